This is an optimization exercise on Yosys and OpenROAD, whose aim is a short achievable clock period and few clock cycles, not a production implementation. Function was checked by simulation only, so behaviour that the tests miss may differ from the original. Runs are listed by start time; runs that overlapped did not see each other's results, and the first one shown may already differ from the original design. Some runs may be left out. An edit can pass the tests and still lose a function that they never use. Power figures rest on the tool's default switching activity, not on a simulated workload.

**design/flow/design.v**
```verilog
package rv_core_pkg;
  localparam int xlen       = 32;
  localparam int reg_addr_w = 5;
  typedef logic [xlen-1:0]       word_t;
  typedef logic [reg_addr_w-1:0] reg_addr_t;
  localparam logic [4:0] opcode_op     = 5'b01100;
  localparam logic [4:0] opcode_op_imm = 5'b00100;
  localparam logic [4:0] opcode_lui    = 5'b01101;
  localparam logic [4:0] opcode_auipc  = 5'b00101;
  localparam logic [4:0] opcode_jal    = 5'b11011;
  localparam logic [4:0] opcode_jalr   = 5'b11001;
  localparam logic [4:0] opcode_branch = 5'b11000;
  localparam logic [4:0] opcode_store  = 5'b01000;
  localparam logic [2:0] funct3_beq  = 3'b000;
  localparam logic [2:0] funct3_bne  = 3'b001;
  localparam logic [2:0] funct3_blt  = 3'b100;
  localparam logic [2:0] funct3_bge  = 3'b101;
  localparam logic [2:0] funct3_bltu = 3'b110;
  localparam logic [2:0] funct3_bgeu = 3'b111;
  localparam logic [2:0] funct3_sr   = 3'b101;
  typedef enum logic [2:0] {
    alu_add  = 3'b000,
    alu_sll  = 3'b001,
    alu_slt  = 3'b010,
    alu_sltu = 3'b011,
    alu_xor  = 3'b100,
    alu_srl  = 3'b101,
    alu_or   = 3'b110,
    alu_and  = 3'b111
  } alu_op_t;
  typedef struct packed {
    logic      valid;
    word_t     pc;
    word_t     inst;
    word_t     imm;
    word_t     rs1_data;
    word_t     rs2_data;
    reg_addr_t rd_addr;
    logic      rd_wb;
    alu_op_t   alu_op;
    logic      alu_alt;
    logic      src1_pc;
    logic      src1_zero;
    logic      src2_imm;
  } dec_stage_t;
  typedef struct packed {
    logic      valid;
    word_t     pc;
    word_t     inst;
    reg_addr_t rd_addr;
    logic      rd_wb;
    word_t     rd_data;
  } commit_t;
endpackage
import rv_core_pkg::*;
module rv_alu (
  input  rv_core_pkg::alu_op_t i_op,
  input  logic    i_alt,
  input  rv_core_pkg::word_t   i_a,
  input  rv_core_pkg::word_t   i_b,
  output rv_core_pkg::word_t   o_y
);
  logic [4:0] shamt;
  assign shamt = i_b[4:0];
  always_comb begin
    case (i_op)
      alu_add: begin
        if (i_alt) begin
          o_y = i_a - i_b;
        end else begin
          o_y = i_a + i_b;
        end
      end
      alu_sll:  o_y = i_a << shamt;
      alu_slt:  o_y = {31'd0, $signed(i_a) < $signed(i_b)};
      alu_sltu: o_y = {31'd0, i_a < i_b};
      alu_xor:  o_y = i_a ^ i_b;
      alu_srl: begin
        if (i_alt) begin
          o_y = $unsigned($signed(i_a) >>> shamt);
        end else begin
          o_y = i_a >> shamt;
        end
      end
      alu_or:   o_y = i_a | i_b;
      alu_and:  o_y = i_a & i_b;
      default:  o_y = i_a + i_b;
    endcase
  end
endmodule
import rv_core_pkg::*;
module rv_fetch (
  input  logic  clk,
  input  logic  nrst,
  input  logic  i_halt_req,
  input  logic  i_resume_req,
  input  rv_core_pkg::word_t i_resume_pc,
  input  logic  i_stall,
  input  logic  i_redirect,
  input  rv_core_pkg::word_t i_target,
  output rv_core_pkg::word_t o_imem_addr,
  output logic  o_halt,
  output logic  o_fetch_valid,
  output rv_core_pkg::word_t o_fetch_pc
);
  logic  running_q;
  logic  fetch_valid_q;
  rv_core_pkg::word_t fetch_pc_q;
  rv_core_pkg::word_t next_addr;
  logic  next_valid;
  assign o_halt = ~running_q;
  always_comb begin
    if (~running_q && i_resume_req) begin
      next_addr  = i_resume_pc;
      next_valid = 1'b1;
    end else if (i_redirect) begin
      next_addr  = i_target;
      next_valid = running_q;
    end else if (running_q && ~i_stall) begin
      next_addr  = fetch_pc_q + 32'd4;
      next_valid = 1'b1;
    end else begin
      next_addr  = fetch_pc_q;
      next_valid = fetch_valid_q & i_stall;
    end
  end
  assign o_imem_addr = next_addr;
  always_ff @(posedge clk) begin
    if (!nrst) begin
      running_q     <= 1'b0;
      fetch_valid_q <= 1'b0;
      fetch_pc_q    <= '0;
    end else begin
      if (~running_q && i_resume_req) begin
        running_q <= 1'b1;
      end else if (i_halt_req) begin
        running_q <= 1'b0;
      end
      fetch_valid_q <= next_valid;
      fetch_pc_q    <= next_addr;
    end
  end
  assign o_fetch_valid = fetch_valid_q;
  assign o_fetch_pc    = fetch_pc_q;
endmodule
import rv_core_pkg::*;
module rv_decode (
  input  logic       clk,
  input  logic       nrst,
  input  logic       i_fetch_valid,
  input  rv_core_pkg::word_t      i_fetch_pc,
  input  rv_core_pkg::word_t      i_inst,
  input  logic       i_flush,
  output rv_core_pkg::reg_addr_t  o_rs1_addr,
  output rv_core_pkg::reg_addr_t  o_rs2_addr,
  input  rv_core_pkg::word_t      i_rs1_data,
  input  rv_core_pkg::word_t      i_rs2_data,
  input  logic       i_rs1_pending,
  input  logic       i_rs2_pending,
  input  logic       i_rd_pending,
  output logic       o_claim,
  output rv_core_pkg::reg_addr_t  o_claim_addr,
  output logic       o_stall,
  output rv_core_pkg::dec_stage_t o_dec
);
  logic [4:0] opcode;
  logic [2:0] funct3;
  rv_core_pkg::dec_stage_t dec_d;
  rv_core_pkg::dec_stage_t dec_q;
  assign opcode = i_inst[6:2];
  assign funct3 = i_inst[14:12];
  assign o_rs1_addr   = i_inst[19:15];
  assign o_rs2_addr   = i_inst[24:20];
  assign o_claim_addr = i_inst[11:7];
  always_comb begin
    dec_d.pc       = i_fetch_pc;
    dec_d.inst     = i_inst;
    dec_d.rs1_data = i_rs1_data;
    dec_d.rs2_data = i_rs2_data;
    dec_d.rd_addr  = i_inst[11:7];
    case (opcode)
      opcode_store: dec_d.imm = {{20{i_inst[31]}}, i_inst[31:25], i_inst[11:7]};
      opcode_lui, opcode_auipc: dec_d.imm = {i_inst[31:12], 12'h000};
      opcode_jal: dec_d.imm = {{12{i_inst[31]}}, i_inst[19:12], i_inst[20],
                               i_inst[30:21], 1'b0};
      opcode_branch: dec_d.imm = {{20{i_inst[31]}}, i_inst[7], i_inst[30:25],
                                  i_inst[11:8], 1'b0};
      default: dec_d.imm = {{20{i_inst[31]}}, i_inst[31:20]};
    endcase
    dec_d.alu_op  = alu_add;
    dec_d.alu_alt = 1'b0;
    if (opcode == opcode_op) begin
      dec_d.alu_op  = rv_core_pkg::alu_op_t'(funct3);
      dec_d.alu_alt = i_inst[30];
    end else if (opcode == opcode_op_imm) begin
      dec_d.alu_op  = rv_core_pkg::alu_op_t'(funct3);
      dec_d.alu_alt = (funct3 == funct3_sr) & i_inst[30];
    end else if (opcode == opcode_branch) begin
      case (funct3)
        funct3_beq, funct3_bne:   dec_d.alu_op = alu_xor;
        funct3_blt, funct3_bge:   dec_d.alu_op = alu_slt;
        funct3_bltu, funct3_bgeu: dec_d.alu_op = alu_sltu;
        default:                  dec_d.alu_op = alu_add;
      endcase
    end
    dec_d.src1_zero = (opcode == opcode_lui);
    dec_d.src1_pc   = (opcode == opcode_auipc);
    dec_d.src2_imm  = (opcode == opcode_op_imm) || (opcode == opcode_lui) ||
                      (opcode == opcode_auipc) || (opcode == opcode_jal) ||
                      (opcode == opcode_jalr);
    dec_d.rd_wb = (dec_d.rd_addr != '0) &&
                  ((opcode == opcode_op) || (opcode == opcode_op_imm) ||
                   (opcode == opcode_lui) || (opcode == opcode_auipc) ||
                   (opcode == opcode_jal) || (opcode == opcode_jalr));
    dec_d.valid = i_fetch_valid & ~o_stall & ~i_flush;
  end
  assign o_stall = i_fetch_valid &
                   (i_rs1_pending | i_rs2_pending | (dec_d.rd_wb & i_rd_pending));
  assign o_claim = dec_d.valid & dec_d.rd_wb;
  always_ff @(posedge clk) begin
    dec_q <= dec_d;
    if (!nrst) begin
      dec_q.valid <= 1'b0;
    end
  end
  assign o_dec = dec_q;
endmodule
import rv_core_pkg::*;
module rv_regfile (
  input  logic      clk,
  input  logic      nrst,
  input  rv_core_pkg::reg_addr_t i_rs1_addr,
  input  rv_core_pkg::reg_addr_t i_rs2_addr,
  output rv_core_pkg::word_t     o_rs1_data,
  output rv_core_pkg::word_t     o_rs2_data,
  output logic      o_rs1_pending,
  output logic      o_rs2_pending,
  output logic      o_rd_pending,
  input  rv_core_pkg::reg_addr_t i_rd_addr,
  input  logic      i_claim,
  input  rv_core_pkg::reg_addr_t i_claim_addr,
  input  logic      i_release,
  input  rv_core_pkg::reg_addr_t i_release_addr,
  input  rv_core_pkg::commit_t   i_wr
);
  rv_core_pkg::word_t       regs [32];
  logic [31:0] pending;
  logic        wr_en;
  assign wr_en = i_wr.valid & i_wr.rd_wb & (i_wr.rd_addr != '0);
  always_ff @(posedge clk) begin
    if (wr_en) begin
      regs[i_wr.rd_addr] <= i_wr.rd_data;
    end
  end
  always_ff @(posedge clk) begin
    if (!nrst) begin
      pending <= '0;
    end else begin
      if (wr_en) begin
        pending[i_wr.rd_addr] <= 1'b0;
      end
      if (i_release) begin
        pending[i_release_addr] <= 1'b0;
      end
      if (i_claim && i_claim_addr != '0) begin
        pending[i_claim_addr] <= 1'b1;
      end
    end
  end
  assign o_rs1_data = (i_rs1_addr == '0) ? '0 :
                      (wr_en && i_wr.rd_addr == i_rs1_addr) ? i_wr.rd_data : regs[i_rs1_addr];
  assign o_rs2_data = (i_rs2_addr == '0) ? '0 :
                      (wr_en && i_wr.rd_addr == i_rs2_addr) ? i_wr.rd_data : regs[i_rs2_addr];
  assign o_rs1_pending = pending[i_rs1_addr] & ~(wr_en && i_wr.rd_addr == i_rs1_addr);
  assign o_rs2_pending = pending[i_rs2_addr] & ~(wr_en && i_wr.rd_addr == i_rs2_addr);
  assign o_rd_pending  = pending[i_rd_addr] & ~(wr_en && i_wr.rd_addr == i_rd_addr);
endmodule
import rv_core_pkg::*;
module rv_execute (
  input  logic       clk,
  input  logic       nrst,
  input  rv_core_pkg::dec_stage_t i_dec,
  output logic       o_redirect,
  output rv_core_pkg::word_t      o_target,
  output logic       o_release,
  output rv_core_pkg::reg_addr_t  o_release_addr,
  output rv_core_pkg::commit_t    o_commit
);
  rv_core_pkg::dec_stage_t exec_q;
  rv_core_pkg::commit_t    commit_q;
  logic [4:0] opcode;
  logic [2:0] funct3;
  logic       is_jal;
  logic       is_jalr;
  logic       taken;
  rv_core_pkg::word_t      alu_a;
  rv_core_pkg::word_t      alu_b;
  rv_core_pkg::word_t      alu_y;
  assign opcode  = exec_q.inst[6:2];
  assign funct3  = exec_q.inst[14:12];
  assign is_jal  = (opcode == opcode_jal);
  assign is_jalr = (opcode == opcode_jalr);
  assign alu_a = exec_q.src1_zero ? '0 : (exec_q.src1_pc ? exec_q.pc : exec_q.rs1_data);
  assign alu_b = exec_q.src2_imm ? exec_q.imm : exec_q.rs2_data;
  rv_alu i_alu (
    .i_op  (exec_q.alu_op),
    .i_alt (exec_q.alu_alt),
    .i_a   (alu_a),
    .i_b   (alu_b),
    .o_y   (alu_y)
  );
  always_comb begin
    case (funct3)
      funct3_beq, funct3_bge, funct3_bgeu: taken = (alu_y == '0);
      funct3_bne, funct3_blt, funct3_bltu: taken = (alu_y != '0);
      default:                             taken = 1'b0;
    endcase
  end
  assign o_redirect = exec_q.valid & (is_jal | is_jalr | ((opcode == opcode_branch) & taken));
  assign o_target   = is_jalr ? ((exec_q.rs1_data + exec_q.imm) & ~32'd1) :
                      (exec_q.pc + exec_q.imm);
  assign o_release      = o_redirect & i_dec.valid & i_dec.rd_wb;
  assign o_release_addr = i_dec.rd_addr;
  always_ff @(posedge clk) begin
    exec_q         <= i_dec;
    exec_q.valid   <= i_dec.valid & ~o_redirect;
    commit_q.valid   <= exec_q.valid;
    commit_q.pc      <= exec_q.pc;
    commit_q.inst    <= exec_q.inst;
    commit_q.rd_addr <= exec_q.rd_addr;
    commit_q.rd_wb   <= exec_q.rd_wb;
    commit_q.rd_data <= (is_jal || is_jalr) ? exec_q.pc + 32'd4 : alu_y;
    if (!nrst) begin
      exec_q.valid   <= 1'b0;
      commit_q.valid <= 1'b0;
    end
  end
  assign o_commit = commit_q;
endmodule
import rv_core_pkg::*;
module rv_core (
  input  logic    clk,
  input  logic    nrst,
  output rv_core_pkg::word_t   o_imem_addr,
  input  rv_core_pkg::word_t   i_imem_data,
  input  logic    i_halt_req,
  input  logic    i_resume_req,
  input  rv_core_pkg::word_t   i_resume_pc,
  output logic    o_halt,
  output rv_core_pkg::commit_t o_commit
);
  logic       fetch_valid;
  rv_core_pkg::word_t      fetch_pc;
  logic       stall;
  logic       redirect;
  rv_core_pkg::word_t      target;
  rv_core_pkg::reg_addr_t  rs1_addr;
  rv_core_pkg::reg_addr_t  rs2_addr;
  rv_core_pkg::word_t      rs1_data;
  rv_core_pkg::word_t      rs2_data;
  logic       rs1_pending;
  logic       rs2_pending;
  logic       rd_pending;
  logic       claim;
  rv_core_pkg::reg_addr_t  claim_addr;
  logic       release_rd;
  rv_core_pkg::reg_addr_t  release_addr;
  rv_core_pkg::dec_stage_t dec;
  rv_fetch i_fetch (
    .clk           (clk),
    .nrst          (nrst),
    .i_halt_req    (i_halt_req),
    .i_resume_req  (i_resume_req),
    .i_resume_pc   (i_resume_pc),
    .i_stall       (stall),
    .i_redirect    (redirect),
    .i_target      (target),
    .o_imem_addr   (o_imem_addr),
    .o_halt        (o_halt),
    .o_fetch_valid (fetch_valid),
    .o_fetch_pc    (fetch_pc)
  );
  rv_decode i_decode (
    .clk (clk), .nrst (nrst),
    .i_fetch_valid (fetch_valid), .i_fetch_pc (fetch_pc), .i_inst (i_imem_data),
    .i_flush (redirect), .o_rs1_addr (rs1_addr), .o_rs2_addr (rs2_addr),
    .i_rs1_data (rs1_data), .i_rs2_data (rs2_data), .i_rs1_pending (rs1_pending),
    .i_rs2_pending (rs2_pending), .i_rd_pending (rd_pending), .o_claim (claim),
    .o_claim_addr (claim_addr), .o_stall (stall), .o_dec (dec)
  );
  rv_regfile i_regfile (
    .clk (clk), .nrst (nrst), .i_rs1_addr (rs1_addr), .i_rs2_addr (rs2_addr),
    .o_rs1_data (rs1_data), .o_rs2_data (rs2_data), .o_rs1_pending (rs1_pending),
    .o_rs2_pending (rs2_pending), .o_rd_pending (rd_pending), .i_rd_addr (claim_addr),
    .i_claim (claim), .i_claim_addr (claim_addr), .i_release (release_rd),
    .i_release_addr (release_addr), .i_wr (o_commit)
  );
  rv_execute i_execute (
    .clk (clk), .nrst (nrst), .i_dec (dec), .o_redirect (redirect), .o_target (target),
    .o_release (release_rd), .o_release_addr (release_addr), .o_commit (o_commit)
  );
endmodule
module rv_core_top (
  input  logic        clk,
  input  logic        nrst,
  output logic [31:0] o_imem_addr,
  input  logic [31:0] i_imem_data,
  input  logic        i_halt_req,
  input  logic        i_resume_req,
  input  logic [31:0] i_resume_pc,
  output logic        o_halt,
  output logic        o_commit_valid,
  output logic [31:0] o_commit_pc,
  output logic [31:0] o_commit_inst,
  output logic [4:0]  o_commit_rd_addr,
  output logic        o_commit_rd_wb,
  output logic [31:0] o_commit_rd_data
);
  rv_core_pkg::commit_t commit;
  rv_core i_core (
    .clk          (clk),
    .nrst         (nrst),
    .o_imem_addr  (o_imem_addr),
    .i_imem_data  (i_imem_data),
    .i_halt_req   (i_halt_req),
    .i_resume_req (i_resume_req),
    .i_resume_pc  (i_resume_pc),
    .o_halt       (o_halt),
    .o_commit     (commit)
  );
  assign o_commit_valid   = commit.valid;
  assign o_commit_pc      = commit.pc;
  assign o_commit_inst    = commit.inst;
  assign o_commit_rd_addr = commit.rd_addr;
  assign o_commit_rd_wb   = commit.rd_wb;
  assign o_commit_rd_data = commit.rd_data;
endmodule
```
**design/flow/run.sh**
```bash
#!/bin/bash
# synth_recipe.tcl (not shown) runs the flow's synth.tcl, then flattens the netlist and writes it again
# the make line also repeats each setting of config.mk as NAME=value (left out here)
make -C /OpenROAD-flow-scripts/flow DESIGN_CONFIG=/design/flow/config.mk WORK_HOME=/design/flow/orfs CLKGATE_MAP_FILE= SYNTH_SCRIPT=/design/flow/synth_recipe.tcl finish
```
**design/flow/config.mk**
```make
export PLATFORM = sky130hd
export DESIGN_NAME = rv_core_top
export DESIGN_NICKNAME = rv_core_top
export VERILOG_FILES = /design/flow/design.v
export SDC_FILE = /design/flow/constraint.sdc
export NUM_CORES = 4
export LEC_CHECK = 0
export CAP_MARGIN = 20
export CORE_MARGIN = 2
export CORE_UTILIZATION = 40
export SLEW_MARGIN = 20
```
**design/flow/constraint.sdc**
```tcl
create_clock -name core_clock -period 11.0 [get_ports {clk}]
set_input_delay 2.2000 -clock core_clock [delete_from_list [all_inputs] [get_ports {clk}]]
set_output_delay 2.2000 -clock core_clock [all_outputs]
set_load 0.01 [all_outputs]
```
==> results of run 1 <==
## synth_stat cells, types with 66 or more instances
library cell / number / area share [%]
a211oi_1: 102 / 1.0
a21oi_1: 224 / 1.5
buf_1: 79 / 0.39
clkbuf_1: 246 / 1.2
dfxtp_1: 500 / 13
edfxtp_1: 1024 / 40
ha_1: 172 / 2.8
inv_1: 123 / 0.61
mux2i_1: 124 / 1.6
mux4_2: 671 / 20
nand2_1: 383 / 1.9
nand3_1: 85 / 0.56
nor2_1: 367 / 1.8
nor3_1: 90 / 0.59
nor4_1: 95 / 0.78
o21ai_0: 189 / 1.2
xnor2_1: 84 / 0.97
xor2_1: 66 / 0.76
## power by group
| part | total (W) | internal [W] | leakage [nW] | switching, W |
|---|---|---|---|---|
| logic | 0.00358 | 0.00115 | 13.4 | 0.00244 |
| clock network | 0.00557 | 0.00319 | 2.67 | 0.00238 |
| registers | 0.00708 | 0.00685 | 13.4 | 0.000234 |
| total | 0.0162 | 0.0112 | 29.5 | 0.00505 |
## sequential cells by signal, summed over array words and instances, names as in the netlist
signal and cells:
i_core.i_fetch.fetch_valid_q 1, i_core.i_regfile.pending 32, i_core.i_regfile.regs 1024, i_core.i_decode.dec_q 168
i_core.i_fetch.fetch_pc_q 32, i_core.i_fetch.running_q 1, i_core.i_execute.exec_q 168, i_core.i_execute.commit_q 98
## critical path: stages (launching register included)
cell and delay (ps):
dfxtp_2 530, buf_4 450, mux2_2 410, ha_1 530
nor2b_1 110, or4_1 540, a2111oi_0 450, o21ai_1 150
o31ai_1 120, xnor2_1 170, a221oi_1 410, nand4_1 160
nor4_1 540, nand4_1 490, nor2_1 290, a21oi_1 110
or4_4 620, o21a_1 400, buf_4 290, o221ai_1 250
clkdlybuf4s50_1 620
## cell usage in the layout, fill, tap and decap left out, types with 18 or more instances in the layout
cell and instances:
a21oi_1 224, edfxtp_1 1024, a21o_1 29, nand2b_1 28, nor2b_1 26, mux2i_1 123
buf_4 204, nor4_1 94, xor2_1 66, nand4_1 38, mux2_2 38, a221oi_1 18
clkbuf_1 39, or3_1 20, clkinv_2 26, o211ai_1 32, clkbuf_16 173, nor2_4 34
nor2_1 332, clkdlybuf4s50_1 192, ha_1 172, nand2_1 382, inv_1 123, dfxtp_1 492
a31oi_1 38, mux4_2 671, clkinv_1 18, o21ai_0 189, o21a_1 25, nand3_1 83
a22oi_1 27, o41ai_1 19, and2_1 55, nor3_1 88, and3_1 26, a211oi_1 102
xnor2_1 84, o31ai_1 64, o221ai_1 29
## worst paths after layout
kind	start	to	slack, ps
worst max-delay path	i_core.i_execute.exec_q[0]	o_imem_addr[29]	300
worst min register to register	i_core.i_decode.dec_q[16]	i_core.i_execute.exec_q[16]	300
worst min-delay path	i_core.i_decode.dec_q[16]	i_core.i_execute.exec_q[16]	300
worst max register to register	i_core.i_execute.exec_q[0]	i_core.i_regfile.pending[14]	2860
## layout make-up
type	instances	area, sq um	share of cell area (%)
repair buffers	405	3580	4.12
multi-input cells	3431	33400	38.5
inverters	130	488	0.562
clock inverters	76	761	0.876
diodes	3	7.51	0.00864
clock buffers	229	4710	5.42
flip-flops and latches	1524	40800	46.9
well taps	2495	3120	3.59
## repair_timing
item	4_1_cts	5_1_grt
resized for setup	0	4
setup buffers	0	0
hold endpoints to repair	0	0
endpoints found under the setup margin	0	29
## routing by layer
layer	GRT usage [%]	routed length, microns	up-vias
met4	13.8	15600	6
met1	38.0	110000	27200
met3	5.36	24100	552
met5	0	34	-
li1	-	-	22100
met2	45.2	130000	2741
## kinds of logic after synthesis
kind of cell             share of synthesized area (%)
flip-flops                                        53.7
AO/OA/AOI/OAI                                     8.69
multiplexers                                      22.3
adder cells (fa/ha/maj)                           2.94
AND/OR/NAND/NOR                                   7.92
buffers and inverters                             2.73
XOR/XNOR                                          1.73
## metrics by stage
stage | total power, W | setup slack [ps] | util [%]
2_1_floorplan | 0.00906 | 2170 | -
3_3_place_gp | 0.0107 | 742 | 43.2
3_5_place_dp | 0.0107 | 739 | 43.2
4_1_cts | 0.0162 | 185 | 46.2
5_1_grt | 0.0167 | 3.69 | 46.2
6_report | 0.0162 | 296 | 46.2
==> impl_metrics.py, run 1 <==
metrics = {
    "clocking": {
        "path_clk_slew_ps": 60,
        "cts_made_buffers": 163,
        "htreeDepth": 4,
        "cts-root-buf": "clkbuf_16",
        "ctsLongestPathBuffers": 3,
        "hold_buffers": 0,
        "insertion_delay_ps": 820,
        "cts_tree": "done",
        "clock_sinks": 1524,
    },
    "worst_setup_path": {
        "cp_data_arrival_time_ps": 8500,
        "required_ps": 8800,
        "critical_path_class": "flip-flop to output port",
        "crit_path_start_kind": "flip-flop",
        "cp_max_fo": 21,
        "end_kind": "output port",
        "r2r_cells": 20,
    },
    "finish": {
        "syn_to_final_growth_pct": 14.4,
        "fin_nets": 5899,
        "drive_gt1_share_pct": 22.1,
        "fillCellCount": 16600,
        "stdcell_count": 8293,
        "final_cell_area_sq_um": 86900,
    },
    "grt": {
        "grt_max_degree": 112,
        "grt_pass1_vias": 51100,
        "track_usage_pct": 28.6,
        "grt_pass1_wl_microns": 393000,
        "overflow": 0,
        "antenna_found_initial": 16,
    },
    "placed_design": {
        "postPlaceCellArea_sq_um": 81400,
        "gp_congestion": 1.05,
        "io_buffers": 203,
        "dp_cells": 7985,
        "dp.final_hpwl_microns": 186000,
    },
    "sta": {
        "slew_headroom_pct": 16.6,
        "clock_skew_ps": 84.9,
        "final.setup.tns_ps": 0,
        "rsz0062_at_grt": "false",
        "min_period_over_period_pct": 97.3,
        "holdWs_ps": 298,
        "setup_violations": 0,
        "finalMaxSlewViolations": 0,
        "finalHoldViolCount": 0,
        "layout_min_cycle_time_ps": 10700,
        "tightest_slew_ps": 1240,
        "fmax_mhz": 93.4,
    },
    "drt": {
        "route.detailed.drc": 0,
        "firstDrtPassIters": 6,
        "post_drt_wl_per_cell_microns": 33.8,
        "vias_per_cell": 6.35,
        "num_vias": 52700,
        "final_antenna_net_count": 0,
        "wirelength_microns": 280000,
        "first_iter_violations": 6826,
    },
    "floorplanning": {
        "start_util_pct": 40.4,
        "pin_count": 204,
        "die_area_sq_um": 193000,
        "fp.dieW_microns": 440,
        "core_area_sq_um": 188000,
        "fp.dieH_microns": 440,
        "rows": 159,
    },
    "synth": {
        "yosysUniqueCellTypes": 93,
        "syn_avg_cell_area_sq_um": 13.9,
        "ys_seq_elements": 1524,
        "syn-num-nets": 5708,
        "seq_area_frac_synth_pct": 53.7,
        "synthesis.area_sq_um": 76000,
        "synth_edf_count": 1024,
        "synth_top_flop_cell": "edfxtp_1",
        "syn_inst": 5464,
        "async_flop_share_pct": 0,
        "ys_warn_count": 5,
    },
    "power_and_ir_drop": {
        "power_density_nw_per_um2": 187,
        "vdd_drop_max_v": 0.000153,
        "p_leak_nw": 29.5,
    },
    "hold_path": {
        "min_path_type": "flip-flop to flip-flop",
        "hold_path_depth": 0,
    },
    "run": {
        "maxCapViolations": 0,
    },
    "run_status": {
        "status": "timing/DRC/antenna clean",
    },
}
Testbench counts, summed over its fixed seeds: cycles 14,234.
==> run 2: changes to the inputs <==
==> design/flow/design.v (replaced) <==
package rv_core_pkg;
  localparam logic [4:0] opcode_op     = 5'b01100;
  localparam logic [4:0] opcode_op_imm = 5'b00100;
  localparam logic [4:0] opcode_lui    = 5'b01101;
  localparam logic [4:0] opcode_auipc  = 5'b00101;
  localparam logic [4:0] opcode_jal    = 5'b11011;
  localparam logic [4:0] opcode_jalr   = 5'b11001;
  localparam logic [4:0] opcode_branch = 5'b11000;
  localparam int res_add  = 0;
  localparam int res_sub  = 1;
  localparam int res_sll  = 2;
  localparam int res_slt  = 3;
  localparam int res_sltu = 4;
  localparam int res_xor  = 5;
  localparam int res_sr   = 6;
  localparam int res_or   = 7;
  localparam int res_and  = 8;
  localparam int res_link = 9;
  localparam int res_n    = 10;
  localparam int br_eq  = 0;
  localparam int br_ne  = 1;
  localparam int br_lt  = 2;
  localparam int br_ge  = 3;
  localparam int br_ltu = 4;
  localparam int br_geu = 5;
  localparam int br_n   = 6;
endpackage
import rv_core_pkg::*;
module rv_alu (
  input  logic [rv_core_pkg::res_n-1:0] i_sel,
  input  logic        i_sra,
  input  logic [31:0] i_a,
  input  logic [31:0] i_b,
  input  logic [31:0] i_link,
  output logic [31:0] o_sum,
  output logic        o_eq,
  output logic        o_lt,
  output logic        o_ltu,
  output logic [31:0] o_y
);
  logic [31:0] sum, diff, sll, sr;
  logic [4:0]  shamt;
  assign shamt = i_b[4:0];
  assign sum   = i_a + i_b;
  assign diff  = i_a - i_b;
  assign sll   = i_a << shamt;
  assign sr    = $unsigned($signed({i_sra & i_a[31], i_a}) >>> shamt);
  assign o_sum = sum;
  assign o_eq  = (i_a == i_b);
  assign o_lt  = ($signed(i_a) < $signed(i_b));
  assign o_ltu = (i_a < i_b);
  assign o_y = ({32{i_sel[res_add]}}  & sum)
             | ({32{i_sel[res_sub]}}  & diff)
             | ({32{i_sel[res_sll]}}  & sll)
             | ({32{i_sel[res_slt]}}  & {31'd0, o_lt})
             | ({32{i_sel[res_sltu]}} & {31'd0, o_ltu})
             | ({32{i_sel[res_xor]}}  & (i_a ^ i_b))
             | ({32{i_sel[res_sr]}}   & sr)
             | ({32{i_sel[res_or]}}   & (i_a | i_b))
             | ({32{i_sel[res_and]}}  & (i_a & i_b))
             | ({32{i_sel[res_link]}} & i_link);
endmodule
import rv_core_pkg::*;
module rv_regfile (
  input  logic        clk,
  input  logic [4:0]  i_rs1_addr,
  input  logic [4:0]  i_rs2_addr,
  output logic [31:0] o_rs1_data,
  output logic [31:0] o_rs2_data,
  input  logic        i_we,
  input  logic [4:0]  i_wr_addr,
  input  logic [31:0] i_wr_data
);
  logic [31:0] regs [32];
  always_ff @(posedge clk) begin
    if (i_we) begin
      regs[i_wr_addr] <= i_wr_data;
    end
  end
  assign o_rs1_data = (i_rs1_addr == 5'd0) ? '0 :
                      (i_we && i_wr_addr == i_rs1_addr) ? i_wr_data : regs[i_rs1_addr];
  assign o_rs2_data = (i_rs2_addr == 5'd0) ? '0 :
                      (i_we && i_wr_addr == i_rs2_addr) ? i_wr_data : regs[i_rs2_addr];
endmodule
import rv_core_pkg::*;
module rv_core #(
  parameter int BTB_IDX = 4,
  parameter int BTB_TAG = 8
) (
  input  logic        clk,
  input  logic        nrst,
  output logic [31:0] o_imem_addr,
  input  logic [31:0] i_imem_data,
  input  logic        i_halt_req,
  input  logic        i_resume_req,
  input  logic [31:0] i_resume_pc,
  output logic        o_halt,
  output logic        o_commit_valid,
  output logic [31:0] o_commit_pc,
  output logic [31:0] o_commit_inst,
  output logic [4:0]  o_commit_rd_addr,
  output logic        o_commit_rd_wb,
  output logic [31:0] o_commit_rd_data
);
  localparam int NB = 1 << BTB_IDX;
  logic        running;
  logic        resume_go;
  logic        run_next;
  logic [31:0] pc_f;
  logic        bhit_f;
  logic [31:0] btgt_f;
  logic [NB-1:0]      b_val;
  logic [BTB_TAG-1:0] b_tag [NB];
  logic [31:0]        b_tgt [NB];
  logic [BTB_IDX-1:0] idx_f;
  logic [BTB_TAG-1:0] tag_f;
  logic        v_d;
  logic [31:0] pc_d;
  logic        bh_d;
  logic        v_r;
  logic [31:0] pc_r;
  logic [31:0] inst_r;
  logic        bh_r;
  logic        v_x;
  logic [31:0] pc_x;
  logic [31:0] inst_x;
  logic [4:0]  rd_x;
  logic        wb_x;
  logic        bh_x;
  logic [31:0] op_a;
  logic [31:0] op_b;
  logic        fa;
  logic        fb;
  logic [res_n-1:0] sel_x;
  logic        sra_x;
  logic [br_n-1:0]  brc_x;
  logic        jal_x;
  logic        jalr_x;
  logic [31:0] tgt_x;
  logic [31:0] seq_x;
  logic        c_valid;
  logic [31:0] c_pc;
  logic [31:0] c_inst;
  logic [4:0]  c_rd;
  logic        c_wb;
  logic [31:0] c_data;
  logic [31:0] fwd;
  logic        kill_r;
  logic        kill_d;
  logic        redirect;
  logic [31:0] npc_x;
  logic        upd_w;
  logic        upd_i;
  logic [31:0] upd_pc;
  logic [31:0] upd_tgt;
  assign resume_go = ~running & i_resume_req;
  assign run_next  = resume_go | (running & ~i_halt_req);
  assign idx_f  = pc_f[BTB_IDX+1:2];
  assign tag_f  = pc_f[BTB_IDX+BTB_TAG+1:BTB_IDX+2];
  assign bhit_f = b_val[idx_f] & (b_tag[idx_f] == tag_f);
  assign btgt_f = b_tgt[idx_f];
  always_ff @(posedge clk) begin
    if (!nrst) begin
      running <= 1'b0;
    end else begin
      running <= run_next;
    end
    if (resume_go) begin
      pc_f <= i_resume_pc;
    end else if (redirect) begin
      pc_f <= npc_x;
    end else if (bhit_f) begin
      pc_f <= btgt_f;
    end else begin
      pc_f <= pc_f + 32'd4;
    end
  end
  assign o_imem_addr = pc_f;
  assign o_halt      = ~running;
  always_ff @(posedge clk) begin
    if (!nrst) begin
      b_val <= '0;
    end else if (upd_w) begin
      b_val[upd_pc[BTB_IDX+1:2]] <= 1'b1;
    end else if (upd_i) begin
      b_val[upd_pc[BTB_IDX+1:2]] <= 1'b0;
    end
    if (upd_w) begin
      b_tag[upd_pc[BTB_IDX+1:2]] <= upd_pc[BTB_IDX+BTB_TAG+1:BTB_IDX+2];
      b_tgt[upd_pc[BTB_IDX+1:2]] <= upd_tgt;
    end
  end
  always_ff @(posedge clk) begin
    v_d  <= nrst & running & ~redirect;
    pc_d <= pc_f;
    bh_d <= bhit_f;
  end
  always_ff @(posedge clk) begin
    v_r    <= nrst & v_d & ~kill_d & ~resume_go;
    pc_r   <= pc_d;
    inst_r <= i_imem_data;
    bh_r   <= bh_d;
  end
  logic [4:0]  opc;
  logic [2:0]  f3;
  logic [4:0]  rs1, rs2, rd;
  logic        is_op, is_opimm, is_lui, is_auipc, is_jal, is_jalr, is_br;
  logic        wb_r;
  logic [31:0] imm_i, imm_u, imm_j, imm_b;
  logic [31:0] rs1_data, rs2_data;
  logic [res_n-1:0] sel_r;
  logic [br_n-1:0]  brc_r;
  assign opc = inst_r[6:2];
  assign f3  = inst_r[14:12];
  assign rs1 = inst_r[19:15];
  assign rs2 = inst_r[24:20];
  assign rd  = inst_r[11:7];
  assign is_op    = (opc == opcode_op);
  assign is_opimm = (opc == opcode_op_imm);
  assign is_lui   = (opc == opcode_lui);
  assign is_auipc = (opc == opcode_auipc);
  assign is_jal   = (opc == opcode_jal);
  assign is_jalr  = (opc == opcode_jalr);
  assign is_br    = (opc == opcode_branch);
  assign wb_r = (rd != 5'd0) &
                (is_op | is_opimm | is_lui | is_auipc | is_jal | is_jalr);
  assign imm_i = {{20{inst_r[31]}}, inst_r[31:20]};
  assign imm_u = {inst_r[31:12], 12'h000};
  assign imm_j = {{12{inst_r[31]}}, inst_r[19:12], inst_r[20], inst_r[30:21], 1'b0};
  assign imm_b = {{20{inst_r[31]}}, inst_r[7], inst_r[30:25], inst_r[11:8], 1'b0};
  rv_regfile i_regfile (
    .clk        (clk),
    .i_rs1_addr (rs1),
    .i_rs2_addr (rs2),
    .o_rs1_data (rs1_data),
    .o_rs2_data (rs2_data),
    .i_we       (c_valid & c_wb),
    .i_wr_addr  (c_rd),
    .i_wr_data  (c_data)
  );
  always_comb begin
    sel_r = '0;
    if (is_op | is_opimm) begin
      case (f3)
        3'd0: begin
          if (is_op & inst_r[30]) sel_r[res_sub] = 1'b1;
          else                    sel_r[res_add] = 1'b1;
        end
        3'd1: sel_r[res_sll]  = 1'b1;
        3'd2: sel_r[res_slt]  = 1'b1;
        3'd3: sel_r[res_sltu] = 1'b1;
        3'd4: sel_r[res_xor]  = 1'b1;
        3'd5: sel_r[res_sr]   = 1'b1;
        3'd6: sel_r[res_or]   = 1'b1;
        default: sel_r[res_and] = 1'b1;
      endcase
    end
    if (is_lui | is_auipc) sel_r[res_add]  = 1'b1;
    if (is_jal | is_jalr)  sel_r[res_link] = 1'b1;
  end
  always_comb begin
    brc_r = '0;
    if (is_br) begin
      case (f3)
        3'b000: brc_r[br_eq]  = 1'b1;
        3'b001: brc_r[br_ne]  = 1'b1;
        3'b100: brc_r[br_lt]  = 1'b1;
        3'b101: brc_r[br_ge]  = 1'b1;
        3'b110: brc_r[br_ltu] = 1'b1;
        3'b111: brc_r[br_geu] = 1'b1;
        default: ;
      endcase
    end
  end
  always_ff @(posedge clk) begin
    v_x    <= nrst & v_r & ~kill_r & ~resume_go;
    pc_x   <= pc_r;
    inst_x <= inst_r;
    rd_x   <= rd;
    wb_x   <= wb_r;
    bh_x   <= bh_r;
    op_a   <= is_lui ? 32'd0 : (is_auipc ? pc_r : rs1_data);
    op_b   <= (is_op | is_br) ? rs2_data : ((is_opimm | is_jalr) ? imm_i : imm_u);
    fa     <= v_x & wb_x & (rd_x == rs1) & ~(is_lui | is_auipc);
    fb     <= v_x & wb_x & (rd_x == rs2) & (is_op | is_br);
    sel_x  <= sel_r;
    sra_x  <= inst_r[30];
    brc_x  <= brc_r;
    jal_x  <= is_jal;
    jalr_x <= is_jalr;
    tgt_x  <= pc_r + (is_jal ? imm_j : imm_b);
    seq_x  <= pc_r + 32'd4;
  end
  logic [31:0] a, b, y, sum;
  logic        eq, lt, ltu, cond, taken;
  logic [31:0] jtgt;
  assign a = fa ? fwd : op_a;
  assign b = fb ? fwd : op_b;
  rv_alu i_alu (
    .i_sel  (sel_x),
    .i_sra  (sra_x),
    .i_a    (a),
    .i_b    (b),
    .i_link (seq_x),
    .o_sum  (sum),
    .o_eq   (eq),
    .o_lt   (lt),
    .o_ltu  (ltu),
    .o_y    (y)
  );
  assign cond = (brc_x[br_eq]  &  eq) | (brc_x[br_ne]  & ~eq) |
                (brc_x[br_lt]  &  lt) | (brc_x[br_ge]  & ~lt) |
                (brc_x[br_ltu] & ltu) | (brc_x[br_geu] & ~ltu);
  assign taken = jal_x | jalr_x | cond;
  assign jtgt  = {sum[31:1], 1'b0};
  assign npc_x = jalr_x ? jtgt : (taken ? tgt_x : seq_x);
  function automatic logic sum_eq(input logic [31:0] sa, input logic [31:0] sb,
                                  input logic [31:0] sc);
    logic [31:0] k;
    logic [31:0] x;
    x    = sa ^ sb ^ sc;
    k[0] = 1'b0;
    k[1] = sa[0] & sb[0];
    for (int i = 2; i < 32; i++) begin
      k[i] = (sa[i-1] & sb[i-1]) | ((sa[i-1] | sb[i-1]) & ~sc[i-1]);
    end
    sum_eq = (x[31:1] == k[31:1]) & ~sc[0];
  endfunction
  logic jr, jd, jf;
  logic tr, td, tf;
  logic sr, sd, sf;
  logic fr, fd, ff;
  assign jr = sum_eq(a, op_b, pc_r);
  assign jd = sum_eq(a, op_b, pc_d);
  assign jf = sum_eq(a, op_b, pc_f);
  assign tr = (tgt_x == pc_r);
  assign td = (tgt_x == pc_d);
  assign tf = (tgt_x == pc_f);
  assign sr = (seq_x == pc_r);
  assign sd = (seq_x == pc_d);
  assign sf = (seq_x == pc_f);
  assign fr = v_r     & (jalr_x ? jr : (taken ? tr : sr));
  assign fd = v_d     & (jalr_x ? jd : (taken ? td : sd));
  assign ff = running & (jalr_x ? jf : (taken ? tf : sf));
  assign kill_r   = v_x & ~fr;
  assign kill_d   = v_x & ~fr & ~fd;
  assign redirect = v_x & ~fr & ~fd & ~ff;
  always_ff @(posedge clk) begin
    upd_w   <= nrst & v_x & taken & ~fr;
    upd_i   <= nrst & v_x & ~taken & bh_x;
    upd_pc  <= pc_x;
    upd_tgt <= npc_x;
  end
  always_ff @(posedge clk) begin
    c_valid <= nrst & v_x;
    c_pc    <= pc_x;
    c_inst  <= inst_x;
    c_rd    <= rd_x;
    c_wb    <= wb_x;
    if (v_x) begin
      c_data <= y;
    end
    fwd     <= y;
  end
  assign o_commit_valid   = c_valid;
  assign o_commit_pc      = c_pc;
  assign o_commit_inst    = c_inst;
  assign o_commit_rd_addr = c_rd;
  assign o_commit_rd_wb   = c_wb;
  assign o_commit_rd_data = c_data;
endmodule
module rv_core_top (
  input  logic        clk,
  input  logic        nrst,
  output logic [31:0] o_imem_addr,
  input  logic [31:0] i_imem_data,
  input  logic        i_halt_req,
  input  logic        i_resume_req,
  input  logic [31:0] i_resume_pc,
  output logic        o_halt,
  output logic        o_commit_valid,
  output logic [31:0] o_commit_pc,
  output logic [31:0] o_commit_inst,
  output logic [4:0]  o_commit_rd_addr,
  output logic        o_commit_rd_wb,
  output logic [31:0] o_commit_rd_data
);
  rv_core i_core (
    .clk              (clk),
    .nrst             (nrst),
    .o_imem_addr      (o_imem_addr),
    .i_imem_data      (i_imem_data),
    .i_halt_req       (i_halt_req),
    .i_resume_req     (i_resume_req),
    .i_resume_pc      (i_resume_pc),
    .o_halt           (o_halt),
    .o_commit_valid   (o_commit_valid),
    .o_commit_pc      (o_commit_pc),
    .o_commit_inst    (o_commit_inst),
    .o_commit_rd_addr (o_commit_rd_addr),
    .o_commit_rd_wb   (o_commit_rd_wb),
    .o_commit_rd_data (o_commit_rd_data)
  );
endmodule
==> impl_metrics.py, run 2 <==
metrics = {
    "run_status": {
        "status": "timing/DRC/antenna clean",
    },
    "clocking": {
        "cts-root-buf": "clkbuf_16",
        "ctsLongestPathBuffers": 3,
        "ctsResizeCount": 0,
        "cts_made_buffers": 228,
        "clock_sinks": 2189,
        "htreeDepth": 4,
        "hold_buffers": 0,
        "cts_tree": "done",
        "path_clk_slew_ps": 70,
        "insertion_delay_ps": 950,
        "cts_setup_buffers": 0,
    },
    "worst_setup_path": {
        "r2r_cells": 17,
        "r2r-start": "i_core.fa",
        "cp_max_fo": 52,
        "cp_data_arrival_time_ps": 7810,
        "path_delay_family": "simple AND/OR/NAND/NOR gates",
        "crit_path_start_kind": "flip-flop",
        "end_kind": "flip-flop",
        "critical_path_class": "flip-flop to flip-flop",
        "r2r-end": "i_core.pc_f[0]",
        "regToRegSetupSlack_ps": 3870,
        "cp_cell_sequence": "buf_4 > mux2i_1 > ha_1 > buf_4 > nor4_2 > nand4_1 > nor3_2 > mux2i_1 > nand3_1 > or3_1 > nand2_8 > mux2i_1 > o22ai_1 > nor4b_2 > a31oi_4 > buf_4 > or3_1",
        "required_ps": 11680,
        "path_buf_inv": 3,
        "critPathMaxStageDelay_ps": 670,
        "slowest_stage": "mux2i_1",
    },
    "synth": {
        "seq_area_frac_synth_pct": 59.5,
        "async_flop_share_pct": 0,
        "syn_inst": 6547,
        "synth_top_cell_by_area": "edfxtp_1",
        "yosysUniqueCellTypes": 92,
        "synth_top_flop_cell": "edfxtp_1",
        "synth_top_area_share_pct": 49.9,
        "synth_edf_count": 1698,
        "syn-num-nets": 6841,
        "ys_warn_count": 2,
        "synth_commonest_cells": "1,698 x edfxtp_1, 845 x mux4_2, 491 x dfxtp_1",
        "synth.area.top_cells": "edfxtp_1 50%, mux4_2 19%, dfxtp_1 9.6%",
        "syn_avg_cell_area_sq_um": 15.6,
        "synth_most_common_cell": "edfxtp_1",
        "ys_seq_elements": 2189,
        "synthesis.area_sq_um": 102000,
    },
    "grt": {
        "grt_max_degree": 135,
        "grt_pass1_wl_microns": 523000,
        "track_usage_pct": 29.1,
        "antenna_found_initial": 29,
        "overflow": 0,
        "grt_pass1_vias": 63600,
    },
    "power_and_ir_drop": {
        "p_seq_share_pct": 45.2,
        "sw_frac_of_total_pct": 30.9,
        "totalPowerFinal_w": 0.0226,
        "internal_power_w": 0.0156,
        "power_density_nw_per_um2": 193,
        "p_leak_nw": 39.0,
        "combPwrFrac_pct": 18.9,
        "power_switching_w": 0.00698,
        "vdd_drop_max_v": 0.000169,
        "p_clk_share_pct": 35.9,
    },
    "drt": {
        "post_drt_wl_per_cell_microns": 36.8,
        "route.detailed.drc": 0,
        "wirelength_microns": 381000,
        "first_iter_violations": 9208,
        "final_antenna_net_count": 0,
        "vias_per_cell": 6.29,
        "firstDrtPassIters": 9,
        "num_vias": 65100,
    },
    "sta": {
        "rsz0062_at_grt": "false",
        "clock_skew_ps": 112,
        "worst_slack_ps": 3870,
        "final.setup.tns_ps": 0,
        "setup_violations": 0,
        "layout_min_cycle_time_ps": 7130,
        "min_period_over_period_pct": 64.8,
        "finalHoldViolCount": 0,
        "finalMaxSlewViolations": 0,
        "slew_headroom_pct": 7.08,
        "holdWs_ps": 277,
        "fmax_mhz": 140,
        "tightest_slew_ps": 1380,
    },
    "hold_path": {
        "min_to": "i_core.c_pc[16]",
        "min_path_type": "flip-flop to flip-flop",
        "min_from": "i_core.pc_x[16]",
        "hold_path_depth": 0,
    },
    "floorplanning": {
        "fp.dieH_microns": 509,
        "start_util_pct": 40.2,
        "pin_count": 204,
        "core_area_sq_um": 254000,
        "fp.dieW_microns": 509,
        "die_area_sq_um": 260000,
        "rows": 185,
    },
    "placed_design": {
        "dp.final_hpwl_microns": 256000,
        "io_buffers": 203,
        "gp_congestion": 1.01,
        "post-place-ws_ps": 3980,
    },
    "finish": {
        "multi_input_area_sq_um": 39200,
        "layout_common_cells": "1,698 x edfxtp_1, 845 x mux4_2, 472 x dfxtp_1",
        "fillCellCount": 22000,
        "largest_reg_flops": 1024,
        "syn_to_final_growth_pct": 14.3,
        "register_area_sq_um": 60900,
        "drive_gt1_share_pct": 22.4,
        "mostFrequentLayoutCell": "edfxtp_1",
        "largest_register": "i_core.i_regfile.regs",
        "fin_nets": 7048,
    },
    "run": {
        "maxCapViolations": 0,
    },
}
[run 2: cell count changes after synthesis, moves of 82 or more]
cell	previous run	this run
fa_1	4	93
xnor2_1	84	206
nor2_1	367	285
mux4_2	671	845
o21ai_0	189	328
edfxtp_1	1024	1698
inv_1	123	223
[run 2: final cells by class]
cell class                      instances  area share, %
Antenna cell                           18         0.0386
Clock buffer                          298           5.52
Inverter                              232          0.748
Tap cell                             3366           3.61
Multi-Input combinational cell       3697           33.5
Timing Repair Buffer                  406           3.10
Sequential cell                      2189           52.1
Clock inverter                        138           1.34
[run 2: worst register-to-register path: cells and delay by family, from the launching register on]
family | cells | cell delay [ps]
buf+inv | 3 | 1160
fa+ha+maj | 1 | 360
mux | 3 | 1330
flops | 1 | 320
simple gates | 8 | 3450
compound gates | 2 | 300
[run 2: how the worst max path moves through the flow]
stage	end	slack, ps	depth (start not counted)	startpoint
final	i_core.pc_f[0]	3870	17	i_core.fa
after global placement	i_core.pc_f[0]	4190	17	i_core.fb
after CTS	i_core.pc_f[0]	3970	17	i_core.fa
after detailed placement	i_core.pc_f[0]	3980	17	i_core.fa
after floorplan	i_core.pc_f[0]	5400	24	i_core.fb
after global routing	i_core.pc_f[0]	3630	17	i_core.fa
[run 2: routing by layer]
| metal | wire [microns] | vias up | GRT usage, % |
|---|---|---|---|
| li1 | - | 26200 | - |
| met1 | 151000 | 34400 | 40.0 |
| met2 | 176000 | 3775 | 45.2 |
| met3 | 35200 | 686 | 5.53 |
| met4 | 18500 | 12 | 12.6 |
| met5 | 87 | - | 0 |
[run 2: cell families (layout without fill, tap and decap cells)]
| logic type | count (synthesis) | in the layout | synth area share (%) |
|---|---|---|---|
| flops | 2189 | 2189 | 59.5 |
| fa+ha+maj | 226 | 226 | 3.45 |
| buf+inv | 661 | 1074 | 2.53 |
| other cells | 0 | 18 | 0 |
| compound gates | 1000 | 1000 | 6.15 |
| mux | 1054 | 1054 | 20.7 |
| simple gates | 1094 | 1094 | 4.89 |
| xor+xnor | 323 | 323 | 2.77 |
[run 2: per-stage QoR]
step                      instance area [sq um]  std cells  util (%)
after floorplan                          102000       6547         -
after global placement                   109000       9890      42.8
after detailed placement                 109000       9890      42.8
after CTS                                117000      10300      45.9
after global routing                     117000      10300      45.9
final                                    117000      10300      46.0
[run 2: power by group through the flow]
stage | clock network [W] | registers, W | logic, W
after global routing | 0.00853 | 0.0102 | 0.00444
after floorplan | 0 | 0.00989 | 0.00256
after detailed placement | 0 | 0.0104 | 0.00417
final | 0.00811 | 0.0102 | 0.00428
after CTS | 0.00821 | 0.0102 | 0.00419
after global placement | 0 | 0.0103 | 0.00420
Testbench counts for the RTL of run 2, summed over its fixed seeds: cycles 8,339.
==> run 3: changes to the inputs <==
--- a/design/flow/design.v
+++ b/design/flow/design.v
@@ -165,15 +165,11 @@
     end else begin
       running <= run_next;
     end
-    if (resume_go) begin
-      pc_f <= i_resume_pc;
-    end else if (redirect) begin
-      pc_f <= npc_x;
-    end else if (bhit_f) begin
-      pc_f <= btgt_f;
-    end else begin
-      pc_f <= pc_f + 32'd4;
-    end
+  end
+  logic [31:0] pc_seq;
+  assign pc_seq = resume_go ? i_resume_pc : (bhit_f ? btgt_f : pc_f + 32'd4);
+  always_ff @(posedge clk) begin
+    pc_f <= (redirect & running) ? npc_x : pc_seq;
   end
   assign o_imem_addr = pc_f;
   assign o_halt      = ~running;
@@ -308,9 +304,30 @@
     .o_ltu  (ltu),
     .o_y    (y)
   );
-  assign cond = (brc_x[br_eq]  &  eq) | (brc_x[br_ne]  & ~eq) |
-                (brc_x[br_lt]  &  lt) | (brc_x[br_ge]  & ~lt) |
-                (brc_x[br_ltu] & ltu) | (brc_x[br_geu] & ~ltu);
+  logic eq00, eq10, eq01, lt00, lt10, lt01, ltu00, ltu10, ltu01;
+  assign eq00  = (op_a == op_b);
+  assign eq10  = (fwd == op_b);
+  assign eq01  = (op_a == fwd);
+  assign lt00  = ($signed(op_a) < $signed(op_b));
+  assign lt10  = ($signed(fwd) < $signed(op_b));
+  assign lt01  = ($signed(op_a) < $signed(fwd));
+  assign ltu00 = (op_a < op_b);
+  assign ltu10 = (fwd < op_b);
+  assign ltu01 = (op_a < fwd);
+  function automatic logic br_cond(input logic [br_n-1:0] c, input logic e,
+                                   input logic l, input logic lu);
+    br_cond = (c[br_eq]  &  e) | (c[br_ne]  & ~e) |
+              (c[br_lt]  &  l) | (c[br_ge]  & ~l) |
+              (c[br_ltu] & lu) | (c[br_geu] & ~lu);
+  endfunction
+  always_comb begin
+    case ({fa, fb})
+      2'b00:   cond = br_cond(brc_x, eq00, lt00, ltu00);
+      2'b10:   cond = br_cond(brc_x, eq10, lt10, ltu10);
+      2'b01:   cond = br_cond(brc_x, eq01, lt01, ltu01);
+      default: cond = br_cond(brc_x, 1'b1, 1'b0, 1'b0);
+    endcase
+  end
   assign taken = jal_x | jalr_x | cond;
   assign jtgt  = {sum[31:1], 1'b0};
   assign npc_x = jalr_x ? jtgt : (taken ? tgt_x : seq_x);
@@ -329,22 +346,30 @@
   logic jr, jd, jf;
   logic tr, td, tf;
   logic sr, sd, sf;
-  logic fr, fd, ff;
-  assign jr = sum_eq(a, op_b, pc_r);
-  assign jd = sum_eq(a, op_b, pc_d);
-  assign jf = sum_eq(a, op_b, pc_f);
-  assign tr = (tgt_x == pc_r);
-  assign td = (tgt_x == pc_d);
-  assign tf = (tgt_x == pc_f);
-  assign sr = (seq_x == pc_r);
-  assign sd = (seq_x == pc_d);
-  assign sf = (seq_x == pc_f);
-  assign fr = v_r     & (jalr_x ? jr : (taken ? tr : sr));
-  assign fd = v_d     & (jalr_x ? jd : (taken ? td : sd));
-  assign ff = running & (jalr_x ? jf : (taken ? tf : sf));
-  assign kill_r   = v_x & ~fr;
-  assign kill_d   = v_x & ~fr & ~fd;
-  assign redirect = v_x & ~fr & ~fd & ~ff;
+  assign jr = v_r     & (fa ? sum_eq(fwd, op_b, pc_r) : sum_eq(op_a, op_b, pc_r));
+  assign jd = v_d     & (fa ? sum_eq(fwd, op_b, pc_d) : sum_eq(op_a, op_b, pc_d));
+  assign jf = running & (fa ? sum_eq(fwd, op_b, pc_f) : sum_eq(op_a, op_b, pc_f));
+  assign tr = v_r     & (tgt_x == pc_r);
+  assign td = v_d     & (tgt_x == pc_d);
+  assign tf = running & (tgt_x == pc_f);
+  assign sr = v_r     & (seq_x == pc_r);
+  assign sd = v_d     & (seq_x == pc_d);
+  assign sf = running & (seq_x == pc_f);
+  logic kr_t, kd_t, rd_t, kr_s, kd_s, rd_s, kr_j, kd_j, rd_j;
+  assign kr_t = ~tr;
+  assign kd_t = ~tr & ~td;
+  assign rd_t = ~tr & ~td & ~tf;
+  assign kr_s = ~sr;
+  assign kd_s = ~sr & ~sd;
+  assign rd_s = ~sr & ~sd & ~sf;
+  assign kr_j = ~jr;
+  assign kd_j = ~jr & ~jd;
+  assign rd_j = ~jr & ~jd & ~jf;
+  logic fr;
+  assign fr = jalr_x ? jr : (taken ? tr : sr);
+  assign kill_r   = v_x & (jalr_x ? kr_j : (taken ? kr_t : kr_s));
+  assign kill_d   = v_x & (jalr_x ? kd_j : (taken ? kd_t : kd_s));
+  assign redirect = v_x & (jalr_x ? rd_j : (taken ? rd_t : rd_s));
   always_ff @(posedge clk) begin
     upd_w   <= nrst & v_x & taken & ~fr;
     upd_i   <= nrst & v_x & ~taken & bh_x;
--- a/design/flow/config.mk
+++ b/design/flow/config.mk
@@ -8,4 +8,5 @@
 export CAP_MARGIN = 20
 export CORE_MARGIN = 2
 export CORE_UTILIZATION = 40
+export SETUP_SLACK_MARGIN = 5
 export SLEW_MARGIN = 20
==> impl_metrics.py, run 3 <==
metrics = {
    "finish": {
        "largest_register": "i_core.i_regfile.regs",
        "largest_reg_flops": 1024,
        "mostFrequentLayoutCell": "edfxtp_1",
        "fin_nets": 7951,
        "drive_gt1_share_pct": 21.0,
        "register_area_sq_um": 60900,
        "multi_input_area_sq_um": 45300,
        "syn_to_final_growth_pct": 13.6,
        "layout_common_cells": "1,698 x edfxtp_1, 845 x mux4_2, 481 x nand2_1",
        "final_cell_area_sq_um": 123000,
        "fillCellCount": 23600,
    },
    "sta": {
        "slew_headroom_pct": 11.8,
        "rsz0062_at_grt": "false",
        "clock_skew_ps": 79.0,
        "finalHoldViolCount": 0,
        "final.setup.tns_ps": 0,
        "layout_min_cycle_time_ps": 5800,
        "fmax_mhz": 172,
        "finalMaxSlewViolations": 0,
        "holdWs_ps": 322,
        "tightest_slew_ps": 1310,
        "setup_violations": 0,
        "min_period_over_period_pct": 52.8,
    },
    "synth": {
        "synth_edf_count": 1698,
        "async_flop_share_pct": 0,
        "yosysUniqueCellTypes": 83,
        "synthesis.area_sq_um": 109000,
        "synth.area.top_cells": "edfxtp_1 47%, mux4_2 18%, dfxtp_1 9.0%",
        "synth_top_area_share_pct": 46.9,
        "synth_top_cell_by_area": "edfxtp_1",
        "syn_avg_cell_area_sq_um": 15.1,
        "seq_area_frac_synth_pct": 56.0,
        "synth_commonest_cells": "1,698 x edfxtp_1, 845 x mux4_2, 491 x dfxtp_1",
        "ys_seq_elements": 2189,
        "ys_warn_count": 2,
        "synth_most_common_cell": "edfxtp_1",
        "syn_inst": 7208,
        "synth_top_flop_cell": "edfxtp_1",
        "syn-num-nets": 7750,
    },
    "clocking": {
        "clock_sinks": 2189,
        "cts_made_buffers": 234,
        "path_clk_slew_ps": 60,
        "cts_setup_buffers": 0,
        "ctsLongestPathBuffers": 4,
        "insertion_delay_ps": 920,
        "cts_tree": "done",
        "htreeDepth": 4,
        "cts-root-buf": "clkbuf_16",
    },
    "floorplanning": {
        "core_area_sq_um": 271000,
        "fp.dieH_microns": 525,
        "pin_count": 204,
        "rows": 191,
        "fp.dieW_microns": 525,
        "start_util_pct": 40.2,
        "die_area_sq_um": 276000,
    },
    "drt": {
        "first_iter_violations": 8939,
        "num_vias": 68900,
        "route.detailed.drc": 0,
        "post_drt_wl_per_cell_microns": 36.1,
        "vias_per_cell": 6.15,
        "firstDrtPassIters": 6,
        "final_antenna_net_count": 0,
        "wirelength_microns": 404000,
    },
    "placed_design": {
        "io_buffers": 203,
        "dp.final_hpwl_microns": 276000,
        "gp_congestion": 1.03,
        "postPlaceCellArea_sq_um": 116000,
    },
    "power_and_ir_drop": {
        "p_clk_share_pct": 35.0,
        "vdd_drop_max_v": 0.000134,
        "internal_power_w": 0.0158,
        "p_leak_nw": 42.1,
        "power_switching_w": 0.00722,
        "power_density_nw_per_um2": 186,
        "totalPowerFinal_w": 0.0230,
        "combPwrFrac_pct": 21.1,
        "sw_frac_of_total_pct": 31.3,
        "p_seq_share_pct": 44.0,
    },
    "run": {
        "maxCapViolations": 0,
    },
    "worst_setup_path": {
        "r2r-end": "i_core.pc_f[26]",
        "crit_path_start_kind": "flip-flop",
        "cp_cell_sequence": "mux2i_4 > buf_4 > inv_1 > ha_1 > fa_1 > a21o_1 > nand4_1 > o211ai_1 > a31o_2 > a21o_1 > a211oi_1 > buf_4 > a21oi_1 > a211oi_1 > xor2_1 > mux2i_1 > mux2_2",
        "critical_path_class": "flip-flop to flip-flop",
        "cp_data_arrival_time_ps": 6590,
        "required_ps": 11780,
        "slowest_stage": "xor2_1",
        "critPathMaxStageDelay_ps": 700,
        "r2r_cells": 17,
        "cp_max_fo": 48,
        "end_kind": "flip-flop",
        "regToRegSetupSlack_ps": 5200,
        "r2r-start": "i_core.fb",
    },
    "hold_path": {
        "hold_path_depth": 0,
        "min_from": "i_core.inst_x[26]",
        "min_to": "i_core.c_inst[26]",
        "min_path_type": "flip-flop to flip-flop",
    },
    "grt": {
        "track_usage_pct": 28.8,
        "antenna_found_initial": 29,
        "grt_pass1_wl_microns": 558000,
        "grt_max_degree": 97,
        "grt_pass1_vias": 68100,
        "overflow": 0,
    },
    "run_status": {
        "status": "timing/DRC/antenna clean",
    },
}
## run 3: changes by cell type after synthesis, moves of 27 or more
cell,previous run,this run
ha_1,133,291
xor2_1,117,223
xnor2_1,206,302
fa_1,93,183
inv_1,223,311
nand2_1,428,481
nor2_1,285,248
o21a_1,10,47
o22ai_1,55,19
nor4_1,43,78
buf_1,88,120
mux2_2,15,44
nand4_1,56,84
o21ai_1,20,47
## run 3: logic make-up (layout without fill, tap and decap cells)
family                   count (synthesis)  after routing  share of synthesized area, %
buffers and inverters                  775           1175                          2.75
multiplexers                          1069           1069                          19.6
XOR/XNOR                               525            525                          4.23
flip-flops                            2189           2189                          56.0
adder cells (fa/ha/maj)                474            474                          6.72
other                                    0             21                             0
AND/OR/NAND/NOR                       1162           1162                          4.94
AO/OA/AOI/OAI                         1014           1014                          5.76
## run 3: layout make-up
| cell class | instances | area share, % |
|---|---|---|
| diodes | 21 | 0.0426 |
| clock buffers | 306 | 5.25 |
| clock inverters | 129 | 1.06 |
| inverters | 317 | 0.966 |
| multi-input cells | 4244 | 36.7 |
| flip-flops and latches | 2189 | 49.3 |
| well taps | 3570 | 3.62 |
| repair buffers | 423 | 3.05 |
## run 3: how the worst max path moves through the flow
stage | start | end
6_report | i_core.fb | i_core.pc_f[26]
5_1_grt | i_core.op_b[14] | i_core.pc_f[1]
4_1_cts | i_core.op_b[14] | i_core.pc_f[1]
3_5_place_dp | i_core.op_b[14] | i_core.pc_f[1]
3_3_place_gp | i_core.op_b[9] | i_core.pc_f[1]
2_1_floorplan | i_core.fb | i_core.c_data[30]
## run 3: critical path, delay by kind of cell, from the launching register on
kind            cells  cell delay [ps]
compound gates      7             1700
buf+inv             3              890
fa+ha+maj           2              840
mux                 3              800
xor+xnor            1              700
flops               1              620
simple gates        1              120
## run 3: stage by stage
stage | instances | setup slack, ps | utilization [%]
after floorplan | 7208 | 6110 | -
after global placement | 10700 | 4670 | 42.7
after global routing | 11200 | 5020 | 45.6
after CTS | 11200 | 5000 | 45.6
after detailed placement | 10700 | 4730 | 42.7
final | 11200 | 5200 | 45.7
## run 3: power by group through the flow
| stage | Clock, W | Sequential, W | Combinational [W] |
|---|---|---|---|
| after global routing | 0.00849 | 0.0101 | 0.00508 |
| final | 0.00805 | 0.0101 | 0.00486 |
| after global placement | 0 | 0.0103 | 0.00478 |
| after CTS | 0.00818 | 0.0101 | 0.00476 |
| after detailed placement | 0 | 0.0103 | 0.00473 |
| after floorplan | 0 | 0.00977 | 0.00297 |
## run 3: what timing repair did
item,in CTS,in global routing
resized for setup,7,10
endpoints found under the setup margin,28,51
hold buffers,0,0
pin swaps,0,0
## run 3: layer usage
layer  vias to the layer above  global-route usage, %  wire [microns]
li1                      28200                      -               -
met1                     36400                   39.0          160000
met2                      3692                   45.7          188000
met3                       638                   5.32           37200
met4                         6                   11.9           19600
met5                         -                      0              28
Testbench counts for the RTL of run 3, summed over its fixed seeds: cycles 8,339.
==> run 4: changes to the inputs <==
==> design/flow/flow/run.sh (new file) <==
#!/bin/bash
set -euo pipefail
MARGIN=$(cat flow/margin.txt)
bash standard.sh SETUP_SLACK_MARGIN=$MARGIN finish > run_flow.log 2>&1
==> design/flow/flow/margin.txt (new file) <==
7.5
==> design/flow/standard.sh (new file) <==
#!/bin/bash
# synth_recipe.tcl (not shown) runs the flow's synth.tcl, then flattens the netlist and writes it again
# the make line also repeats each setting of config.mk as NAME=value (left out here)
make -C /OpenROAD-flow-scripts/flow DESIGN_CONFIG=/design/flow/config.mk WORK_HOME=/design/flow/orfs CLKGATE_MAP_FILE= SYNTH_SCRIPT=/design/flow/synth_recipe.tcl "${@:-finish}"
--- a/design/flow/config.mk
+++ b/design/flow/config.mk
@@ -8,5 +8,4 @@
 export CAP_MARGIN = 20
 export CORE_MARGIN = 2
 export CORE_UTILIZATION = 40
-export SETUP_SLACK_MARGIN = 5
 export SLEW_MARGIN = 20
removed: design/flow/run.sh
==> impl_metrics.py, run 4 <==
metrics = {
    "clocking": {
        "clock_sinks": 2189,
        "cts_made_buffers": 238,
        "cts_tree": "done",
        "ctsLongestPathBuffers": 4,
        "insertion_delay_ps": 950,
        "hold_buffers": 0,
        "cts-root-buf": "clkbuf_16",
        "htreeDepth": 4,
        "path_clk_slew_ps": 60,
    },
    "floorplanning": {
        "fp.dieW_microns": 525,
        "core_area_sq_um": 271000,
        "die_area_sq_um": 276000,
        "start_util_pct": 40.2,
        "rows": 191,
        "fp.dieH_microns": 525,
        "pin_count": 204,
    },
    "finish": {
        "largest_register": "i_core.i_regfile.regs",
        "stdcell_count": 11800,
        "largest_reg_flops": 1024,
        "drive_gt1_share_pct": 35.3,
        "mostFrequentLayoutCell": "edfxtp_1",
        "syn_to_final_growth_pct": 24.2,
        "layout_common_cells": "1,698 x edfxtp_1, 845 x mux4_2, 511 x buf_4",
        "fillCellCount": 22600,
        "fin_nets": 8504,
    },
    "sta": {
        "rsz0062_at_grt": "true",
        "clock_skew_ps": 73.2,
        "setup_violations": 0,
        "tightest_slew_ps": 1090,
        "fmax_mhz": 226,
        "finalHoldViolCount": 0,
        "holdWs_ps": 312,
        "slew_headroom_pct": 27.1,
        "min_period_over_period_pct": 40.2,
        "final.setup.tns_ps": 0,
        "layout_min_cycle_time_ps": 4420,
        "finalMaxSlewViolations": 0,
    },
    "synth": {
        "syn_inst": 7208,
        "ys_seq_elements": 2189,
        "yosysUniqueCellTypes": 83,
        "synth_top_flop_cell": "edfxtp_1",
        "ys_warn_count": 2,
        "syn_avg_cell_area_sq_um": 15.1,
        "seq_area_frac_synth_pct": 56.0,
        "synth_edf_count": 1698,
        "synthesis.area_sq_um": 109000,
        "synth_top_cell_by_area": "edfxtp_1",
        "synth_top_area_share_pct": 46.9,
        "async_flop_share_pct": 0,
        "syn-num-nets": 7750,
        "synth_most_common_cell": "edfxtp_1",
        "synth_commonest_cells": "1,698 x edfxtp_1, 845 x mux4_2, 491 x dfxtp_1",
        "synth.area.top_cells": "edfxtp_1 47%, mux4_2 18%, dfxtp_1 9.0%",
    },
    "drt": {
        "first_iter_violations": 10300,
        "final_antenna_net_count": 0,
        "route.detailed.drc": 0,
        "post_drt_wl_per_cell_microns": 36.9,
        "wl_met2_microns": 200000,
        "num_vias": 73200,
        "wirelength_microns": 433000,
        "wl_met3_microns": 44000,
        "wirelength_met1_microns": 166000,
        "vias_per_cell": 6.23,
        "firstDrtPassIters": 7,
        "routed.top_layer": "met5",
    },
    "worst_setup_path": {
        "path_delay_family": "simple AND/OR/NAND/NOR gates",
        "cp_cell_sequence": "inv_1 > fa_1 > xnor2_1 > nor3_1 > nand3_1 > nor4_2 > a41oi_2 > nor3_1 > nor2_1 > o311ai_4 > buf_12 > buf_12 > buf_16 > mux2_2",
        "path_buf_inv": 4,
        "critical_path_class": "flip-flop to flip-flop",
        "cp_data_arrival_time_ps": 5200,
        "required_ps": 11780,
        "slowest_stage": "nor3_1",
        "critPathMaxStageDelay_ps": 640,
        "end_kind": "flip-flop",
        "crit_path_start_kind": "flip-flop",
        "cp_max_fo": 8,
    },
    "grt": {
        "track_usage_pct": 30.8,
        "overflow": 0,
        "grt_max_degree": 83,
        "grt_pass1_wl_microns": 589000,
        "antenna_found_initial": 40,
        "grt_pass1_vias": 70800,
    },
    "placed_design": {
        "dp.final_hpwl_microns": 276000,
        "gp_congestion": 1.03,
        "io_buffers": 203,
        "dp_cells": 10700,
    },
    "run_status": {
        "status": "timing/DRC/antenna clean",
    },
    "hold_path": {
        "min_path_type": "flip-flop to flip-flop",
    },
    "power_and_ir_drop": {
        "vdd_drop_max_v": 0.000161,
        "p_leak_nw": 47.2,
        "power_density_nw_per_um2": 180,
        "totalPowerFinal_w": 0.0243,
    },
    "run": {
        "maxCapViolations": 0,
    },
}
## run 4: cell counts after synthesis
No cell type changed its count.
## run 4: cells by family after synthesis
| kind of cell | after synthesis | synth area share, % |
|---|---|---|
| flops | 2189 | 56.0 |
| simple gates | 1162 | 4.94 |
| mux | 1069 | 19.6 |
| compound gates | 1014 | 5.76 |
| buf+inv | 775 | 2.75 |
| xor+xnor | 525 | 4.23 |
| fa+ha+maj | 474 | 6.72 |
## run 4: layer usage
| metal | global-route usage, % | up-vias |
|---|---|---|
| met3 | 6.62 | 916 |
| met2 | 48.0 | 4363 |
| li1 | - | 29400 |
| met5 | 0 | - |
| met1 | 41.2 | 38500 |
| met4 | 14.1 | 24 |
## run 4: worst paths after layout
path                startpoint                 to  slack, ps  cells after the start
min reg2reg  i_core.inst_x[16]  i_core.c_inst[16]        310                      0
min          i_core.inst_x[16]  i_core.c_inst[16]        310                      0
max reg2reg     i_core.pc_d[8]    i_core.pc_f[30]       6580                     14
max             i_core.pc_d[8]    i_core.pc_f[30]       6580                     14
## run 4: cell type report
class / instances / area, sq um / share of cell area, %
flip-flops and latches: 2189 / 61400 / 45.5
multi-input cells: 4244 / 48900 / 36.2
repair buffers: 972 / 11000 / 8.14
clock buffers: 332 / 6710 / 4.97
well taps: 3570 / 4470 / 3.31
clock inverters: 114 / 1290 / 0.959
inverters: 317 / 1250 / 0.929
diodes: 16 / 40.0 / 0.0297
## run 4: metrics by stage
step	utilization, %	worst slack, ps	area (sq um)
2_1_floorplan	-	6960	110000
3_3_place_gp	42.9	4840	116000
3_5_place_dp	43.0	4780	116000
4_1_cts	49.2	6630	133000
5_1_grt	49.9	6590	135000
6_report	49.9	6580	135000
## run 4: timing repair
item | CTS | global route
setup endpoints to repair | 442 | 298
hold endpoints to repair | 0 | 0
setup buffers | 395 | 99
resized for setup | 1623 | 273
gates cloned | 59 | 2
pin swaps | 125 | 121
## run 4: power breakdown
part	leakage, nW	internal [W]	switching, W	total [W]
Clock	3.88	0.00476	0.00349	0.00825
Sequential	19.5	0.00927	0.000785	0.0101
Combinational	23.9	0.00252	0.00348	0.00601
Total	47.2	0.0166	0.00775	0.0243
## run 4: worst reg2reg max path, stage by stage, from the launching register on
cell and delay (ps):
dfxtp_1 600, inv_1 210, fa_1 480, xnor2_1 220, nor3_1 640, nand3_1 240, nor4_2 420, a41oi_2 190
nor3_1 250, nor2_1 140, o311ai_4 120, buf_12 160, buf_12 130, buf_16 170, mux2_2 340
==> run 5: changes to the inputs <==
--- a/design/flow/design.v
+++ b/design/flow/design.v
@@ -84,8 +84,9 @@
 endmodule
 import rv_core_pkg::*;
 module rv_core #(
-  parameter int BTB_IDX = 4,
-  parameter int BTB_TAG = 8
+  parameter int BTB_IDX = 5,
+  parameter int BTB_TAG = 6,
+  parameter int BTB_TGT = 16
 ) (
   input  logic        clk,
   input  logic        nrst,
@@ -111,7 +112,7 @@
   logic [31:0] btgt_f;
   logic [NB-1:0]      b_val;
   logic [BTB_TAG-1:0] b_tag [NB];
-  logic [31:0]        b_tgt [NB];
+  logic [BTB_TGT-1:0] b_tgt [NB];
   logic [BTB_IDX-1:0] idx_f;
   logic [BTB_TAG-1:0] tag_f;
   logic        v_d;
@@ -129,8 +130,6 @@
   logic        bh_x;
   logic [31:0] op_a;
   logic [31:0] op_b;
-  logic        fa;
-  logic        fb;
   logic [res_n-1:0] sel_x;
   logic        sra_x;
   logic [br_n-1:0]  brc_x;
@@ -144,11 +143,15 @@
   logic [4:0]  c_rd;
   logic        c_wb;
   logic [31:0] c_data;
-  logic [31:0] fwd;
   logic        kill_r;
   logic        kill_d;
   logic        redirect;
   logic [31:0] npc_x;
+  logic        rd_t, rd_s, rd_j;
+  logic        taken;
+  logic        fr;
+  logic [31:0] jtgt;
+  logic [31:0] y;
   logic        upd_w;
   logic        upd_i;
   logic [31:0] upd_pc;
@@ -158,7 +161,7 @@
   assign idx_f  = pc_f[BTB_IDX+1:2];
   assign tag_f  = pc_f[BTB_IDX+BTB_TAG+1:BTB_IDX+2];
   assign bhit_f = b_val[idx_f] & (b_tag[idx_f] == tag_f);
-  assign btgt_f = b_tgt[idx_f];
+  assign btgt_f = {pc_f[31:BTB_TGT], b_tgt[idx_f]};
   always_ff @(posedge clk) begin
     if (!nrst) begin
       running <= 1'b0;
@@ -168,8 +171,14 @@
   end
   logic [31:0] pc_seq;
   assign pc_seq = resume_go ? i_resume_pc : (bhit_f ? btgt_f : pc_f + 32'd4);
+  logic        go_x;
+  logic [31:0] pc_t, pc_s, pc_j;
+  assign go_x = v_x & running;
+  assign pc_t = (go_x & rd_t) ? tgt_x : pc_seq;
+  assign pc_s = (go_x & rd_s) ? seq_x : pc_seq;
+  assign pc_j = (go_x & rd_j) ? jtgt  : pc_seq;
   always_ff @(posedge clk) begin
-    pc_f <= (redirect & running) ? npc_x : pc_seq;
+    pc_f <= jalr_x ? pc_j : (taken ? pc_t : pc_s);
   end
   assign o_imem_addr = pc_f;
   assign o_halt      = ~running;
@@ -183,7 +192,7 @@
     end
     if (upd_w) begin
       b_tag[upd_pc[BTB_IDX+1:2]] <= upd_pc[BTB_IDX+BTB_TAG+1:BTB_IDX+2];
-      b_tgt[upd_pc[BTB_IDX+1:2]] <= upd_tgt;
+      b_tgt[upd_pc[BTB_IDX+1:2]] <= upd_tgt[BTB_TGT-1:0];
     end
   end
   always_ff @(posedge clk) begin
@@ -206,6 +215,7 @@
   logic [31:0] rs1_data, rs2_data;
   logic [res_n-1:0] sel_r;
   logic [br_n-1:0]  brc_r;
+  logic        fa, fb;
   assign opc = inst_r[6:2];
   assign f3  = inst_r[14:12];
   assign rs1 = inst_r[19:15];
@@ -268,6 +278,8 @@
       endcase
     end
   end
+  assign fa = v_x & wb_x & (rd_x == rs1) & ~(is_lui | is_auipc);
+  assign fb = v_x & wb_x & (rd_x == rs2) & (is_op | is_br);
   always_ff @(posedge clk) begin
     v_x    <= nrst & v_r & ~kill_r & ~resume_go;
     pc_x   <= pc_r;
@@ -275,10 +287,8 @@
     rd_x   <= rd;
     wb_x   <= wb_r;
     bh_x   <= bh_r;
-    op_a   <= is_lui ? 32'd0 : (is_auipc ? pc_r : rs1_data);
-    op_b   <= (is_op | is_br) ? rs2_data : ((is_opimm | is_jalr) ? imm_i : imm_u);
-    fa     <= v_x & wb_x & (rd_x == rs1) & ~(is_lui | is_auipc);
-    fb     <= v_x & wb_x & (rd_x == rs2) & (is_op | is_br);
+    op_a   <= fa ? y : (is_lui ? 32'd0 : (is_auipc ? pc_r : rs1_data));
+    op_b   <= fb ? y : ((is_op | is_br) ? rs2_data : ((is_opimm | is_jalr) ? imm_i : imm_u));
     sel_x  <= sel_r;
     sra_x  <= inst_r[30];
     brc_x  <= brc_r;
@@ -287,16 +297,13 @@
     tgt_x  <= pc_r + (is_jal ? imm_j : imm_b);
     seq_x  <= pc_r + 32'd4;
   end
-  logic [31:0] a, b, y, sum;
-  logic        eq, lt, ltu, cond, taken;
-  logic [31:0] jtgt;
-  assign a = fa ? fwd : op_a;
-  assign b = fb ? fwd : op_b;
+  logic [31:0] sum;
+  logic        eq, lt, ltu, cond;
   rv_alu i_alu (
     .i_sel  (sel_x),
     .i_sra  (sra_x),
-    .i_a    (a),
-    .i_b    (b),
+    .i_a    (op_a),
+    .i_b    (op_b),
     .i_link (seq_x),
     .o_sum  (sum),
     .o_eq   (eq),
@@ -304,30 +311,9 @@
     .o_ltu  (ltu),
     .o_y    (y)
   );
-  logic eq00, eq10, eq01, lt00, lt10, lt01, ltu00, ltu10, ltu01;
-  assign eq00  = (op_a == op_b);
-  assign eq10  = (fwd == op_b);
-  assign eq01  = (op_a == fwd);
-  assign lt00  = ($signed(op_a) < $signed(op_b));
-  assign lt10  = ($signed(fwd) < $signed(op_b));
-  assign lt01  = ($signed(op_a) < $signed(fwd));
-  assign ltu00 = (op_a < op_b);
-  assign ltu10 = (fwd < op_b);
-  assign ltu01 = (op_a < fwd);
-  function automatic logic br_cond(input logic [br_n-1:0] c, input logic e,
-                                   input logic l, input logic lu);
-    br_cond = (c[br_eq]  &  e) | (c[br_ne]  & ~e) |
-              (c[br_lt]  &  l) | (c[br_ge]  & ~l) |
-              (c[br_ltu] & lu) | (c[br_geu] & ~lu);
-  endfunction
-  always_comb begin
-    case ({fa, fb})
-      2'b00:   cond = br_cond(brc_x, eq00, lt00, ltu00);
-      2'b10:   cond = br_cond(brc_x, eq10, lt10, ltu10);
-      2'b01:   cond = br_cond(brc_x, eq01, lt01, ltu01);
-      default: cond = br_cond(brc_x, 1'b1, 1'b0, 1'b0);
-    endcase
-  end
+  assign cond = (brc_x[br_eq]  &  eq) | (brc_x[br_ne]  & ~eq) |
+                (brc_x[br_lt]  &  lt) | (brc_x[br_ge]  & ~lt) |
+                (brc_x[br_ltu] & ltu) | (brc_x[br_geu] & ~ltu);
   assign taken = jal_x | jalr_x | cond;
   assign jtgt  = {sum[31:1], 1'b0};
   assign npc_x = jalr_x ? jtgt : (taken ? tgt_x : seq_x);
@@ -346,29 +332,21 @@
   logic jr, jd, jf;
   logic tr, td, tf;
   logic sr, sd, sf;
-  assign jr = v_r     & (fa ? sum_eq(fwd, op_b, pc_r) : sum_eq(op_a, op_b, pc_r));
-  assign jd = v_d     & (fa ? sum_eq(fwd, op_b, pc_d) : sum_eq(op_a, op_b, pc_d));
-  assign jf = running & (fa ? sum_eq(fwd, op_b, pc_f) : sum_eq(op_a, op_b, pc_f));
+  assign jr = v_r     & sum_eq(op_a, op_b, pc_r);
+  assign jd = v_d     & sum_eq(op_a, op_b, pc_d);
+  assign jf = running & sum_eq(op_a, op_b, pc_f);
   assign tr = v_r     & (tgt_x == pc_r);
   assign td = v_d     & (tgt_x == pc_d);
   assign tf = running & (tgt_x == pc_f);
   assign sr = v_r     & (seq_x == pc_r);
   assign sd = v_d     & (seq_x == pc_d);
   assign sf = running & (seq_x == pc_f);
-  logic kr_t, kd_t, rd_t, kr_s, kd_s, rd_s, kr_j, kd_j, rd_j;
-  assign kr_t = ~tr;
-  assign kd_t = ~tr & ~td;
   assign rd_t = ~tr & ~td & ~tf;
-  assign kr_s = ~sr;
-  assign kd_s = ~sr & ~sd;
   assign rd_s = ~sr & ~sd & ~sf;
-  assign kr_j = ~jr;
-  assign kd_j = ~jr & ~jd;
   assign rd_j = ~jr & ~jd & ~jf;
-  logic fr;
   assign fr = jalr_x ? jr : (taken ? tr : sr);
-  assign kill_r   = v_x & (jalr_x ? kr_j : (taken ? kr_t : kr_s));
-  assign kill_d   = v_x & (jalr_x ? kd_j : (taken ? kd_t : kd_s));
+  assign kill_r   = v_x & (jalr_x ? ~jr : (taken ? ~tr : ~sr));
+  assign kill_d   = v_x & (jalr_x ? (~jr & ~jd) : (taken ? (~tr & ~td) : (~sr & ~sd)));
   assign redirect = v_x & (jalr_x ? rd_j : (taken ? rd_t : rd_s));
   always_ff @(posedge clk) begin
     upd_w   <= nrst & v_x & taken & ~fr;
@@ -382,10 +360,7 @@
     c_inst  <= inst_x;
     c_rd    <= rd_x;
     c_wb    <= wb_x;
-    if (v_x) begin
-      c_data <= y;
-    end
-    fwd     <= y;
+    c_data  <= y;
   end
   assign o_commit_valid   = c_valid;
   assign o_commit_pc      = c_pc;
==> design/flow/flow/margin.txt (replaced) <==
8
==> impl_metrics.py, run 5 <==
metrics = {
    "run_status": {
        "status": "timing/DRC/antenna clean",
    },
    "drt": {
        "final_antenna_net_count": 0,
        "wl_met2_microns": 192000,
        "wl_met3_microns": 56200,
        "num_vias": 73700,
        "wirelength_met1_microns": 160000,
        "vias_per_cell": 6.47,
        "post_drt_wl_per_cell_microns": 38.1,
        "routed.top_layer": "met5",
        "first_iter_violations": 11500,
        "route.detailed.drc": 0,
        "firstDrtPassIters": 8,
        "wirelength_microns": 435000,
    },
    "finish": {
        "fin_nets": 7964,
        "multi_input_area_sq_um": 46200,
        "post-route-util_pct": 51.1,
        "register_area_sq_um": 62400,
        "fillCellCount": 21400,
        "mostFrequentLayoutCell": "edfxtp_1",
        "largest_register": "i_core.i_regfile.regs",
        "syn_to_final_growth_pct": 27.3,
        "layout_common_cells": "1,728 x edfxtp_1, 902 x mux4_2, 573 x buf_4",
        "drive_gt1_share_pct": 41.2,
        "largest_reg_flops": 1024,
    },
    "floorplanning": {
        "rows": 189,
        "fp.dieW_microns": 519,
        "core_area_sq_um": 265000,
        "pin_count": 204,
        "fp.dieH_microns": 519,
        "start_util_pct": 40.1,
        "die_area_sq_um": 269000,
    },
    "synth": {
        "synth_most_common_cell": "edfxtp_1",
        "synth_top_cell_by_area": "edfxtp_1",
        "syn_avg_cell_area_sq_um": 15.6,
        "syn_inst": 6810,
        "synth_edf_count": 1728,
        "ys_warn_count": 2,
        "synth_top_flop_cell": "edfxtp_1",
        "syn-num-nets": 7106,
        "synth_top_area_share_pct": 48.9,
        "synth.area.top_cells": "edfxtp_1 49%, mux4_2 19%, dfxtp_1 9.3%",
        "yosysUniqueCellTypes": 91,
        "seq_area_frac_synth_pct": 58.2,
        "synthesis.area_sq_um": 106000,
        "ys_seq_elements": 2219,
        "async_flop_share_pct": 0,
        "synth_commonest_cells": "1,728 x edfxtp_1, 902 x mux4_2, 491 x dfxtp_1",
    },
    "sta": {
        "slew_headroom_pct": 20.7,
        "finalHoldViolCount": 0,
        "rsz0062_at_grt": "true",
        "layout_min_cycle_time_ps": 3960,
        "min_period_over_period_pct": 36.0,
        "tightest_slew_ps": 1180,
        "final.setup.tns_ps": 0,
        "setup_violations": 0,
        "finalMaxSlewViolations": 0,
        "fmax_mhz": 253,
        "clock_skew_ps": 92.0,
    },
    "hold_path": {
        "min_path_type": "flip-flop to flip-flop",
    },
    "power_and_ir_drop": {
        "vdd_drop_max_v": 0.000167,
        "power_density_nw_per_um2": 203,
        "p_leak_nw": 46.8,
        "totalPowerFinal_w": 0.0275,
    },
    "grt": {
        "overflow": 0,
        "grt_pass1_vias": 71100,
        "antenna_found_initial": 36,
        "track_usage_pct": 31.5,
        "grt_pass1_wl_microns": 590000,
        "grt_max_degree": 77,
    },
    "worst_setup_path": {
        "cp_data_arrival_time_ps": 4740,
        "critPathMaxStageDelay_ps": 370,
        "cp_cell_sequence": "and3b_2 > and3_4 > buf_4 > mux2_4 > ha_1 > a21o_1 > a21oi_2 > o31ai_4 > o211ai_1 > a21oi_2 > a41o_1 > o211a_1 > o21a_1 > o21a_1 > o41a_1 > xor2_1",
        "critical_path_class": "flip-flop to flip-flop",
        "end_kind": "flip-flop",
        "required_ps": 11790,
        "crit_path_start_kind": "flip-flop",
        "cp_max_fo": 5,
        "slowest_stage": "mux2_4",
        "path_delay_family": "compound AO/OA/AOI/OAI gates",
        "path_buf_inv": 1,
    },
    "clocking": {
        "cts_made_buffers": 236,
        "htreeDepth": 4,
        "insertion_delay_ps": 920,
        "cts-root-buf": "clkbuf_16",
        "path_clk_slew_ps": 60,
        "cts_tree": "done",
        "clock_sinks": 2219,
        "hold_buffers": 0,
        "ctsLongestPathBuffers": 4,
    },
    "placed_design": {
        "dp.final_hpwl_microns": 250000,
        "io_buffers": 203,
        "gp_congestion": 1.03,
    },
    "run": {
        "maxCapViolations": 0,
    },
}
[run 5: cell types whose count changed after synthesis, moves of 79 or more]
cell,delta
inv_1,-79
nand2_1,-179
ha_1,-156
nor2_1,+112
fa_1,-90
o21ai_0,-148
[run 5: cell families (layout without fill, tap and decap cells)]
group                    count (synthesis)  after routing  synth area share, %
AO/OA/AOI/OAI                          978            978                 6.24
adder cells (fa/ha/maj)                228            228                 3.35
XOR/XNOR                               421            421                 3.47
buffers and inverters                  749           1793                 2.83
flip-flops                            2219           2219                 58.2
multiplexers                          1099           1099                 21.0
other                                    0              9                    0
AND/OR/NAND/NOR                       1116           1123                 4.92
[run 5: final cells by class]
| type | count | share of cell area, % |
|---|---|---|
| Tap cell | 3533 | 3.27 |
| Inverter | 238 | 0.718 |
| Clock inverter | 145 | 1.10 |
| Multi-Input combinational cell | 3849 | 34.2 |
| Timing Repair Buffer | 1121 | 9.91 |
| Sequential cell | 2219 | 46.2 |
| Timing Repair inverter | 3 | 0.0194 |
| Clock buffer | 286 | 4.65 |
| Antenna cell | 9 | 0.0167 |
[run 5: worst reg2reg max path, cell delays in order (launching register included)]
cell and delay, ps:
dfxtp_4 360, and3b_2 250, and3_4 280, buf_4 140
mux2_4 370, ha_1 250, a21o_1 200, a21oi_2 200
o31ai_4 90, o211ai_1 280, a21oi_2 120, a41o_1 220
o211a_1 240, o21a_1 190, o21a_1 200, o41a_1 320
xor2_1 150
[run 5: worst paths after layout]
check                         start                end  slack [ps]  cells past startpoint
setup / recovery   i_core.inst_r[4]   i_core.tgt_x[30]        7040                     16
hold / removal    i_core.inst_x[19]  i_core.c_inst[19]         320                      0
setup reg to reg   i_core.inst_r[4]   i_core.tgt_x[30]        7040                     16
hold reg to reg   i_core.inst_x[19]  i_core.c_inst[19]         320                      0
[run 5: metrics by stage]
| stage | hold WS [ps] | cells | setup slack (ps) | cell area (sq um) |
|---|---|---|---|---|
| after floorplan | 310 | 6810 | 7310 | 107000 |
| final | 320 | 11400 | 7040 | 135000 |
| after global routing | 312 | 11400 | 6950 | 135000 |
| after CTS | 310 | 11200 | 7070 | 132000 |
| after detailed placement | 312 | 10300 | 5380 | 114000 |
| after global placement | 310 | 10300 | 5430 | 113000 |
[run 5: power by group]
| group | switching (W) | leakage (nW) | internal (W) |
|---|---|---|---|
| clock network | 0.00346 | 3.80 | 0.00465 |
| logic | 0.00466 | 23.1 | 0.00371 |
| registers | 0.00111 | 19.9 | 0.00988 |
| total | 0.00922 | 46.8 | 0.0182 |
[run 5: per-layer routing]
layer  track usage, %  vias up
li1                 -    28700
met1             42.5    38500
met2             47.1     5315
met3             8.78     1105
met4             14.8       26
met5                0        -
[run 5: repair_timing]
| item | CTS | global route |
|---|---|---|
| endpoints found under the setup margin | 1312 | 347 |
| pin swaps | 203 | 202 |
| hold endpoints to repair | 0 | 0 |
| cloned | 89 | 7 |
| setup buffers | 464 | 144 |
| gates resized for setup | 1824 | 346 |
Testbench counts for the RTL of run 5, summed over its fixed seeds: cycles 8,249.
==> run 6: changes to the inputs <==
--- a/design/flow/design.v
+++ b/design/flow/design.v
@@ -46,9 +46,39 @@
   assign sll   = i_a << shamt;
   assign sr    = $unsigned($signed({i_sra & i_a[31], i_a}) >>> shamt);
   assign o_sum = sum;
-  assign o_eq  = (i_a == i_b);
-  assign o_lt  = ($signed(i_a) < $signed(i_b));
-  assign o_ltu = (i_a < i_b);
+  logic [31:0] g0, e0;
+  logic [15:0] g1, e1;
+  logic [7:0]  g2, e2;
+  logic [3:0]  g3, e3;
+  logic [1:0]  g4, e4;
+  logic        g5, e5;
+  assign g0 = {1'b0, ~i_a[30:0] & i_b[30:0]};
+  assign e0 = {1'b1, ~(i_a[30:0] ^ i_b[30:0])};
+  always_comb begin
+    for (int i = 0; i < 16; i++) begin
+      g1[i] = g0[2*i+1] | (e0[2*i+1] & g0[2*i]);
+      e1[i] = e0[2*i+1] & e0[2*i];
+    end
+    for (int i = 0; i < 8; i++) begin
+      g2[i] = g1[2*i+1] | (e1[2*i+1] & g1[2*i]);
+      e2[i] = e1[2*i+1] & e1[2*i];
+    end
+    for (int i = 0; i < 4; i++) begin
+      g3[i] = g2[2*i+1] | (e2[2*i+1] & g2[2*i]);
+      e3[i] = e2[2*i+1] & e2[2*i];
+    end
+    for (int i = 0; i < 2; i++) begin
+      g4[i] = g3[2*i+1] | (e3[2*i+1] & g3[2*i]);
+      e4[i] = e3[2*i+1] & e3[2*i];
+    end
+    g5 = g4[1] | (e4[1] & g4[0]);
+    e5 = e4[1] & e4[0];
+  end
+  logic e31;
+  assign e31   = ~(i_a[31] ^ i_b[31]);
+  assign o_eq  = e31 & e5;
+  assign o_ltu = (~i_a[31] & i_b[31]) | (e31 & g5);
+  assign o_lt  = (i_a[31] & ~i_b[31]) | (e31 & g5);
   assign o_y = ({32{i_sel[res_add]}}  & sum)
              | ({32{i_sel[res_sub]}}  & diff)
              | ({32{i_sel[res_sll]}}  & sll)
@@ -85,8 +115,8 @@
 import rv_core_pkg::*;
 module rv_core #(
   parameter int BTB_IDX = 5,
-  parameter int BTB_TAG = 6,
-  parameter int BTB_TGT = 16
+  parameter int BTB_TAG = 4,
+  parameter int BTB_TGT = 14
 ) (
   input  logic        clk,
   input  logic        nrst,
@@ -132,7 +162,6 @@
   logic [31:0] op_b;
   logic [res_n-1:0] sel_x;
   logic        sra_x;
-  logic [br_n-1:0]  brc_x;
   logic        jal_x;
   logic        jalr_x;
   logic [31:0] tgt_x;
@@ -143,6 +172,12 @@
   logic [4:0]  c_rd;
   logic        c_wb;
   logic [31:0] c_data;
+  logic        rf_we;
+  logic [4:0]  rf_wa;
+  logic [31:0] rf_wd;
+  logic        eq, lt, ltu, cond, raw;
+  logic [2:0]  use_x;
+  logic        inv_x;
   logic        kill_r;
   logic        kill_d;
   logic        redirect;
@@ -160,8 +195,17 @@
   assign run_next  = resume_go | (running & ~i_halt_req);
   assign idx_f  = pc_f[BTB_IDX+1:2];
   assign tag_f  = pc_f[BTB_IDX+BTB_TAG+1:BTB_IDX+2];
-  assign bhit_f = b_val[idx_f] & (b_tag[idx_f] == tag_f);
-  assign btgt_f = {pc_f[31:BTB_TGT], b_tgt[idx_f]};
+  logic [NB-1:0]      hit_v;
+  logic [BTB_TGT-1:0] btgt_lo;
+  always_comb begin
+    btgt_lo = '0;
+    for (int i = 0; i < NB; i++) begin
+      hit_v[i] = b_val[i] & (b_tag[i] == tag_f) & (idx_f == BTB_IDX'(i));
+      btgt_lo  = btgt_lo | ({BTB_TGT{hit_v[i]}} & b_tgt[i]);
+    end
+  end
+  assign bhit_f = |hit_v;
+  assign btgt_f = {pc_f[31:BTB_TGT], btgt_lo};
   always_ff @(posedge clk) begin
     if (!nrst) begin
       running <= 1'b0;
@@ -169,16 +213,31 @@
       running <= run_next;
     end
   end
+  logic [31:0] pc_inc;
   logic [31:0] pc_seq;
-  assign pc_seq = resume_go ? i_resume_pc : (bhit_f ? btgt_f : pc_f + 32'd4);
+  logic        fs_btb, fs_seq;
+  assign pc_inc = pc_f + 32'd4;
+  assign fs_btb = ~resume_go & bhit_f;
+  assign fs_seq = ~resume_go & ~bhit_f;
+  assign pc_seq = ({32{resume_go}} & i_resume_pc)
+                | ({32{fs_btb}}    & btgt_f)
+                | ({32{fs_seq}}    & pc_inc);
   logic        go_x;
-  logic [31:0] pc_t, pc_s, pc_j;
-  assign go_x = v_x & running;
-  assign pc_t = (go_x & rd_t) ? tgt_x : pc_seq;
-  assign pc_s = (go_x & rd_s) ? seq_x : pc_seq;
-  assign pc_j = (go_x & rd_j) ? jtgt  : pc_seq;
+  logic        s1_t, s0_t, s0_s, s0_j, s0_any;
+  logic [31:0] pc_c1, pc_c0;
+  assign go_x   = v_x & running;
+  assign s1_t   = go_x & rd_t;
+  assign pc_c1  = s1_t ? tgt_x : pc_seq;
+  assign s0_t   = go_x & jal_x & rd_t;
+  assign s0_j   = go_x & jalr_x & rd_j;
+  assign s0_s   = go_x & ~jal_x & ~jalr_x & rd_s;
+  assign s0_any = s0_t | s0_j | s0_s;
+  assign pc_c0  = ({32{s0_t}}    & tgt_x)
+                | ({32{s0_j}}    & jtgt)
+                | ({32{s0_s}}    & seq_x)
+                | ({32{~s0_any}} & pc_seq);
   always_ff @(posedge clk) begin
-    pc_f <= jalr_x ? pc_j : (taken ? pc_t : pc_s);
+    pc_f <= raw ? (inv_x ? pc_c0 : pc_c1) : (inv_x ? pc_c1 : pc_c0);
   end
   assign o_imem_addr = pc_f;
   assign o_halt      = ~running;
@@ -240,9 +299,9 @@
     .i_rs2_addr (rs2),
     .o_rs1_data (rs1_data),
     .o_rs2_data (rs2_data),
-    .i_we       (c_valid & c_wb),
-    .i_wr_addr  (c_rd),
-    .i_wr_data  (c_data)
+    .i_we       (rf_we),
+    .i_wr_addr  (rf_wa),
+    .i_wr_data  (rf_wd)
   );
   always_comb begin
     sel_r = '0;
@@ -278,6 +337,23 @@
       endcase
     end
   end
+  logic [31:0] tgt_j, tgt_b;
+  logic [13:0] lo_b;
+  logic [21:0] lo_j;
+  logic [18:0] hi_b_inc, hi_b_dec;
+  logic [10:0] hi_j_inc, hi_j_dec;
+  assign lo_b     = {1'b0, pc_r[12:0]} + {1'b0, imm_b[12:0]};
+  assign lo_j     = {1'b0, pc_r[20:0]} + {1'b0, imm_j[20:0]};
+  assign hi_b_inc = pc_r[31:13] + 19'd1;
+  assign hi_b_dec = pc_r[31:13] - 19'd1;
+  assign hi_j_inc = pc_r[31:21] + 11'd1;
+  assign hi_j_dec = pc_r[31:21] - 11'd1;
+  assign tgt_b[12:0]  = lo_b[12:0];
+  assign tgt_b[31:13] = (lo_b[13] & ~imm_b[12]) ? hi_b_inc :
+                        (~lo_b[13] & imm_b[12]) ? hi_b_dec : pc_r[31:13];
+  assign tgt_j[20:0]  = lo_j[20:0];
+  assign tgt_j[31:21] = (lo_j[21] & ~imm_j[20]) ? hi_j_inc :
+                        (~lo_j[21] & imm_j[20]) ? hi_j_dec : pc_r[31:21];
   assign fa = v_x & wb_x & (rd_x == rs1) & ~(is_lui | is_auipc);
   assign fb = v_x & wb_x & (rd_x == rs2) & (is_op | is_br);
   always_ff @(posedge clk) begin
@@ -291,14 +367,15 @@
     op_b   <= fb ? y : ((is_op | is_br) ? rs2_data : ((is_opimm | is_jalr) ? imm_i : imm_u));
     sel_x  <= sel_r;
     sra_x  <= inst_r[30];
-    brc_x  <= brc_r;
+    use_x  <= {brc_r[br_ltu] | brc_r[br_geu], brc_r[br_lt] | brc_r[br_ge],
+               brc_r[br_eq] | brc_r[br_ne]};
+    inv_x  <= brc_r[br_ne] | brc_r[br_ge] | brc_r[br_geu];
     jal_x  <= is_jal;
     jalr_x <= is_jalr;
-    tgt_x  <= pc_r + (is_jal ? imm_j : imm_b);
+    tgt_x  <= is_jal ? tgt_j : tgt_b;
     seq_x  <= pc_r + 32'd4;
   end
   logic [31:0] sum;
-  logic        eq, lt, ltu, cond;
   rv_alu i_alu (
     .i_sel  (sel_x),
     .i_sra  (sra_x),
@@ -311,9 +388,8 @@
     .o_ltu  (ltu),
     .o_y    (y)
   );
-  assign cond = (brc_x[br_eq]  &  eq) | (brc_x[br_ne]  & ~eq) |
-                (brc_x[br_lt]  &  lt) | (brc_x[br_ge]  & ~lt) |
-                (brc_x[br_ltu] & ltu) | (brc_x[br_geu] & ~ltu);
+  assign raw  = (use_x[0] & eq) | (use_x[1] & lt) | (use_x[2] & ltu);
+  assign cond = raw ^ inv_x;
   assign taken = jal_x | jalr_x | cond;
   assign jtgt  = {sum[31:1], 1'b0};
   assign npc_x = jalr_x ? jtgt : (taken ? tgt_x : seq_x);
@@ -352,7 +428,7 @@
     upd_w   <= nrst & v_x & taken & ~fr;
     upd_i   <= nrst & v_x & ~taken & bh_x;
     upd_pc  <= pc_x;
-    upd_tgt <= npc_x;
+    upd_tgt <= jalr_x ? jtgt : tgt_x;
   end
   always_ff @(posedge clk) begin
     c_valid <= nrst & v_x;
@@ -362,6 +438,13 @@
     c_wb    <= wb_x;
     c_data  <= y;
   end
+  always_ff @(posedge clk) begin
+    rf_we <= nrst & v_x & wb_x;
+    if (v_x & wb_x) begin
+      rf_wa <= rd_x;
+      rf_wd <= y;
+    end
+  end
   assign o_commit_valid   = c_valid;
   assign o_commit_pc      = c_pc;
   assign o_commit_inst    = c_inst;
==> impl_metrics.py, run 6 <==
metrics = {
    "synth": {
        "syn_inst": 7068,
        "synth_xor_area_share_pct": 4.83,
        "seq_area_frac_synth_pct": 57.3,
        "synth_mux_area_share_pct": 17.2,
        "synth_top_cell_by_area": "edfxtp_1",
        "syn_avg_cell_area_sq_um": 14.5,
        "synth_commonest_cells": "1,637 x edfxtp_1, 701 x mux4_2, 488 x dfxtp_1",
        "synth_top_area_share_pct": 47.8,
        "synth_edf_count": 1637,
        "synthSimpleGateAreaFrac_pct": 6.20,
        "ys_warn_count": 3,
        "synthAdderAreaFrac_pct": 3.92,
        "ys_seq_elements": 2125,
        "syn-num-nets": 7400,
        "synth_comb_area_leader": "multiplexers",
        "synthesis.area_sq_um": 103000,
        "async_flop_share_pct": 0,
        "synth_top_flop_cell": "edfxtp_1",
        "yosysUniqueCellTypes": 81,
        "synth_most_common_cell": "edfxtp_1",
        "synth.area.top_cells": "edfxtp_1 48%, mux4_2 15%, dfxtp_1 9.5%",
        "synth_compound_area_share_pct": 7.60,
    },
    "floorplanning": {
        "start_util_pct": 40.1,
        "fp.dieW_microns": 511,
        "core_area_sq_um": 256000,
        "die_area_sq_um": 261000,
        "fp.dieH_microns": 511,
        "pin_count": 204,
        "rows": 186,
    },
    "power_and_ir_drop": {
        "power_density_nw_per_um2": 175,
        "p_seq_share_pct": 42.4,
        "totalPowerFinal_w": 0.0232,
        "power_switching_w": 0.00745,
        "vdd_drop_max_v": 0.000173,
        "internal_power_w": 0.0158,
        "combPwrFrac_pct": 24.6,
        "p_leak_nw": 45.7,
        "p_clk_share_pct": 33.0,
        "sw_frac_of_total_pct": 32.1,
    },
    "clocking": {
        "path_clk_slew_ps": 70,
        "insertion_delay_ps": 920,
        "cts_made_buffers": 222,
        "cts-root-buf": "clkbuf_16",
        "ctsLongestPathBuffers": 3,
        "htreeDepth": 4,
        "clock_sinks": 2125,
        "cts_tree": "done",
    },
    "finish": {
        "fillCellCount": 20800,
        "layout_common_cells": "1,637 x edfxtp_1, 701 x mux4_2, 638 x buf_4",
        "mostFrequentLayoutCell": "edfxtp_1",
        "drive_gt1_share_pct": 39.8,
        "largest_reg_flops": 1024,
        "fin_nets": 8338,
        "final_cell_area_sq_um": 133000,
        "largest_register": "i_core.i_regfile.regs",
        "stdcell_count": 11600,
        "syn_to_final_growth_pct": 29.4,
    },
    "worst_setup_path": {
        "startpoint": "i_core.pc_f[9]",
        "cp_data_arrival_time_ps": 1520,
        "required_ps": 8800,
        "cp_max_fo": 2,
        "end_kind": "output port",
        "critPathMaxStageDelay_ps": 370,
        "path_buf_inv": 2,
        "critical_path_class": "flip-flop to output port",
        "slowest_stage": "dfxtp_4",
        "crit_path_start_kind": "flip-flop",
        "path_delay_family": "flip-flops",
        "r2r-start": "i_core.pc_f[9]",
        "cp_cell_sequence": "buf_12 > buf_6",
    },
    "drt": {
        "firstDrtPassIters": 8,
        "post_drt_wl_per_cell_microns": 38.2,
        "vias_per_cell": 6.54,
        "first_iter_violations": 11500,
        "route.detailed.drc": 0,
        "wirelength_microns": 443000,
        "num_vias": 75800,
        "final_antenna_net_count": 0,
    },
    "sta": {
        "final.setup.tns_ps": 0,
        "fmax_mhz": 268,
        "setup_violations": 0,
        "clock_skew_ps": 106,
        "slew_headroom_pct": 23.6,
        "min_period_over_period_pct": 33.9,
        "layout_min_cycle_time_ps": 3720,
        "rsz0062_at_grt": "true",
        "tightest_slew_ps": 1150,
        "finalMaxSlewViolations": 0,
        "finalHoldViolCount": 0,
    },
    "grt": {
        "antenna_found_initial": 23,
        "grt_pass1_vias": 73100,
        "overflow": 0,
        "grt_pass1_wl_microns": 603000,
        "grt_max_degree": 64,
        "track_usage_pct": 33.1,
    },
    "run": {
        "maxCapViolations": 0,
    },
    "placed_design": {
        "dp.final_hpwl_microns": 262000,
        "postPlaceCellArea_sq_um": 110000,
        "dp_cells": 10400,
        "gp_congestion": 1.02,
        "io_buffers": 203,
    },
    "hold_path": {
        "min_from": "i_core.inst_x[20]",
        "min_path_type": "flip-flop to flip-flop",
    },
    "run_status": {
        "status": "timing/DRC/antenna clean",
    },
}
## run 6: changes by cell type in the layout (fill, tap and decap cells not counted), sizes merged, moves of 55 or more
| cell | delta |
|---|---|
| nand2 | +58 |
| xor2 | +62 |
| nor4 | +74 |
| edfxtp | -91 |
| mux4 | -201 |
| xnor2 | +84 |
| a211oi | -57 |
| buf | +134 |
| a22oi | +148 |
| nand3 | +55 |
## run 6: per-layer routing
layer / GRT usage, % / part of all wire (%) / up-vias
li1: - / - / 29600
met1: 42.8 / 36 / 39100
met2: 49.9 / 44 / 5701
met3: 9.08 / 12 / 1437
met4: 19.9 / 7.6 / 14
met5: 0.0365 / 0.016 / -
## run 6: logic make-up after synthesis
logic type	count (synthesis)
fa+ha+maj	266
xor+xnor	567
compound gates	1131
mux	891
flops	2125
simple gates	1328
buf+inv	760
## run 6: area by class of cell
cell class	instances	area (sq um)	area share, %
Sequential cell	2125	59500	44.7
Multi-Input combinational cell	4186	47000	35.4
Timing Repair Buffer	1217	13600	10.3
Clock buffer	286	6010	4.52
Tap cell	3384	4230	3.18
Clock inverter	129	1380	1.04
Inverter	251	1160	0.873
Antenna cell	12	30.0	0.0226
Timing Repair inverter	3	22.5	0.0169
## run 6: final timing paths
kind                       endpoint  slack, ps  depth (start not counted)
hold reg to reg   i_core.c_inst[20]        320                          0
hold / removal    i_core.c_inst[20]        320                          0
setup / recovery     o_imem_addr[9]       7280                          2
setup reg to reg    i_core.pc_f[29]       7320                         18
## run 6: what timing repair did
item,4_1_cts,5_1_grt
gates resized for setup,1955,390
endpoints found under the setup margin,534,366
cloned,62,5
setup buffers,560,148
hold buffers,0,0
pin swaps,255,225
## run 6: power groups by stage
| stage | logic, W | registers [W] | clock network [W] |
|---|---|---|---|
| global placement | 0.00388 | 0.0101 | 0 |
| finish | 0.00572 | 0.00984 | 0.00766 |
| detailed placement | 0.00390 | 0.0101 | 0 |
| global route | 0.00587 | 0.00980 | 0.00804 |
| CTS | 0.00521 | 0.00976 | 0.00772 |
| floorplan | 0.00246 | 0.00959 | 0 |
## run 6: stage by stage
stage                     utilization, %  hold WS [ps]  setup WS (ps)
after global placement              43.1           310           5570
final                               51.9           322           7280
after CTS                           50.6           323           7240
after floorplan                        -           310           7300
after global routing                51.9           323           7240
after detailed placement            43.1           312           5490
Testbench counts for the RTL of run 6, summed over its fixed seeds: cycles 8,238.
==> run 7: changes to the inputs <==
--- a/design/flow/config.mk
+++ b/design/flow/config.mk
@@ -7,5 +7,6 @@
 export LEC_CHECK = 0
 export CAP_MARGIN = 20
 export CORE_MARGIN = 2
-export CORE_UTILIZATION = 40
+export CORE_UTILIZATION = 65
+export PLACE_DENSITY = 0.75
 export SLEW_MARGIN = 20
==> impl_metrics.py, run 7 <==
metrics = {
    "run_status": {
        "status": "aborted with a tool error",
        "stop_stage": "global routing",
        "error": "[ERROR GRT-0232] Routing congestion too high. Check the congestion heatmap in the GUI.",
    },
    "synth": {
        "synth_top_area_share_pct": 47.8,
        "synth_top_flop_cell": "edfxtp_1",
        "synth_top_cell_by_area": "edfxtp_1",
        "synth.area.top_cells": "edfxtp_1 48%, mux4_2 15%, dfxtp_1 9.5%",
        "seq_area_frac_synth_pct": 57.3,
        "async_flop_share_pct": 0,
        "synth_most_common_cell": "edfxtp_1",
        "syn-num-nets": 7400,
        "syn_avg_cell_area_sq_um": 14.5,
        "syn_inst": 7068,
        "yosysUniqueCellTypes": 81,
        "synthesis.area_sq_um": 103000,
        "synth_commonest_cells": "1,637 x edfxtp_1, 701 x mux4_2, 488 x dfxtp_1",
        "synth_edf_count": 1637,
        "ys_warn_count": 3,
        "ys_seq_elements": 2125,
    },
    "sta": {
        "worst-ep-kind": "register input",
        "worst_endpoint": "i_core.pc_f[30]$_DFF_P_/D",
    },
    "grt": {
        "track_usage_pct": 74.7,
        "grt_max_degree": 61,
        "overflow": 58,
    },
    "clocking": {
        "cts-root-buf": "clkbuf_16",
        "cts_made_buffers": 205,
        "clock_sinks": 2125,
        "ctsLongestPathBuffers": 3,
        "htreeDepth": 4,
    },
    "floorplanning": {
        "pin_count": 204,
        "start_util_pct": 65.7,
        "fp.dieW_microns": 402,
        "rows": 145,
        "fp.dieH_microns": 402,
    },
    "placed_design": {
        "dp.final_hpwl_microns": 258000,
        "dp_cells": 9077,
        "io_buffers": 203,
        "gp_congestion": 1.11,
    },
}
[run 7: cell counts after synthesis]
No cell type changed its count.
[run 7: metal layers]
layer / track usage (%) / GRT overflow
met1: 77.6 / 2
met4: 69.5 / 31
met3: 60.2 / 2
met5: 36.1 / 0
met2: 89.0 / 23
[run 7: worst min path at each step]
stage / startpoint / endpoint / slack (ps) / cells after the start
floorplan: i_core.bh_d / i_core.bh_r / 310 / 0
global placement: i_core.bh_d / i_core.bh_r / 310 / 0
detailed placement: i_core.inst_x[0] / i_core.c_inst[0] / 310 / 0
CTS: i_core.pc_x[6] / i_core.c_pc[6] / 320 / 0
[run 7: power groups by stage]
stage | clock network [W] | logic, W | registers, W
2_1_floorplan | 0 | 0.00246 | 0.00959
3_3_place_gp | 0 | 0.00372 | 0.0100
3_5_place_dp | 0 | 0.00374 | 0.0100
4_1_cts | 0.00740 | 0.00492 | 0.00979
[run 7: repair_timing]
item | 4_1_cts
setup buffers | 399
hold buffers | 0
resized for setup | 1841
pin swaps | 209
setup endpoints to repair | 825
gates cloned | 58
[run 7: cells by family after synthesis]
| group | after synthesis | share of synthesized area (%) |
|---|---|---|
| fa+ha+maj | 266 | 3.92 |
| xor+xnor | 567 | 4.83 |
| buf+inv | 760 | 2.92 |
| mux | 891 | 17.2 |
| compound gates | 1131 | 7.60 |
| flops | 2125 | 57.3 |
| simple gates | 1328 | 6.20 |
[run 7: through the flow]
step | power [W] | hold slack (ps) | utilization [%] | setup WS (ps) | cell area [sq um]
2_1_floorplan | 0.0121 | 310 | - | 7300 | 104000
3_3_place_gp | 0.0138 | 311 | 69.5 | 5860 | 109000
3_5_place_dp | 0.0138 | 312 | 69.6 | 5810 | 109000
4_1_cts | 0.0221 | 315 | 80.3 | 7280 | 126000
==> run 8: changes to the inputs <==
--- a/design/flow/design.v
+++ b/design/flow/design.v
@@ -134,6 +134,10 @@
   output logic [31:0] o_commit_rd_data
 );
   localparam int NB = 1 << BTB_IDX;
+  logic [4:0]  opc;
+  logic [2:0]  f3;
+  logic [4:0]  rs1, rs2, rd;
+  logic        is_op, is_opimm, is_lui, is_auipc, is_jal, is_jalr, is_br;
   logic        running;
   logic        resume_go;
   logic        run_next;
@@ -217,9 +221,16 @@
   logic [31:0] pc_seq;
   logic        fs_btb, fs_seq;
   assign pc_inc = pc_f + 32'd4;
-  assign fs_btb = ~resume_go & bhit_f;
-  assign fs_seq = ~resume_go & ~bhit_f;
+  logic        r_unp;
+  logic        fs_ru;
+  logic [31:0] seq_r;
+  assign r_unp  = v_r & bh_r & ~(is_br | is_jal | is_jalr);
+  assign seq_r  = pc_r + 32'd4;
+  assign fs_ru  = ~resume_go & r_unp;
+  assign fs_btb = ~resume_go & ~r_unp & bhit_f;
+  assign fs_seq = ~resume_go & ~r_unp & ~bhit_f;
   assign pc_seq = ({32{resume_go}} & i_resume_pc)
+                | ({32{fs_ru}}     & seq_r)
                 | ({32{fs_btb}}    & btgt_f)
                 | ({32{fs_seq}}    & pc_inc);
   logic        go_x;
@@ -255,20 +266,16 @@
     end
   end
   always_ff @(posedge clk) begin
-    v_d  <= nrst & running & ~redirect;
+    v_d  <= nrst & running & ~redirect & ~(r_unp & ~kill_r);
     pc_d <= pc_f;
     bh_d <= bhit_f;
   end
   always_ff @(posedge clk) begin
-    v_r    <= nrst & v_d & ~kill_d & ~resume_go;
+    v_r    <= nrst & v_d & ~kill_d & ~resume_go & ~(r_unp & ~kill_r);
     pc_r   <= pc_d;
     inst_r <= i_imem_data;
     bh_r   <= bh_d;
   end
-  logic [4:0]  opc;
-  logic [2:0]  f3;
-  logic [4:0]  rs1, rs2, rd;
-  logic        is_op, is_opimm, is_lui, is_auipc, is_jal, is_jalr, is_br;
   logic        wb_r;
   logic [31:0] imm_i, imm_u, imm_j, imm_b;
   logic [31:0] rs1_data, rs2_data;
@@ -373,7 +380,7 @@
     jal_x  <= is_jal;
     jalr_x <= is_jalr;
     tgt_x  <= is_jal ? tgt_j : tgt_b;
-    seq_x  <= pc_r + 32'd4;
+    seq_x  <= seq_r;
   end
   logic [31:0] sum;
   rv_alu i_alu (
--- a/design/flow/config.mk
+++ b/design/flow/config.mk
@@ -7,6 +7,5 @@
 export LEC_CHECK = 0
 export CAP_MARGIN = 20
 export CORE_MARGIN = 2
-export CORE_UTILIZATION = 65
-export PLACE_DENSITY = 0.75
+export CORE_UTILIZATION = 40
 export SLEW_MARGIN = 20
==> impl_metrics.py, run 8 <==
metrics = {
    "power_and_ir_drop": {
        "combPwrFrac_pct": 24.9,
        "p_leak_nw": 45.4,
        "sw_frac_of_total_pct": 32.4,
        "power_density_nw_per_um2": 178,
        "totalPowerFinal_w": 0.0235,
        "internal_power_w": 0.0159,
        "power_switching_w": 0.00761,
        "p_clk_share_pct": 32.3,
        "p_seq_share_pct": 42.7,
        "vdd_drop_max_v": 0.000178,
    },
    "worst_setup_path": {
        "critical_path_class": "flip-flop to output port",
        "required_ps": 8800,
        "end_kind": "output port",
        "cp_max_fo": 2,
        "r2r_cells": 13,
        "regToRegSetupSlack_ps": 7200,
        "cp_data_arrival_time_ps": 1810,
        "crit_path_start_kind": "flip-flop",
    },
    "clocking": {
        "htreeDepth": 4,
        "clock_sinks": 2125,
        "cts_tree": "done",
        "cts-root-buf": "clkbuf_16",
        "insertion_delay_ps": 940,
        "hold_buffers": 0,
        "cts_made_buffers": 223,
        "ctsLongestPathBuffers": 3,
        "path_clk_slew_ps": 60,
    },
    "synth": {
        "synth_top_area_share_pct": 47.3,
        "syn_avg_cell_area_sq_um": 14.4,
        "synth_top_cell_by_area": "edfxtp_1",
        "synth.area.top_cells": "edfxtp_1 47%, mux4_2 15%, dfxtp_1 9.4%",
        "async_flop_share_pct": 0,
        "synth_most_common_cell": "edfxtp_1",
        "synth_edf_count": 1637,
        "syn_inst": 7223,
        "ys_warn_count": 3,
        "seq_area_frac_synth_pct": 56.7,
        "syn-num-nets": 7555,
        "ys_seq_elements": 2125,
        "synthesis.area_sq_um": 104000,
        "synth_commonest_cells": "1,637 x edfxtp_1, 701 x mux4_2, 488 x dfxtp_1",
        "synth_top_flop_cell": "edfxtp_1",
        "yosysUniqueCellTypes": 111,
    },
    "run": {
        "maxCapViolations": 0,
    },
    "floorplanning": {
        "core_area_sq_um": 259000,
        "fp.dieW_microns": 514,
        "rows": 187,
        "fp.dieH_microns": 514,
        "start_util_pct": 40.1,
        "pin_count": 204,
        "die_area_sq_um": 264000,
    },
    "run_status": {
        "status": "timing/DRC/antenna clean",
    },
    "sta": {
        "finalHoldViolCount": 0,
        "final.setup.tns_ps": 0,
        "holdWs_ps": 315,
        "setup_violations": 0,
        "layout_min_cycle_time_ps": 4010,
        "worst_slack_ps": 6990,
        "finalMaxSlewViolations": 0,
        "tightest_slew_ps": 1370,
        "rsz0062_at_grt": "true",
        "min_period_over_period_pct": 36.5,
        "slew_headroom_pct": 7.93,
        "clock_skew_ps": 69.1,
        "fmax_mhz": 249,
    },
    "drt": {
        "vias_per_cell": 6.51,
        "wirelength_microns": 463000,
        "first_iter_violations": 11000,
        "route.detailed.drc": 0,
        "num_vias": 76000,
        "final_antenna_net_count": 0,
        "firstDrtPassIters": 8,
        "post_drt_wl_per_cell_microns": 39.7,
    },
    "hold_path": {
        "min_path_type": "flip-flop to flip-flop",
        "hold_path_depth": 0,
    },
    "grt": {
        "grt_max_degree": 62,
        "grt_pass1_vias": 73900,
        "grt_pass1_wl_microns": 624000,
        "overflow": 0,
        "track_usage_pct": 34.5,
        "antenna_found_initial": 32,
    },
    "finish": {
        "fin_nets": 8397,
        "syn_to_final_growth_pct": 26.7,
        "largest_register": "i_core.i_regfile.regs",
        "stdcell_count": 11700,
        "drive_gt1_share_pct": 37.8,
        "mostFrequentLayoutCell": "edfxtp_1",
        "largest_reg_flops": 1024,
        "layout_common_cells": "1,637 x edfxtp_1, 701 x mux4_2, 605 x buf_4",
    },
    "placed_design": {
        "io_buffers": 203,
        "post-place-ws_ps": 5210,
        "dp.final_hpwl_microns": 287000,
        "dp_cells": 10500,
        "gp_congestion": 1.03,
    },
}
==> run 8: cell count changes after synthesis, sizes merged, moves of 28 or more <==
cell	delta
o21ai	+63
a22oi	-50
and3	+44
mux2i	-41
nand2	+36
nor2	+34
buf	+28
==> run 8: area by class of cell <==
type                       count  area, sq um
clock inverter               125         1180
antenna                       24         60.1
inverter                     246         1130
fill                       21400       127000
sequential                  2125        59500
multi-input combinational   4324        46900
tap                         3402         4260
timing repair buffer        1142        12600
timing repair inverter         3         26.3
clock buffer                 287         6080
==> run 8: critical path: stages, from the launching register on <==
cell and delay (ps):
dfxtp_2 340, buf_12 130, clkinvlp_4 240, buf_6 210
==> run 8: logic make-up after synthesis <==
kind of cell,count (synthesis),synth area share (%)
flip-flops,2125,56.7
AND/OR/NAND/NOR,1450,6.93
AO/OA/AOI/OAI,1210,8.13
multiplexers,849,16.6
buffers and inverters,774,3.14
XOR/XNOR,551,4.64
adder cells (fa/ha/maj),264,3.86
==> run 8: routing by layer <==
| layer | global-route usage, % | wire length [microns] | up-vias |
|---|---|---|---|
| li1 | - | - | 30000 |
| met1 | 42.5 | 163000 | 39100 |
| met2 | 53.9 | 212000 | 5442 |
| met3 | 8.83 | 50700 | 1450 |
| met4 | 22.4 | 37000 | 12 |
| met5 | 0 | 83 | - |
==> run 8: power by group through the flow <==
stage | Clock [W] | Combinational [W] | Sequential, W
after detailed placement | 0 | 0.00400 | 0.0103
after floorplan | 0 | 0.00263 | 0.00964
after global placement | 0 | 0.00402 | 0.0103
after CTS | 0.00764 | 0.00536 | 0.0100
final | 0.00760 | 0.00586 | 0.0100
after global routing | 0.00796 | 0.00605 | 0.0100
==> run 8: worst paths after layout <==
kind | from | endpoint
worst min-delay path | i_core.pc_x[9] | i_core.c_pc[9]
worst max register to register | i_core.seq_x[19] | i_core.pc_f[7]
worst max-delay path | i_core.running | o_halt
worst min register to register | i_core.pc_x[9] | i_core.c_pc[9]
==> run 8: repair_timing <==
action                                   CTS  global route
endpoints found under the setup margin   437           376
setup buffers                            507           143
gates resized for setup                 1854           390
gates cloned                              46             7
pin swaps                                204           202
==> run 8: metrics by stage <==
step                      instance area (sq um)  utilization (%)
after CTS                                129000             49.6
after global routing                     132000             50.8
after floorplan                          105000                -
final                                    132000             50.9
after detailed placement                 111000             42.9
after global placement                   111000             42.8
Testbench counts for the RTL of run 8, summed over its fixed seeds: cycles 8,207.
==> run 9: changes to the inputs <==
--- a/design/flow/config.mk
+++ b/design/flow/config.mk
@@ -7,5 +7,5 @@
 export LEC_CHECK = 0
 export CAP_MARGIN = 20
 export CORE_MARGIN = 2
-export CORE_UTILIZATION = 40
+export CORE_UTILIZATION = 50
 export SLEW_MARGIN = 20
==> impl_metrics.py, run 9 <==
metrics = {
    "run_status": {
        "status": "timing/DRC/antenna clean",
    },
    "clocking": {
        "clock_sinks": 2125,
        "cts_made_buffers": 221,
        "cts-root-buf": "clkbuf_16",
        "insertion_delay_ps": 940,
        "path_clk_slew_ps": 60,
        "htreeDepth": 4,
        "cts_tree": "done",
        "ctsLongestPathBuffers": 3,
    },
    "sta": {
        "slew_headroom_pct": 26.2,
        "final.setup.tns_ps": 0,
        "holdWs_ps": 278,
        "finalHoldViolCount": 0,
        "clock_skew_ps": 100,
        "min_period_over_period_pct": 34.5,
        "fmax_mhz": 264,
        "rsz0062_at_grt": "true",
        "setup_violations": 0,
        "worst_slack_ps": 7210,
        "tightest_slew_ps": 1100,
        "finalMaxSlewViolations": 0,
        "layout_min_cycle_time_ps": 3790,
    },
    "grt": {
        "grt_pass1_vias": 71700,
        "overflow": 0,
        "grt_pass1_wl_microns": 588000,
        "track_usage_pct": 40.5,
        "antenna_found_initial": 27,
        "grt_max_degree": 68,
    },
    "synth": {
        "seq_area_frac_synth_pct": 56.7,
        "yosysUniqueCellTypes": 111,
        "synth_most_common_cell": "edfxtp_1",
        "synth_edf_count": 1637,
        "synthesis.area_sq_um": 104000,
        "syn-num-nets": 7555,
        "synth_commonest_cells": "1,637 x edfxtp_1, 701 x mux4_2, 488 x dfxtp_1",
        "synth.area.top_cells": "edfxtp_1 47%, mux4_2 15%, dfxtp_1 9.4%",
        "ys_seq_elements": 2125,
        "synth_top_flop_cell": "edfxtp_1",
        "async_flop_share_pct": 0,
        "synth_top_area_share_pct": 47.3,
        "ys_warn_count": 3,
        "syn_inst": 7223,
        "syn_avg_cell_area_sq_um": 14.4,
        "synth_top_cell_by_area": "edfxtp_1",
    },
    "drt": {
        "post_drt_wl_per_cell_microns": 39.8,
        "firstDrtPassIters": 8,
        "route.detailed.drc": 0,
        "num_vias": 75300,
        "first_iter_violations": 10900,
        "final_antenna_net_count": 0,
        "wirelength_microns": 436000,
        "vias_per_cell": 6.88,
    },
    "power_and_ir_drop": {
        "vdd_drop_max_v": 0.000177,
        "p_seq_share_pct": 43.0,
        "internal_power_w": 0.0159,
        "p_clk_share_pct": 32.6,
        "sw_frac_of_total_pct": 32.1,
        "power_switching_w": 0.00750,
        "power_density_nw_per_um2": 179,
        "combPwrFrac_pct": 24.3,
        "p_leak_nw": 45.4,
    },
    "worst_setup_path": {
        "required_ps": 11750,
        "r2r_cells": 16,
        "critical_path_class": "flip-flop to flip-flop",
        "cp_data_arrival_time_ps": 4540,
        "crit_path_start_kind": "flip-flop",
        "cp_max_fo": 4,
        "end_kind": "flip-flop",
    },
    "finish": {
        "syn_to_final_growth_pct": 26.0,
        "largest_register": "i_core.i_regfile.regs",
        "fin_nets": 8367,
        "largest_reg_flops": 1024,
        "layout_common_cells": "1,637 x edfxtp_1, 701 x mux4_2, 541 x buf_4",
        "mostFrequentLayoutCell": "edfxtp_1",
        "drive_gt1_share_pct": 37.3,
        "final_cell_area_sq_um": 131000,
        "stdcell_count": 10900,
        "fillCellCount": 15000,
    },
    "placed_design": {
        "dp_cells": 9810,
        "postPlaceCellArea_sq_um": 110000,
        "gp_congestion": 1.02,
        "dp.final_hpwl_microns": 265000,
        "io_buffers": 203,
        "post-place-ws_ps": 5760,
    },
    "hold_path": {
        "min_path_type": "flip-flop to flip-flop",
        "hold_path_depth": 0,
    },
    "floorplanning": {
        "core_area_sq_um": 207000,
        "start_util_pct": 50.3,
        "die_area_sq_um": 212000,
        "pin_count": 204,
        "fp.dieW_microns": 460,
        "rows": 167,
        "fp.dieH_microns": 460,
    },
    "run": {
        "maxCapViolations": 0,
    },
}
[run 9: what timing repair did]
item,CTS,global route
pin swaps,201,224
endpoints found under the setup margin,451,342
hold buffers,0,0
cloned,50,9
gates resized for setup,1774,425
setup buffers,452,179
[run 9: logic make-up after synthesis]
kind of cell             count (synthesis)  share of synthesized area [%]
AO/OA/AOI/OAI                         1210                           8.13
XOR/XNOR                               551                           4.64
adder cells (fa/ha/maj)                264                           3.86
buffers and inverters                  774                           3.14
flip-flops                            2125                           56.7
multiplexers                           849                           16.6
AND/OR/NAND/NOR                       1450                           6.93
[run 9: final cells by class]
cell class / count / area (sq um) / area share, %
sequential: 2125 / 59500 / 45.4
multi-input combinational: 4325 / 46800 / 35.7
timing repair buffer: 1113 / 12800 / 9.76
clock buffer: 301 / 6040 / 4.61
tap: 2704 / 3380 / 2.58
clock inverter: 111 / 1310 / 1.00
inverter: 246 / 1070 / 0.820
antenna: 11 / 27.5 / 0.0210
timing repair inverter: 3 / 26.3 / 0.0201
[run 9: critical path, cell delays in order (launching register included)]
cell,delay [ps]
dfxtp_4,340
buf_6,110
buf_12,130
inv_16,60
ha_4,210
buf_4,150
buf_12,120
a211oi_4,280
nor3_4,90
nor4b_4,340
o21a_4,240
o31a_1,240
o31ai_4,90
a21oi_1,530
nor3_1,200
a211oi_1,340
a22oi_1,150
[run 9: worst paths after layout]
path	start	end	slack, ps
worst max register to register	i_core.op_b[2]	i_core.pc_f[20]	7210
worst max-delay path	i_core.op_b[2]	i_core.pc_f[20]	7210
worst min-delay path	i_core.pc_x[7]	i_core.c_pc[7]	280
worst min register to register	i_core.pc_x[7]	i_core.c_pc[7]	280
[run 9: power groups by stage]
| stage | Combinational, W | Clock, W | Sequential (W) |
|---|---|---|---|
| after global placement | 0.00398 | 0 | 0.0103 |
| after detailed placement | 0.00396 | 0 | 0.0103 |
| after floorplan | 0.00263 | 0 | 0.00964 |
| final | 0.00569 | 0.00763 | 0.0101 |
| after global routing | 0.00585 | 0.00800 | 0.0100 |
| after CTS | 0.00513 | 0.00768 | 0.0100 |
[run 9: metrics by stage]
stage          util (%)  power, W
2_1_floorplan         -    0.0123
3_3_place_gp       53.1    0.0143
3_5_place_dp       53.2    0.0143
4_1_cts            61.5    0.0228
5_1_grt            63.3    0.0239
6_report           63.3    0.0234
[run 9: per-layer routing]
metal	vias to the layer above	routed length (microns)	global-route usage [%]
met3	1328	44800	8.08
met4	14	33500	24.7
met1	38700	159000	53.0
met5	-	116	0
met2	5315	198000	62.6
li1	29900	-	-
==> run 10: changes to the inputs <==
--- a/design/flow/design.v
+++ b/design/flow/design.v
@@ -210,11 +210,14 @@
   end
   assign bhit_f = |hit_v;
   assign btgt_f = {pc_f[31:BTB_TGT], btgt_lo};
+  logic halted;
   always_ff @(posedge clk) begin
     if (!nrst) begin
       running <= 1'b0;
+      halted  <= 1'b1;
     end else begin
       running <= run_next;
+      halted  <= ~run_next;
     end
   end
   logic [31:0] pc_inc;
@@ -251,7 +254,7 @@
     pc_f <= raw ? (inv_x ? pc_c0 : pc_c1) : (inv_x ? pc_c1 : pc_c0);
   end
   assign o_imem_addr = pc_f;
-  assign o_halt      = ~running;
+  assign o_halt      = halted;
   always_ff @(posedge clk) begin
     if (!nrst) begin
       b_val <= '0;
--- a/design/flow/config.mk
+++ b/design/flow/config.mk
@@ -7,5 +7,5 @@
 export LEC_CHECK = 0
 export CAP_MARGIN = 20
 export CORE_MARGIN = 2
-export CORE_UTILIZATION = 50
+export CORE_UTILIZATION = 40
 export SLEW_MARGIN = 20
==> impl_metrics.py, run 10 <==
metrics = {
    "clocking": {
        "cts_made_buffers": 221,
        "hold_buffers": 0,
        "cts-root-buf": "clkbuf_16",
        "insertion_delay_ps": 960,
        "htreeDepth": 4,
        "clock_sinks": 2126,
        "path_clk_slew_ps": 80,
        "ctsLongestPathBuffers": 3,
        "cts_tree": "done",
    },
    "drt": {
        "final_antenna_net_count": 0,
        "first_iter_violations": 11000,
        "num_vias": 75700,
        "firstDrtPassIters": 10,
        "route.detailed.drc": 0,
        "post_drt_wl_per_cell_microns": 38.0,
        "vias_per_cell": 6.53,
        "wirelength_microns": 441000,
    },
    "worst_setup_path": {
        "r2r-end": "i_core.pc_f[28]",
        "cp_max_fo": 6,
        "slowest_stage": "or4_4",
        "r2r-start": "i_core.op_a[12]",
        "endpoint": "i_core.pc_f[28]",
        "crit_path_start_kind": "flip-flop",
        "regToRegSetupSlack_ps": 7170,
        "r2r_cells": 16,
        "required_ps": 11760,
        "path_buf_inv": 6,
        "critPathMaxStageDelay_ps": 560,
        "cp_num_cells": 16,
        "cp_cell_sequence": "buf_12 > inv_8 > ha_4 > or4_4 > nor4_4 > and4bb_2 > o31ai_4 > a41oi_4 > a21oi_4 > buf_6 > buf_6 > xor2_4 > buf_12 > buf_8 > a222oi_1 > o21ai_1",
        "path_delay_family": "simple AND/OR/NAND/NOR gates",
        "cp_data_arrival_time_ps": 4590,
        "end_kind": "flip-flop",
        "startpoint": "i_core.op_a[12]",
        "critical_path_class": "flip-flop to flip-flop",
    },
    "placed_design": {
        "dp.final_hpwl_microns": 266000,
        "io_buffers": 203,
        "gp_congestion": 1.02,
        "dp_cells": 10500,
    },
    "power_and_ir_drop": {
        "p_seq_share_pct": 42.3,
        "combPwrFrac_pct": 23.8,
        "power_switching_w": 0.00743,
        "p_clk_share_pct": 33.9,
        "internal_power_w": 0.0160,
        "totalPowerFinal_w": 0.0234,
        "vdd_drop_max_v": 0.000176,
        "sw_frac_of_total_pct": 31.7,
        "power_density_nw_per_um2": 176,
        "p_leak_nw": 45.5,
    },
    "hold_path": {
        "hold_path_depth": 0,
        "min_path_type": "flip-flop to flip-flop",
    },
    "sta": {
        "slew_headroom_pct": 15.8,
        "fmax_mhz": 261,
        "min_period_over_period_pct": 34.8,
        "finalMaxSlewViolations": 0,
        "rsz0062_at_grt": "true",
        "final.setup.tns_ps": 0,
        "finalHoldViolCount": 0,
        "setup_violations": 0,
        "clock_skew_ps": 135,
        "layout_min_cycle_time_ps": 3830,
        "tightest_slew_ps": 1250,
    },
    "synth": {
        "synthesis.area_sq_um": 104000,
        "seq_area_frac_synth_pct": 56.8,
        "syn_avg_cell_area_sq_um": 14.5,
        "ys_warn_count": 3,
        "synth_commonest_cells": "1,637 x edfxtp_1, 698 x mux4_2, 489 x dfxtp_1",
        "synth_most_common_cell": "edfxtp_1",
        "syn-num-nets": 7507,
        "yosysUniqueCellTypes": 101,
        "ys_seq_elements": 2126,
        "synth_top_area_share_pct": 47.4,
        "synth.area.top_cells": "edfxtp_1 47%, mux4_2 15%, dfxtp_1 9.4%",
        "async_flop_share_pct": 0,
        "synth_edf_count": 1637,
        "syn_inst": 7175,
        "synth_top_flop_cell": "edfxtp_1",
        "synth_top_cell_by_area": "edfxtp_1",
    },
    "floorplanning": {
        "fp.dieW_microns": 513,
        "rows": 186,
        "start_util_pct": 40.3,
        "core_area_sq_um": 257000,
        "fp.dieH_microns": 513,
        "die_area_sq_um": 263000,
        "pin_count": 204,
    },
    "finish": {
        "fin_nets": 8339,
        "fillCellCount": 20900,
        "largest_reg_flops": 1024,
        "post-route-util_pct": 51.7,
        "drive_gt1_share_pct": 38.5,
        "register_area_sq_um": 59400,
        "syn_to_final_growth_pct": 28.2,
        "stdcell_count": 11600,
        "mostFrequentLayoutCell": "edfxtp_1",
        "layout_common_cells": "1,637 x edfxtp_1, 698 x mux4_2, 568 x buf_4",
        "largest_register": "i_core.i_regfile.regs",
        "multi_input_area_sq_um": 47300,
    },
    "grt": {
        "antenna_found_initial": 21,
        "grt_max_degree": 65,
        "track_usage_pct": 32.6,
        "overflow": 0,
        "grt_pass1_vias": 72700,
        "grt_pass1_wl_microns": 598000,
    },
    "run": {
        "maxCapViolations": 0,
    },
    "run_status": {
        "status": "timing/DRC/antenna clean",
    },
}
==> run 10: cell types whose count changed in the layout (fill, tap and decap cells not counted), moves of 22 or more <==
cell / delta
a22o_1: -23
o21ai_0: +26
clkbuf_1: -29
xor2_1: +24
dfxtp_1: +49
dfxtp_4: -43
buf_4: +27
o21ai_1: -22
nor2_1: -34
and3_1: -34
nand2_1: -56
a22oi_1: +30
xnor2_1: -33
==> run 10: kinds of logic (layout without fill, tap and decap cells) <==
group,count (synthesis),count (layout),synth area share [%]
other cells,0,6,0
fa+ha+maj,264,264,3.87
mux,868,868,16.8
compound gates,1210,1210,8.03
flops,2126,2126,56.8
xor+xnor,560,560,4.73
buf+inv,798,1823,3.17
simple gates,1349,1350,6.54
==> run 10: metrics by stage <==
step | hold slack, ps | worst slack, ps | area (sq um)
3_5_place_dp | 312 | 5640 | 111000
6_report | 309 | 7170 | 133000
4_1_cts | 318 | 7180 | 129000
3_3_place_gp | 310 | 5410 | 111000
2_1_floorplan | 310 | 7630 | 104000
5_1_grt | 317 | 7160 | 133000
==> run 10: power by group through the flow <==
stage	clock [W]	combinational [W]	sequential, W
6_report	0.00794	0.00557	0.00991
5_1_grt	0.00830	0.00572	0.00989
4_1_cts	0.00799	0.00505	0.00985
3_5_place_dp	0	0.00389	0.0101
3_3_place_gp	0	0.00390	0.0101
2_1_floorplan	0	0.00246	0.00961
==> run 10: final cells by class <==
cell class	count	area share (%)
Sequential cell	2126	44.7
Multi-Input combinational cell	4252	35.6
Timing Repair Buffer	1150	9.87
Clock buffer	278	4.57
Tap cell	3384	3.18
Clock inverter	139	1.27
Inverter	254	0.865
Timing Repair inverter	2	0.0132
Antenna cell	6	0.0113
==> run 10: how the worst min path moves through the flow <==
stage | startpoint | endpoint | slack, ps
2_1_floorplan | i_core.bh_d | i_core.bh_r | 310
3_3_place_gp | i_core.pc_x[20] | i_core.c_pc[20] | 310
3_5_place_dp | i_core.inst_x[25] | i_core.c_inst[25] | 310
4_1_cts | i_core.inst_x[29] | i_core.c_inst[29] | 320
5_1_grt | i_core.inst_x[27] | i_core.c_inst[27] | 320
6_report | i_core.pc_x[30] | i_core.c_pc[30] | 310
==> run 10: what timing repair did <==
| action | 4_1_cts | 5_1_grt |
|---|---|---|
| endpoints found under the setup margin | 506 | 361 |
| setup buffers | 469 | 146 |
| pin swaps | 194 | 226 |
| gates resized for setup | 1867 | 438 |
| gates cloned | 58 | 5 |
==> run 10: layer usage <==
metal / global-route usage (%) / share of wire, %
met5: 0 / 0.022
met4: 18.0 / 7.0
met3: 9.08 / 12
met2: 50.0 / 45
met1: 41.9 / 36
==> run 10: worst reg2reg max path, stage by stage (launching register included) <==
cell,delay (ps)
dfxtp_4,410
buf_12,140
inv_8,40
ha_4,230
or4_4,560
nor4_4,210
and4bb_2,340
o31ai_4,100
a41oi_4,300
a21oi_4,150
buf_6,150
buf_6,110
xor2_4,160
buf_12,180
buf_8,130
a222oi_1,340
o21ai_1,100
Testbench counts for the RTL of run 10, summed over its fixed seeds: cycles 8,207.

## port drivers added, routing unchanged
How much do the figures lean on ideal ports? The routed layouts below were timed once more, with nothing changed but the port constraints.
Step 1, drivers: a clkbuf_16 drives clk and a buf_2 each remaining input, both assumed.
Step 2 also shifts input and output timing later by t, the mid clock arrival at the registers, as if the neighbouring blocks saw the same clock.
Three values: ideal, step 1, step 2; two values: the first two.
run	t, ns	slack for setup (ns)	worst hold slack (ns)	worst register clock-pin slew, ns	worst data-port slew with drivers (ns)
run 1	0.871	0.296 / 0.208 / 0.693	0.298 / 0.298 / 0.298	0.07 / 0.07	0.06
run 2	0.990	3.871 / 3.871 / 3.871	0.277 / 0.277 / 0.277	0.07 / 0.07	0.17
run 3	0.982	5.197 / 5.197 / 5.197	0.322 / 0.322 / 0.322	0.07 / 0.07	0.13
run 4	1.008	6.579 / 6.579 / 6.537	0.312 / 0.312 / 0.312	0.08 / 0.08	0.05
run 5	0.994	7.043 / 7.043 / 6.407	0.320 / 0.320 / 0.320	0.07 / 0.07	0.05
run 6	0.958	7.276 / 7.183 / 6.515	0.322 / 0.322 / 0.322	0.08 / 0.08	0.06
run 8	1.016	6.989 / 6.880 / 6.508	0.315 / 0.315 / 0.315	0.08 / 0.08	0.08
run 9	0.976	7.206 / 7.162 / 6.420	0.278 / 0.278 / 0.278	0.07 / 0.07	0.09
run 10	0.980	7.172 / 7.121 / 6.594	0.309 / 0.309 / 0.309	0.08 / 0.08	0.08
After both steps setup and hold are still met in every run listed. For run 9, which loses most, drivers alone change the setup slack by -0.044 ns; drivers and shift together by -0.786 ns.
